This design comes from an exercise in tuning for small area on the open sky130 flow, not from production work. At most, simulation tests tie the RTL to the original design; equivalence was not proved. Order is by start time. A run may have started before the one above it ended, and the first run may already hold edits. The series may have gaps, and a smaller design here may also do less where the tests do not look. For runs 1 and 2, only the layout was checked, not whether the RTL still works. No activity file was given, so power comes from the tool's default toggle rates.

### flow/design.v
package ctrl_dmem_unit_pkg;
    localparam int unsigned DATA_W = 32;
    localparam int unsigned OP_W   = 6;
    localparam logic [OP_W-1:0] OP_RTYPE = 6'h00;
    localparam logic [OP_W-1:0] OP_LW    = 6'h23;
    localparam logic [OP_W-1:0] OP_SW    = 6'h2B;
    localparam logic [OP_W-1:0] OP_J     = 6'h02;
    localparam logic [OP_W-1:0] OP_BEQ   = 6'h04;
    typedef struct packed {
        logic rtype;
        logic lw;
        logic sw;
        logic jump;
        logic branch;
    } iclass_t;
    typedef struct packed {
        logic reg_dst;
        logic alu_src;
        logic reg_write;
        logic mem2reg;
        logic mem_read;
        logic mem_write;
    } ctrl_t;
endpackage
import ctrl_dmem_unit_pkg::*;
module dm_array
#(
    parameter int unsigned DEPTH = 64,
    parameter int unsigned AW    = $clog2(DEPTH)
) (
    input  logic              clk,
    input  logic              reset,
    input  logic              we_i,
    input  logic [AW-1:0]     idx_i,
    input  logic [DATA_W-1:0] wdata_i,
    output logic [DATA_W-1:0] rdata_o
);
    logic [DATA_W-1:0] mem_q [DEPTH];
    always_ff @(posedge clk or posedge reset) begin
        if (reset) begin
            for (int unsigned i = 0; i < DEPTH; i++) begin
                mem_q[i] <= '0;
            end
        end else if (we_i) begin
            mem_q[idx_i] <= wdata_i;
        end
    end
    assign rdata_o = mem_q[idx_i];
endmodule
import ctrl_dmem_unit_pkg::*;
module ctrl_dmem_unit
#(
    parameter int unsigned DEPTH = 64
) (
    input  logic              clk,
    input  logic              reset,
    input  logic [OP_W-1:0]   opCode,
    input  logic [31:0]       addr,
    input  logic [DATA_W-1:0] wdata,
    output logic              rtype,
    output logic              lw,
    output logic              sw,
    output logic              jump,
    output logic              branch,
    output logic              RegDst,
    output logic              ALUSrc,
    output logic              RegWrite,
    output logic              Mem2Reg,
    output logic              MemRead,
    output logic              MemWrite,
    output logic [DATA_W-1:0] memOut
);
    localparam int unsigned AW = $clog2(DEPTH);
    ctrl_dmem_unit_pkg::iclass_t cls;
    ctrl_dmem_unit_pkg::ctrl_t   ctl;
    logic [AW-1:0]     mem_idx;
    logic [DATA_W-1:0] mem_rdata;
    always_comb begin
        cls = '0;
        case (opCode)
            OP_RTYPE: cls.rtype  = 1'b1;
            OP_LW:    cls.lw     = 1'b1;
            OP_SW:    cls.sw     = 1'b1;
            OP_J:     cls.jump   = 1'b1;
            OP_BEQ:   cls.branch = 1'b1;
            default:  cls        = '0;
        endcase
        ctl.reg_dst   = cls.rtype;
        ctl.alu_src   = ~(cls.rtype | cls.branch);
        ctl.reg_write = cls.rtype | cls.lw;
        ctl.mem2reg   = cls.lw;
        ctl.mem_read  = cls.lw;
        ctl.mem_write = cls.sw;
    end
    assign rtype    = cls.rtype;
    assign lw       = cls.lw;
    assign sw       = cls.sw;
    assign jump     = cls.jump;
    assign branch   = cls.branch;
    assign RegDst   = ctl.reg_dst;
    assign ALUSrc   = ctl.alu_src;
    assign RegWrite = ctl.reg_write;
    assign Mem2Reg  = ctl.mem2reg;
    assign MemRead  = ctl.mem_read;
    assign MemWrite = ctl.mem_write;
    assign mem_idx = addr[AW+1:2];
    logic unused_addr_bits;
    assign unused_addr_bits = ^{addr[31:AW+2], addr[1:0]};
    dm_array #(
        .DEPTH (DEPTH),
        .AW    (AW)
    ) u_dm_array (
        .clk     (clk),
        .reset   (reset),
        .we_i    (ctl.mem_write),
        .idx_i   (mem_idx),
        .wdata_i (wdata),
        .rdata_o (mem_rdata)
    );
    assign memOut = ctl.mem_read ? mem_rdata : '0;
endmodule
### flow/constraint.sdc
create_clock -name core_clock -period 12.0 [get_ports {clk}]
set_input_delay 2.4000 -clock core_clock [delete_from_list [all_inputs] [get_ports {clk}]]
set_output_delay 2.4000 -clock core_clock [all_outputs]
set_load 0.01 [all_outputs]
### flow/config.mk
export PLATFORM = sky130hd
export DESIGN_NAME = ctrl_dmem_unit
export DESIGN_NICKNAME = ctrl_dmem_unit
export VERILOG_FILES = /design/flow/design.v
export SDC_FILE = /design/flow/constraint.sdc
export NUM_CORES = 4
export LEC_CHECK = 0
export CAP_MARGIN = 20
export CORE_MARGIN = 2
export CORE_UTILIZATION = 40
export SLEW_MARGIN = 20
### flow/run.sh
#!/bin/bash
# synth_recipe.tcl (not shown) runs the flow's synth.tcl, then flattens the netlist and writes it again
# the make line also repeats each setting of config.mk as NAME=value (left out here)
make -C /OpenROAD-flow-scripts/flow DESIGN_CONFIG=/design/flow/config.mk WORK_HOME=/design/flow/orfs CLKGATE_MAP_FILE= SYNTH_SCRIPT=/design/flow/synth_recipe.tcl finish
==> reports/qor.yml, run 1 <==
outcome:
  status: "finished clean"
clock_tree:
  ctsHoldBuffers: 0
  clock_path_buffers: 3
  clk_latency_ns: 0.85
  post_cts_buffers: 0
  tritoncts: "built"
  path_clk_slew_ns: 0.06
  clockRootBuffer: "clkbuf_16"
  cts_buffers: 212
  ctsResizeCount: 0
  h-tree-depth: 4
  cts_sinks: 2048
global_routing:
  grtUsageMet1_pct: 41.4
  grt_pass1_vias: 61700
  grtUsageMet2_pct: 44.5
  gr-total-overflow: 0
  antenna_found_initial: 25
  grt_max_degree: 174
  use_met3_pct: 8.34
  grt_pass1_wl_um: 497000
  grt_busiest_layer: "met2"
  track_usage_pct: 30.6
die:
  die_h_um: 482
  die_x_um: 482
  dieArea_um2: 233000
  rows: 175
  io_pins: 115
  initial_core_util_pct: 40.2
  coreArea_um2: 227000
drt:
  detail_route.iter0.violations: 8561
  dr.pass1.iters: 5
  dr_total_vias: 63000
  drtAntennaViolNets: 0
  post-route-drc-count: 0
  wirelength_um: 361000
  routedWlPerCell_um: 37.3
  via_per_inst: 6.52
pwr:
  peakVddDrop_v: 0.000111
  power.total_mw: 14.2
  pwr_density_cell_nw_per_um2: 139
  leakage_nw: 49.5
finish:
  fin_area_um2: 102000
  nFillCells: 20100
  final_common_cell: "dfrtp_1"
  regMostFlops: "u_dm_array.mem_q"
  final_core_util_pct: 44.9
  largest_register_ffs: 2048
  synthToLayoutAreaGrowth_pct: 11.7
  final_nets: 6547
  drive_gt1_share_pct: 40.5
  reg.largest.list: "u_dm_array.mem_q (2048)"
  mostFrequentLayoutCells: "2048 x dfrtp_1, 1913 x mux2_2, 515 x a22oi_1"
  finalNonFillerCells: 9671
sta:
  worst_pin_slew_ns: 1.19
  finalSetupViolCount: 0
  finalCriticalPeriod_ns: 10.35
  clock_skew_ns: 0
  final_max_slew_viol_count: 0
  fmaxAchievable_mhz: 96.7
  rsz0062_at_grt: "false"
  fin_setup_tns_ns: 0
  fin_crit_sh_pct: 86.2
  finalWorstSetupSlack_ns: 1.65
  hold_violations: 0
  hold_ws_ns: 0.485
  relSlewSlack_pct: 18.8
setup_path:
  worst_ep_required_time_ns: 9.60
  crit_type: "in2out"
  critical-path-top-delay-family: "buffers and inverters"
  cp-start-kind: "input port"
  crit_buf_inv: 5
  end_kind: "primary output"
  worstPathMaxFanout: 17
  worstSetupStartpoint: "addr[7]"
  reg2reg_from: "u_dm_array.mem_q[17][2]"
  rrSetupSlack_ns: 11.19
  timing.critical_path.mode_cell: "buf_4"
  cp_data_arrival_time_ns: 7.95
  path_cells: "clkdlybuf4s50_1 > buf_4 > nand2b_2 > buf_4 > nor2_4 > buf_4 > a22oi_1 > nand4_1 > nor4_1 > a31oi_1 > clkdlybuf4s50_1"
  critPathMaxStageDelay_ns: 0.84
  slowest_stage: "clkdlybuf4s50_1"
synthesis:
  ys_warn_count: 3
  synth_edf_count: 0
  synth_ff_type: "dfrtp_1"
  synthArstFlopShare_pct: 100
  synth.avg_cell_area_um2: 13.8
  ys_ff_latch: 2048
  synthesis.area_um2: 91500
  ys_types: 76
  synth_seq_area_share_pct: 56.0
  syn_inst: 6624
hold_path:
  hold_start: "u_dm_array.mem_q[16][0]"
  hold_path.class: "reg2reg"
placement:
  dp_hpwl_um: 214000
  dpl_cell_area_um2: 95000
  post-place-ws_ns: 1.82
  port_buffers: 88
  placedCellCount: 9263
  gp_congestion: 0.919
flow_run:
  max-cap-violations: 0
## routing by layer
| layer | share of wire [%] | wire, um |
|---|---|---|
| met5 | 0.042 | 150 |
| met4 | 6.3 | 22700 |
| met3 | 11 | 39200 |
| met2 | 43 | 155000 |
| met1 | 40 | 144000 |
## cells in the mapped netlist (50+ instances only)
cell type	number	share of area (%)
a221oi_1	62	0.59
a22o_1	99	0.95
a22oi_1	515	4.2
and3_1	106	0.72
buf_2	148	0.81
buf_4	177	1.5
clkbuf_1	320	1.3
dfrtp_1	2048	56
mux2_1	139	1.7
mux2_2	1913	24
mux2i_1	86	0.94
nand2_1	115	0.47
nand3_1	98	0.54
nand4_1	105	0.72
o21ai_0	58	0.32
o2bb2ai_1	50	0.48
## layout make-up
type / instances / area [um2] / share of cell area, %
clock buffer: 331 / 6360 / 6.23
timing repair buffer: 343 / 3010 / 2.94
tap: 3009 / 3760 / 3.68
antenna: 11 / 27.5 / 0.0269
clock inverter: 59 / 667 / 0.652
multi-input combinational: 3865 / 37100 / 36.3
sequential: 2048 / 51200 / 50.1
inverter: 5 / 22.5 / 0.0220
## cells by family (layout without fill, tap and decap cells)
kind of cell	Yosys count	after routing	share of synthesized area [%]
flip-flops	2048	2048	56.0
other	0	11	0
multiplexers	2138	2138	26.2
AND/OR/NAND/NOR	692	692	5.00
buffers and inverters	711	738	3.99
AO/OA/AOI/OAI	1035	1035	8.82
## worst paths after layout
path,endpoint,cells after the start
min in group asynchronous,u_dm_array.mem_q[52][9],2
worst max register to register,u_dm_array.mem_q[17][2],1
worst min-delay path,u_dm_array.mem_q[16][0],1
worst max-delay path,memOut[22],11
max in group asynchronous,u_dm_array.mem_q[48][31],4
worst min register to register,u_dm_array.mem_q[16][0],1
## power by group
group / switching [mW] / leakage [nW] / internal [mW]
clock: 2.88 / 3.47 / 3.79
sequential: 0.0284 / 28.6 / 6.96
combinational: 0.446 / 17.4 / 0.104
==> run 2: changes to the inputs <==
--- a/flow/design.v
+++ b/flow/design.v
@@ -33,2 +33,3 @@
     input  logic              we_i,
+    input  logic              re_i,
     input  logic [AW-1:0]     idx_i,
@@ -37,13 +38,84 @@
 );
-    logic [DATA_W-1:0] mem_q [DEPTH];
-    always_ff @(posedge clk or posedge reset) begin
-        if (reset) begin
-            for (int unsigned i = 0; i < DEPTH; i++) begin
-                mem_q[i] <= '0;
-            end
-        end else if (we_i) begin
-            mem_q[idx_i] <= wdata_i;
+    logic [DEPTH-1:0]             valid_q;
+    logic [DEPTH-1:0][DATA_W-1:0] mem_q;
+    logic [DEPTH-1:0]             hit;     
+    logic [DEPTH-1:0]             wsel;    
+    logic [DEPTH-1:0]             whold;   
+    logic [DEPTH-1:0]             rsel;    
+    always_comb begin
+        for (int unsigned i = 0; i < DEPTH; i++) begin
+            hit[i]   = (idx_i == AW'(i));
+            wsel[i]  = hit[i] & we_i & ~reset;
+            whold[i] = ~(hit[i] & we_i);
+            rsel[i]  = hit[i] & re_i & valid_q[i];
         end
     end
-    assign rdata_o = mem_q[idx_i];
+    always_ff @(posedge clk or posedge reset) begin
+        if (reset) valid_q <= '0;
+        else       valid_q <= valid_q | wsel;
+    end
+    logic [DEPTH-1:0][DATA_W-1:0] mem_d;
+    for (genvar i = 0; i < DEPTH; i++) begin : g_word
+        for (genvar b = 0; b < DATA_W; b++) begin : g_bit
+            dm_next u_next (
+                .load_i (wsel[i]),
+                .hold_i (whold[i]),
+                .d_i    (wdata_i[b]),
+                .q_i    (mem_q[i][b]),
+                .q_o    (mem_d[i][b])
+            );
+        end
+    end
+    always_ff @(posedge clk) begin
+        mem_q <= mem_d;
+    end
+    for (genvar b = 0; b < DATA_W; b++) begin : g_rd
+        logic [DEPTH-1:0] col;
+        for (genvar i = 0; i < DEPTH; i++) begin : g_bit
+            assign col[i] = mem_q[i][b];
+        end
+        dm_rd_col #(.DEPTH(DEPTH)) u_col (
+            .sel_i  (rsel),
+            .bits_i (col),
+            .bit_o  (rdata_o[b])
+        );
+    end
+endmodule
+module dm_rd_col
+#(
+    parameter int unsigned DEPTH = 64
+) (
+    input  logic [DEPTH-1:0] sel_i,
+    input  logic [DEPTH-1:0] bits_i,
+    output logic             bit_o
+);
+    localparam int unsigned NG = (DEPTH + 2) / 3;
+    logic [3*NG-1:0] sel_x, bits_x;
+    logic [NG-1:0]   grp_n;    
+    assign sel_x  = (3*NG)'(sel_i);
+    assign bits_x = (3*NG)'(bits_i);
+    for (genvar g = 0; g < NG; g++) begin : g_grp
+        dm_rd_aoi3 u_aoi (
+            .sel_i  (sel_x[3*g +: 3]),
+            .bits_i (bits_x[3*g +: 3]),
+            .y_n_o  (grp_n[g])
+        );
+    end
+    assign bit_o = ~&grp_n;
+endmodule
+module dm_rd_aoi3 (
+    input  logic [2:0] sel_i,
+    input  logic [2:0] bits_i,
+    output logic       y_n_o
+);
+    assign y_n_o = ~|(sel_i & bits_i);
+endmodule
+module dm_next (
+    input  logic load_i,
+    input  logic hold_i,
+    input  logic d_i,
+    input  logic q_i,
+    output logic q_o
+);
+    assign q_o = (load_i & d_i) | (hold_i & q_i);
 endmodule
@@ -115,2 +187,3 @@
         .we_i    (ctl.mem_write),
+        .re_i    (ctl.mem_read),
         .idx_i   (mem_idx),
@@ -119,3 +192,3 @@
     );
-    assign memOut = ctl.mem_read ? mem_rdata : '0;
+    assign memOut = mem_rdata;
 endmodule
--- a/flow/config.mk
+++ b/flow/config.mk
@@ -11 +11,2 @@
 export SLEW_MARGIN = 20
+export SYNTH_HIERARCHICAL = 1
==> run 2 against run 1 <==
Compared with the run above: synthesized cell count is 17% lower; area after synthesis is 22% lower; largest power group unchanged; hold slack worse by 0.024 ns; global-route usage is 1.4 points lower; combinational power is 37% lower; maximum frequency is 1.6% higher; power is 0.52% lower; first-iteration DRC count is 29% higher; utilization is 2.5 points higher; critical path type unchanged.
==> reports/qor.yml, run 2 <==
die:
  die_h_um: 427  # -11%
  dieArea_um2: 182000  # -22%
  rows: 155  # -11%
  initial_core_util_pct: 40.2  # -0.043 points
  die_x_um: 427  # -11%
  coreArea_um2: 178000  # -22%
  io_pins: 115  # unchanged
placement:
  gp_congestion: 0.940  # +2.3%
  port_buffers: 88  # unchanged
  post-place-ws_ns: 2.01  # +0.185 ns
  dp_hpwl_um: 153000  # -29%
finish:
  nFillCells: 15800  # -22%
  final_core_util_pct: 47.5  # +2.5 points
  largest_register_ffs: 2048  # unchanged
  final_nets: 6133  # -6.3%
  synthToLayoutAreaGrowth_pct: 18.2
  drive_gt1_share_pct: 11.7  # -29 points
  reg.largest.list: "u_dm_array.mem_q (2048), u_dm_array.valid_q (64)"
  regMostFlops: "u_dm_array.mem_q"
  mostFrequentLayoutCells: "2048 x a22o_1, 2048 x dfxtp_1, 704 x a222oi_1"
synthesis:
  ys_ff_latch: 2112  # +3.1%
  synth_top_area_share_pct: 57.3  # +1.3 points
  synth.avg_cell_area_um2: 13.0  # -5.7%
  synth_commonest_cells: "2048 x a22o_1, 2048 x dfxtp_1, 704 x a222oi_1"
  synth_ff_type: "dfxtp_1"
  ys_warn_count: 8  # +5
  ys_types: 40  # -47%
  syn_inst: 5493  # -17%
  synthArstFlopShare_pct: 3.03  # -97 points
  synth_area_leader_cell: "dfxtp_1"
  synthesis.area_um2: 71500  # -22%
  synth_seq_area_share_pct: 59.6  # +3.5 points
  synth_edf_count: 0  # unchanged
  synthTopCellsByArea: "dfxtp_1 57%, a22o_1 25%, a222oi_1 9.9%"
sta:
  finalSetupViolCount: 0  # unchanged
  finalWorstSetupSlack_ns: 1.82  # +0.164 ns
  fmaxAchievable_mhz: 98.2  # +1.6%
  hold_ws_ns: 0.461  # -0.0237 ns
  finalCriticalPeriod_ns: 10.18  # -0.164 ns
  final_max_slew_viol_count: 0  # unchanged
  fin_crit_sh_pct: 84.9  # -1.4 points
  rsz0062_at_grt: "false"
  fin_setup_tns_ns: 0  # unchanged
  worst_pin_slew_ns: 1.20  # +0.00964 ns
  hold_violations: 0  # unchanged
  relSlewSlack_pct: 20.0  # +1.2 points
  clock_skew_ns: 0  # unchanged
pwr:
  peakVddDrop_v: 0.000125  # +13%
  cellInternalPower_mw: 11.0  # +1.6%
  power_switching_mw: 3.12  # -7.2%
  power.total_mw: 14.1  # -0.52%
  leakage_nw: 31.8  # -36%
  sw_frac_of_total_pct: 22.0  # -1.6 points
  power_frac_seq_pct: 49.9  # +0.7 points
  p_comb_share_pct: 2.4  # -1.5 points
  pwr_density_cell_nw_per_um2: 167  # +20%
  p_clk_share_pct: 47.6  # +0.6 points
drt:
  dr_total_vias: 60600  # -3.9%
  wirelength_um: 280000  # -22%
  dr.pass1.iters: 9  # +4
  post-route-drc-count: 0  # unchanged
  routedWlPerCell_um: 32.6  # -13%
  drtAntennaViolNets: 0  # unchanged
  via_per_inst: 7.04  # +8.1%
  detail_route.iter0.violations: 11000  # +29%
clock_tree:
  path_clk_slew_ns: 0.06  # about the same
  cts_buffers: 206  # -2.8%
  tritoncts: "built"
  post_cts_buffers: 0  # unchanged
  clockRootBuffer: "clkbuf_16"
  clock_path_buffers: 3  # unchanged
  ctsResizeCount: 0  # unchanged
  clk_latency_ns: 0.84  # about the same
  ctsHoldBuffers: 0  # unchanged
  cts_sinks: 2112  # +3.1%
  h-tree-depth: 4  # unchanged
global_routing:
  grt_max_degree: 65  # -63%
  grt_busiest_layer: "met2"
  gr-total-overflow: 0  # unchanged
  grt_pass1_wl_um: 400000  # -20%
  track_usage_pct: 29.2  # -1.4 points
  grtUsageMet2_pct: 42.5  # -2.0 points
  grt_pass1_vias: 57700  # -6.4%
  grtUsageMet1_pct: 40.6  # -0.81 points
  use_met3_pct: 7.38  # -0.95 points
  antenna_found_initial: 12  # -52%
flow_run:
  max-cap-violations: 0  # unchanged
outcome:
  status: "finished clean"
setup_path:
  end_kind: "primary output"
  worstPathMaxFanout: 18  # +1
  critPathMaxStageDelay_ns: 1.18  # +0.34 ns
  crit_type: "in2out"
  slowest_stage: "nor4_1"
  path_cells: "clkdlybuf4s50_1 > buf_4 > and4bb_2 > and3_1 > buf_4 > a222oi_1 > nand4_1 > nor4_1 > nand4_1 > clkdlybuf4s50_1"
  cp_data_arrival_time_ns: 7.78  # -0.17 ns
  cp-start-kind: "input port"
  worst_ep_required_time_ns: 9.60  # about the same
hold_path:
  hold_path.class: "reg2reg"
run 2: per-module statistics from Yosys, one instance, submodules excluded, a selection:
module,flip-flops and latches,copies in the design,area (um2)
ctrl_dmem_unit,0,1,128
dm_rd_aoi3,0,704,10.0
dm_next,0,2048,8.76
run 2: area by class of cell:
type,instances,area (um2),area share (%)
diodes,6,15.0,0.0178
clock buffers,322,6310,7.46
clock inverters,64,781,0.924
inverters,1,3.75,0.00444
multi-input cells,3416,29200,34.6
flip-flops and latches,2112,42600,50.4
well taps,2355,2950,3.49
repair buffers,324,2620,3.09
run 2: worst paths after layout:
path	endpoint	start	slack, ns	cells past startpoint
worst min-delay path	u_dm_array.valid_q[13]	u_dm_array.valid_q[13]	0.46	1
min in group asynchronous	u_dm_array.valid_q[48]	reset	2.06	2
max in group asynchronous	u_dm_array.valid_q[36]	reset	8.95	3
worst max register to register	u_dm_array.valid_q[5]	u_dm_array.valid_q[5]	11.29	1
worst min register to register	u_dm_array.valid_q[13]	u_dm_array.valid_q[13]	0.46	1
worst max-delay path	memOut[31]	addr[5]	1.82	10
run 2: critical path, delay by kind of cell:
kind / cells / cell delay (ns)
buffers and inverters: 4 / 2.13
AOI/OAI and AO/OA: 1 / 0.37
and+or+nand+nor: 5 / 2.84
run 2: per-layer routing:
metal,wire [um],share of wire (%),up-vias
met2,118000,42,3862
met1,119000,42,30800
met4,12000,4.3,6
li1,-,-,25300
met5,39,0.014,-
met3,31200,11,552
run 2: logic make-up (layout without fill, tap and decap cells):
group                  count (synthesis)  after routing  share of synthesized area [%]
buffers and inverters                 61            711                          0.443
other                                 32            134                          0.168
AO/OA/AOI/OAI                       2817           2817                           35.7
flip-flops                          2112           2112                           59.6
AND/OR/NAND/NOR                      471            471                           4.14
run 2: power groups by stage:
| stage | clock [mW] | sequential, mW | combinational [mW] |
|---|---|---|---|
| floorplan | 0 | 7.21 | 0.0856 |
| global placement | 0 | 7.22 | 0.328 |
| detailed placement | 0 | 7.22 | 0.334 |
| CTS | 6.79 | 7.06 | 0.335 |
| global route | 7.06 | 7.06 | 0.354 |
| finish | 6.73 | 7.06 | 0.346 |
run 2: stage by stage:
stage	cells	cell area [um2]
after floorplan	5589	71900
after global placement	8205	77300
after detailed placement	8206	77400
after CTS	8592	84400
after global routing	8598	84500
final	8600	84500
==> run 3: changes to the inputs <==
--- a/flow/design.v
+++ b/flow/design.v
@@ -91,13 +91,14 @@
 );
-    localparam int unsigned NG = (DEPTH + 2) / 3;
-    logic [3*NG-1:0] sel_x, bits_x;
-    logic [NG-1:0]   grp_n;    
-    assign sel_x  = (3*NG)'(sel_i);
-    assign bits_x = (3*NG)'(bits_i);
+    localparam int unsigned NG = DEPTH / 3;        
+    localparam int unsigned NR = DEPTH - 3 * NG;   
+    logic [NG+NR-1:0] grp_n;   
     for (genvar g = 0; g < NG; g++) begin : g_grp
         dm_rd_aoi3 u_aoi (
-            .sel_i  (sel_x[3*g +: 3]),
-            .bits_i (bits_x[3*g +: 3]),
+            .sel_i  (sel_i[3*g +: 3]),
+            .bits_i (bits_i[3*g +: 3]),
             .y_n_o  (grp_n[g])
         );
+    end
+    for (genvar r = 0; r < NR; r++) begin : g_rem
+        assign grp_n[NG+r] = ~(sel_i[3*NG+r] & bits_i[3*NG+r]);
     end
--- a/flow/config.mk
+++ b/flow/config.mk
@@ -9,3 +9,7 @@
 export CORE_MARGIN = 2
-export CORE_UTILIZATION = 40
+export CORE_UTILIZATION = 65
+export CTS_BUF_LIST = sky130_fd_sc_hd__clkbuf_8
+export CTS_CLUSTER_DIAMETER = 60
+export CTS_CLUSTER_SIZE = 16
+export PLACE_DENSITY = 0.8
 export SLEW_MARGIN = 20
==> run 3 against run 2 <==
Compared with the run above: worst setup slack got worse by 0.12 ns; combinational power fell by about 30%; clock power fell by 49%; area after synthesis fell by 0.39%; hold slack improved by 0.017 ns; critical path depth fell by 1; first-iteration DRC count rose by 13%; critical path type unchanged; utilization rose by 24 points; non-clock buffer count fell by 22.
==> reports/qor.yml, run 3 <==
synthesis:
  synthArstFlopShare_pct: 3.03  # unchanged
  synthMuxAreaShare_pct: 0  # unchanged
  synth_ff_type: "dfxtp_1"
  synth_edf_count: 0  # unchanged
  synthesis.area_um2: 71300  # -0.39%
  syn_inst: 5493  # unchanged
  synth_xor_area_share_pct: 0  # unchanged
  synth_commonest_cells: "2048 x a22o_1, 2048 x dfxtp_1, 672 x a222oi_1"
  synthAdderAreaFrac_pct: 0  # unchanged
  synth_compound_area_share_pct: 35.7  # about the same
  synth_simple_gate_area_share_pct: 4.05  # -0.096 points
  synth_comb_area_leader: "compound AO/OA/AOI/OAI gates"
  synth_area_leader_cell: "dfxtp_1"
  synth.avg_cell_area_um2: 13.0  # -0.39%
  synth_top_area_share_pct: 57.5  # +0.23 points
  ys_types: 40  # unchanged
  synth_seq_area_share_pct: 59.8  # +0.23 points
  synthTopCellsByArea: "dfxtp_1 58%, a22o_1 25%, a222oi_1 9.4%"
  ys_ff_latch: 2112  # unchanged
  ys_warn_count: 8  # unchanged
pwr:
  leakage_nw: 29.5  # -7.1%
  peakVddDrop_v: 0.000133  # +6.0%
  pwr_density_cell_nw_per_um2: 138  # -18%
setup_path:
  cp_data_arrival_time_ns: 7.90  # +0.12 ns
  path_cells: "clkdlybuf4s50_1 > and4bb_2 > and3_1 > buf_4 > a222oi_1 > nand4_1 > nor4_1 > nand2_1 > clkdlybuf4s50_1"
  crit_type: "in2out"
  worst_r2r_path_depth: 1  # unchanged
  rrSetupSlack_ns: 11.29  # about the same
  worst_ep_required_time_ns: 9.60  # about the same
  cp-start-kind: "input port"
  end_kind: "primary output"
  slowest_stage: "clkdlybuf4s50_1"
  reg2reg_to: "u_dm_array.valid_q[12]"
  timing.critical_path.mode_cell: "clkdlybuf4s50_1"
  critPathMaxStageDelay_ns: 1.20  # +0.02 ns
  worstSetupStartpoint: "addr[5]"
  reg2reg_from: "u_dm_array.valid_q[12]"
  endpoint: "memOut[29]"
  worstPathMaxFanout: 32  # +14
clock_tree:
  ctsHoldBuffers: 0  # unchanged
  ctsResizeCount: 0  # unchanged
  path_clk_slew_ns: 0.10  # +0.04 ns
  clock_path_buffers: 3  # unchanged
  clockRootBuffer: "clkbuf_8"
  h-tree-depth: 4  # unchanged
  clk_latency_ns: 0.89  # +0.05 ns
  post_cts_buffers: 0  # unchanged
  cts_buffers: 151  # -27%
  cts_sinks: 2112  # unchanged
  tritoncts: "built"
finish:
  reg.largest.list: "u_dm_array.mem_q (2048), u_dm_array.valid_q (64)"
  drive_gt1_share_pct: 9.35  # -2.3 points
  final_nets: 5960  # -2.8%
  largest_register_ffs: 2048  # unchanged
  regMostFlops: "u_dm_array.mem_q"
  mostFrequentLayoutCells: "2048 x a22o_1, 2048 x dfxtp_1, 672 x a222oi_1"
  synthToLayoutAreaGrowth_pct: 8.99
hold_path:
  min_path_cells: 1  # unchanged
  hold_path.class: "reg2reg"
  hold_start: "u_dm_array.valid_q[60]"
global_routing:
  grt_pass1_wl_um: 366000  # -8.5%
  gr-total-overflow: 0  # unchanged
  antenna_found_initial: 15  # +3
  grt_pass1_vias: 56300  # -2.4%
  track_usage_pct: 42.6  # +13 points
  grt_max_degree: 65  # unchanged
sta:
  fmaxAchievable_mhz: 97.0  # -1.2%
  rsz0062_at_grt: "false"
  final_max_slew_viol_count: 0  # unchanged
  worst_pin_slew_ns: 1.25  # +0.0540 ns
  finalCriticalPeriod_ns: 10.30  # +0.122 ns
  finalSetupViolCount: 0  # unchanged
  finalWorstSetupSlack_ns: 1.70  # -0.122 ns
  hold_violations: 0  # unchanged
  fin_setup_tns_ns: 0  # unchanged
  fin_crit_sh_pct: 85.9  # +1.0 points
  clock_skew_ns: 0  # unchanged
  relSlewSlack_pct: 15.8  # -4.2 points
drt:
  post-route-drc-count: 0  # unchanged
  dr.pass1.iters: 9  # unchanged
  dr_total_vias: 60000  # -0.94%
  wirelength_um: 251000  # -10%
  drtAntennaViolNets: 0  # unchanged
  detail_route.iter0.violations: 12400  # +13%
  via_per_inst: 8.18  # +16%
  routedWlPerCell_um: 34.2  # +5.0%
die:
  io_pins: 115  # unchanged
  coreArea_um2: 109000  # -39%
  initial_core_util_pct: 65.5  # +25 points
  die_x_um: 335  # -22%
  rows: 121  # -22%
  dieArea_um2: 112000  # -38%
  die_h_um: 335  # -22%
placement:
  port_buffers: 88  # unchanged
  post-place-ws_ns: 2.18  # +0.176 ns
  dp_hpwl_um: 139000  # -8.6%
  gp_congestion: 1.06  # +13%
outcome:
  status: "finished clean"
flow_run:
  max-cap-violations: 0  # unchanged
==> run 3: routing by layer <==
metal / part of all wire (%) / vias to the layer above / global-route usage, %
li1: - / 24800 / -
met2: 42 / 4745 / 60.3
met3: 14 / 731 / 13.3
met5: 0.058 / - / 0.0868
met1: 38 / 29700 / 57.0
met4: 6.4 / 14 / 25.7
==> run 3: power breakdown <==
group	switching, mW	internal, mW	total [mW]
logic	0.191	0.0517	0.242
registers	0.0183	7.04	7.06
clock network	2.19	1.22	3.41
==> run 3: Yosys stat by module, one instance, submodules excluded, excerpt <==
module          flip-flops and latches  cell area, um2
dm_next                              0            8.76
dm_rd_aoi3                           0            10.0
ctrl_dmem_unit                       0             128
==> run 3: worst min-delay path by stage <==
stage | slack (ns) | endpoint
6_report | 0.48 | u_dm_array.valid_q[60]
5_1_grt | 0.49 | u_dm_array.mem_q[974]
4_1_cts | 0.47 | u_dm_array.valid_q[7]
3_5_place_dp | 0.45 | u_dm_array.valid_q[7]
3_3_place_gp | 0.45 | u_dm_array.valid_q[13]
2_1_floorplan | 0.43 | u_dm_array.valid_q[10]
==> run 3: through the flow <==
stage               power [mW]  hold slack (ns)  instances  instance area, um2  util, %
floorplan                 7.27            0.433       5493               71300        -
global placement          7.44            0.447       7145               75200     69.1
detailed placement        7.45            0.447       7145               75200     69.1
CTS                       10.7            0.473       7323               77600     71.2
global route              11.0            0.489       7328               77600     71.3
finish                    10.7            0.477       7337               77700     71.3
==> run 3: kinds of logic after synthesis <==
logic type	count (synthesis)
AO/OA/AOI/OAI	2817
buffers and inverters	61
flip-flops	2112
AND/OR/NAND/NOR	503
==> run 3: critical path, delay by kind of cell <==
family,cells,cell delay (ns)
buffers and inverters,3,2.10
AND/OR/NAND/NOR,5,2.91
AO/OA/AOI/OAI,1,0.44
==> run 3: cell type report <==
| cell class | instances | area (um2) |
|---|---|---|
| clock inverters | 19 | 116 |
| well taps | 1414 | 1770 |
| fillers | 7717 | 31200 |
| inverters | 1 | 3.75 |
| flip-flops and latches | 2112 | 42600 |
| multi-input cells | 3320 | 28600 |
| clock buffers | 159 | 2190 |
| repair buffers | 302 | 2310 |
| diodes | 10 | 25.0 |
==> run 4: changes to the inputs <==
--- a/flow/design.v
+++ b/flow/design.v
@@ -38,14 +38,40 @@
 );
+    localparam int unsigned LO_W = 3;
+    localparam int unsigned HI_W = AW - LO_W;
+    localparam int unsigned NLO  = 1 << LO_W;
+    localparam int unsigned NHI  = 1 << HI_W;
+    localparam int unsigned NH   = 2;
+    localparam int unsigned HW   = DATA_W / NH;
     logic [DEPTH-1:0]             valid_q;
     logic [DEPTH-1:0][DATA_W-1:0] mem_q;
-    logic [DEPTH-1:0]             hit;     
-    logic [DEPTH-1:0]             wsel;    
-    logic [DEPTH-1:0]             whold;   
-    logic [DEPTH-1:0]             rsel;    
+    logic [DEPTH-1:0][DATA_W-1:0] mem_d;
+    logic [NLO-1:0] lo;            
+    logic [NHI-1:0] hi_w;          
+    logic [NHI-1:0] hi_wr;         
+    logic [NHI-1:0] hi_r;          
     always_comb begin
-        for (int unsigned i = 0; i < DEPTH; i++) begin
-            hit[i]   = (idx_i == AW'(i));
-            wsel[i]  = hit[i] & we_i & ~reset;
-            whold[i] = ~(hit[i] & we_i);
-            rsel[i]  = hit[i] & re_i & valid_q[i];
+        for (int unsigned j = 0; j < NLO; j++) begin
+            lo[j]   = (idx_i[LO_W-1:0] == LO_W'(j));
+        end
+        for (int unsigned k = 0; k < NHI; k++) begin
+            hi_w[k]    = (idx_i[AW-1:LO_W] == HI_W'(k)) & we_i;
+            hi_wr[k]   = hi_w[k] & ~reset;
+            hi_r[k]    = (idx_i[AW-1:LO_W] == HI_W'(k)) & re_i;
+        end
+    end
+    logic [NH-1:0][DEPTH-1:0] wsel;    
+    logic [NH-1:0][DEPTH-1:0] whold;   
+    logic [NH-1:0][DEPTH-1:0] rsel;    
+    for (genvar h = 0; h < NH; h++) begin : g_half
+        for (genvar i = 0; i < DEPTH; i++) begin : g_row
+            dm_row_drv u_drv (
+                .hi_w_i    (hi_w[i / NLO]),
+                .hi_wr_i   (hi_wr[i / NLO]),
+                .hi_r_i    (hi_r[i / NLO]),
+                .lo_i      (lo[i % NLO]),
+                .valid_i   (valid_q[i]),
+                .wsel_o    (wsel[h][i]),
+                .whold_o   (whold[h][i]),
+                .rsel_o    (rsel[h][i])
+            );
         end
@@ -54,5 +80,4 @@
         if (reset) valid_q <= '0;
-        else       valid_q <= valid_q | wsel;
-    end
-    logic [DEPTH-1:0][DATA_W-1:0] mem_d;
+        else       valid_q <= valid_q | wsel[0];
+    end
     for (genvar i = 0; i < DEPTH; i++) begin : g_word
@@ -60,4 +85,4 @@
             dm_next u_next (
-                .load_i (wsel[i]),
-                .hold_i (whold[i]),
+                .load_i (wsel[b / HW][i]),
+                .hold_i (whold[b / HW][i]),
                 .d_i    (wdata_i[b]),
@@ -77,3 +102,3 @@
         dm_rd_col #(.DEPTH(DEPTH)) u_col (
-            .sel_i  (rsel),
+            .sel_i  (rsel[b / HW]),
             .bits_i (col),
@@ -121,2 +146,16 @@
     assign q_o = (load_i & d_i) | (hold_i & q_i);
+endmodule
+module dm_row_drv (
+    input  logic hi_w_i,
+    input  logic hi_wr_i,
+    input  logic hi_r_i,
+    input  logic lo_i,
+    input  logic valid_i,
+    output logic wsel_o,
+    output logic whold_o,
+    output logic rsel_o
+);
+    assign wsel_o  = hi_wr_i & lo_i;
+    assign whold_o = ~(hi_w_i & lo_i);
+    assign rsel_o  = hi_r_i & lo_i & valid_i;
 endmodule
--- a/flow/config.mk
+++ b/flow/config.mk
@@ -9,3 +9,3 @@
 export CORE_MARGIN = 2
-export CORE_UTILIZATION = 65
+export CORE_UTILIZATION = 45
 export CTS_BUF_LIST = sky130_fd_sc_hd__clkbuf_8
@@ -13,3 +13,3 @@
 export CTS_CLUSTER_SIZE = 16
-export PLACE_DENSITY = 0.8
+export PLACE_DENSITY = 0.6
 export SLEW_MARGIN = 20
==> run 4 against run 3 <==
Compared with the run above: still clean; cell area rose by 1.3%; clock power up 13%; maximum frequency increased by 3.2%; die area grew 45%; first-iteration DRC count shrank 12%; non-clock buffer count decreased by 169; register-to-register slack got worse by 0.34 ns; global-route usage fell by 12 points; sequential power about the same; routed wire length increased by 6.3%; area after synthesis rose by 0.90%; largest cell class unchanged.
==> reports/qor.yml, run 4 <==
flow_run:
  max-cap-violations: 0  # unchanged
global_routing:
  antenna_found_initial: 20  # +5
  grt_max_degree: 65  # unchanged
  gr-total-overflow: 0  # unchanged
  grt_pass1_wl_um: 383000  # +4.8%
  track_usage_pct: 31.0  # -12 points
  grt_pass1_vias: 54700  # -2.9%
drt:
  detail_route.iter0.violations: 10900  # -12%
  drtAntennaViolNets: 0  # unchanged
  dr.pass1.iters: 8  # -1
  post-route-drc-count: 0  # unchanged
  via_per_inst: 7.25  # -11%
  wirelength_um: 267000  # +6.3%
  dr_total_vias: 58500  # -2.5%
  routedWlPerCell_um: 33.0  # -3.4%
clock_tree:
  ctsHoldBuffers: 0  # unchanged
  clockRootBuffer: "clkbuf_8"
  path_clk_slew_ns: 0.09  # about the same
  clk_latency_ns: 0.92  # +0.03 ns
  cts_sinks: 2112  # unchanged
  h-tree-depth: 4  # unchanged
  ctsResizeCount: 0  # unchanged
  post_cts_buffers: 0  # unchanged
  tritoncts: "built"
  clock_path_buffers: 3  # unchanged
  cts_buffers: 158  # +4.6%
setup_path:
  worstPathMaxFanout: 27  # -16%
  slowest_stage: "nor4_1"
  critPathMaxStageDelay_ns: 1.06  # -0.14 ns
  cp_data_arrival_time_ns: 7.58  # -0.32 ns
  timing.critical_path.mode_cell: "clkdlybuf4s50_1"
  path_cells: "clkdlybuf4s50_1 > and3b_2 > buf_4 > and3_1 > a222oi_1 > nand4_1 > nor4_1 > nand2_1 > clkdlybuf4s50_1"
  cp-start-kind: "input port"
  crit_type: "in2out"
  end_kind: "primary output"
  worst_ep_required_time_ns: 9.60  # about the same
  reg2reg_from: "u_dm_array.valid_q[0]"
  worstSetupStartpoint: "addr[4]"
placement:
  gp_congestion: 0.855  # -20%
  dp_hpwl_um: 156000  # +12%
  dpl_cell_area_um2: 75700  # +0.63%
  port_buffers: 88  # unchanged
  post-place-ws_ns: 2.15  # -0.0364 ns
pwr:
  peakVddDrop_v: 0.000122  # -8.2%
  pwr_density_cell_nw_per_um2: 142  # +2.8%
  leakage_nw: 30.0  # +1.6%
sta:
  clock_skew_ns: 0  # unchanged
  fin_setup_tns_ns: 0  # unchanged
  fmaxAchievable_mhz: 100  # +3.2%
  hold_violations: 0  # unchanged
  rsz0062_at_grt: "false"
  finalCriticalPeriod_ns: 9.98  # -0.323 ns
  final_max_slew_viol_count: 0  # unchanged
  hold_ws_ns: 0.476  # -0.00131 ns
  relSlewSlack_pct: 17.2  # +1.3 points
  finalWorstSetupSlack_ns: 2.02  # +0.323 ns
  finalSetupViolCount: 0  # unchanged
  fin_crit_sh_pct: 83.2  # -2.7 points
  worst_pin_slew_ns: 1.23  # -0.0197 ns
synthesis:
  synth_seq_area_share_pct: 59.3  # -0.53 points
  ys_types: 30  # -25%
  synth_top_area_share_pct: 57.0  # -0.51 points
  synth.avg_cell_area_um2: 12.8  # -1.5%
  synthArstFlopShare_pct: 3.03  # unchanged
  synth_commonest_cells: "2048 x a22o_1, 2048 x dfxtp_1, 672 x a222oi_1"
  ys_warn_count: 8  # unchanged
  synthesis.area_um2: 71900  # +0.90%
  syn_inst: 5629  # +2.5%
  synth_edf_count: 0  # unchanged
  ys_ff_latch: 2112  # unchanged
  synth_area_leader_cell: "dfxtp_1"
  synth_ff_type: "dfxtp_1"
  synthTopCellsByArea: "dfxtp_1 57%, a22o_1 25%, a222oi_1 9.4%"
die:
  dieArea_um2: 163000  # +45%
  io_pins: 115  # unchanged
  die_x_um: 404  # +20%
  coreArea_um2: 159000  # +46%
  die_h_um: 404  # +20%
  rows: 146  # +21%
  initial_core_util_pct: 45.3  # -20 points
finish:
  regArea_um2: 42600  # unchanged
  final_nets: 5989  # +0.49%
  fin_area_um2: 78700  # +1.3%
  regMostFlops: "u_dm_array.mem_q"
  multi_input_area_um2: 29400  # +2.5%
  drive_gt1_share_pct: 8.43  # -0.93 points
  reg.largest.list: "u_dm_array.mem_q (2048), u_dm_array.valid_q (64)"
  nFillCells: 14100  # +82%
  largest_register_ffs: 2048  # unchanged
  mostFrequentLayoutCells: "2048 x a22o_1, 2048 x dfxtp_1, 672 x a222oi_1"
  synthToLayoutAreaGrowth_pct: 9.40
outcome:
  status: "finished clean"
hold_path:
  hold_path.class: "reg2reg"
  hold_start: "u_dm_array.mem_q[884]"
==> run 4: cell types whose count changed in the layout (fill, tap and decap cells not counted), sizes merged, moves of 63 or more <==
| cell | before | now |
|---|---|---|
| and2 | 0 | 128 |
| and3 | 66 | 129 |
| buf | 247 | 77 |
| nand2 | 128 | 196 |
| o21bai | 64 | 0 |
| or2 | 1 | 66 |
==> run 4: cell families (layout without fill, tap and decap cells) <==
| kind of cell | after synthesis | in the layout | share of synthesized area [%] |
|---|---|---|---|
| compound gates | 2753 | 2753 | 34.7 |
| buf+inv | 6 | 371 | 0.0539 |
| flops | 2112 | 2112 | 59.3 |
| other cells | 0 | 8 | 0 |
| simple gates | 758 | 758 | 6.03 |
==> run 4: path summary, 6_finish.rpt <==
path,to,slack [ns],depth (start not counted)
max,memOut[16],2.02,9
min,u_dm_array.mem_q[884],0.48,1
max reg2reg,u_dm_array.valid_q[0],10.95,1
min reg2reg,u_dm_array.mem_q[884],0.48,1
max in group asynchronous,u_dm_array.valid_q[47],8.85,3
min in group asynchronous,u_dm_array.valid_q[29],1.89,2
==> run 4: report_power, final <==
part	total [mW]	internal (mW)	switching (mW)
logic	0.256	0.0478	0.208
clock network	3.84	1.48	2.35
registers	7.06	7.04	0.0215
total	11.2	8.57	2.58
==> run 4: layout make-up <==
| cell class | count | area share, % |
|---|---|---|
| Antenna cell | 8 | 0.0255 |
| Tap cell | 2072 | 3.30 |
| Timing Repair Buffer | 133 | 1.51 |
| Sequential cell | 2112 | 54.2 |
| Clock buffer | 177 | 3.10 |
| Inverter | 1 | 0.00636 |
| Multi-Input combinational cell | 3511 | 37.3 |
| Clock inverter | 60 | 0.587 |
==> run 4: metrics by stage <==
step	utilization (%)	power, mW	cells
floorplan	-	7.26	5629
CTS	49.6	11.2	8065
detailed placement	47.8	7.47	7828
finish	49.6	11.2	8074
global placement	47.7	7.47	7827
global route	49.6	11.5	8069
==> run 4: per-layer routing <==
metal,track usage [%],routed length [um],share of wire (%)
met1,44.2,113000,42
met2,45.6,116000,44
met3,7.19,27200,10
met4,11.7,10300,3.8
met5,0,79,0.030
==> run 4: per-module statistics from Yosys (local to each module, per instance), a selection <==
module          area [um2]  cells
dm_row_drv            17.5      3
dm_next               8.76      1
ctrl_dmem_unit         128     16
dm_rd_aoi3            10.0      1
==> run 4: critical path, delay by kind of cell <==
| kind | cells | cell delay [ns] |
|---|---|---|
| AO/OA/AOI/OAI | 1 | 0.74 |
| buffers and inverters | 3 | 1.67 |
| AND/OR/NAND/NOR | 5 | 2.72 |
==> run 5: changes to the inputs <==
==> flow/flow/run.sh (new file) <==
#!/bin/bash
# Own layout flow: the standard layout (standard.sh), with the clock tree
# built without dummy loads and the ports buffered with a small buffer.
set -e
export CTS_ARGS="-sink_clustering_enable -repair_clock_nets -dont_use_dummy_load -buf_list sky130_fd_sc_hd__clkbuf_8 -sink_clustering_size 16 -sink_clustering_max_diameter 60"
export BUFFER_PORTS_ARGS="-buffer_cell sky130_fd_sc_hd__buf_2"
bash standard.sh > standard.log 2>&1
==> flow/standard.sh (new file) <==
#!/bin/bash
# synth_recipe.tcl (not shown) runs the flow's synth.tcl, then flattens the netlist and writes it again
# the make line also repeats each setting of config.mk as NAME=value (left out here)
make -C /OpenROAD-flow-scripts/flow DESIGN_CONFIG=/design/flow/config.mk WORK_HOME=/design/flow/orfs CLKGATE_MAP_FILE= SYNTH_SCRIPT=/design/flow/synth_recipe.tcl "${@:-finish}"
removed: flow/run.sh
==> run 5 against run 4 <==
Compared with the run above: global-route usage down 0.11 points; routed wire length decreased by 0.34%; via count down 0.14%; maximum frequency rose by 9.4%; combinational power is 2% lower.
==> reports/qor.yml, run 5 <==
clock_tree:
  tritoncts: "built"
  clockRootBuffer: "clkbuf_8"
  post_cts_buffers: 0  # unchanged
  ctsHoldBuffers: 0  # unchanged
  clk_latency_ns: 0.93  # about the same
  path_clk_slew_ns: 0.06  # -0.03 ns
  cts_buffers: 157  # -0.63%
  cts_sinks: 2112  # unchanged
  h-tree-depth: 4  # unchanged
  clock_path_buffers: 3  # unchanged
  ctsResizeCount: 0  # unchanged
finish:
  reg.largest.list: "u_dm_array.mem_q (2048), u_dm_array.valid_q (64)"
  largest_register_ffs: 2048  # unchanged
  nFillCells: 14100  # +0.021%
  mostFrequentLayoutCells: "2048 x a22o_1, 2048 x dfxtp_1, 672 x a222oi_1"
  synthToLayoutAreaGrowth_pct: 7.91
  final_nets: 5983  # -0.10%
  drive_gt1_share_pct: 8.56  # +0.14 points
  regMostFlops: "u_dm_array.mem_q"
synthesis:
  syn_inst: 5629  # unchanged
  synthArstFlopShare_pct: 3.03  # unchanged
  synthTopCellsByArea: "dfxtp_1 57%, a22o_1 25%, a222oi_1 9.4%"
  synth.avg_cell_area_um2: 12.8  # unchanged
  ys_types: 30  # unchanged
  synth_ff_type: "dfxtp_1"
  synth_edf_count: 0  # unchanged
  ys_ff_latch: 2112  # unchanged
  synth_area_leader_cell: "dfxtp_1"
  ys_warn_count: 8  # unchanged
  synth_commonest_cells: "2048 x a22o_1, 2048 x dfxtp_1, 672 x a222oi_1"
  synth_seq_area_share_pct: 59.3  # unchanged
  synthesis.area_um2: 71900  # unchanged
  synth_top_area_share_pct: 57.0  # unchanged
die:
  dieArea_um2: 163000  # unchanged
  initial_core_util_pct: 45.3  # unchanged
  die_h_um: 404  # unchanged
  io_pins: 115  # unchanged
  die_x_um: 404  # unchanged
  coreArea_um2: 159000  # unchanged
  rows: 146  # unchanged
drt:
  route.met3.wl_um: 26200  # -3.6%
  met2_wirelength_um: 114000  # -1.5%
  dr_total_vias: 58400  # -0.14%
  dr.pass1.iters: 8  # unchanged
  detail_route.iter0.violations: 10900  # -0.27%
  wirelength_um: 266000  # -0.34%
  wl_met1_um: 115000  # +1.6%
  routedWlPerCell_um: 33.3  # +0.70%
  via_per_inst: 7.31  # +0.90%
  drtAntennaViolNets: 0  # unchanged
  highest_layer: "met5"
  post-route-drc-count: 0  # unchanged
setup_path:
  crit_type: "in2out"
  worstPathMaxFanout: 18  # -33%
  worst_ep_required_time_ns: 9.60  # about the same
  cp-start-kind: "input port"
  cp_data_arrival_time_ns: 6.72  # -0.86 ns
  end_kind: "primary output"
global_routing:
  track_usage_pct: 30.9  # -0.11 points
  gr-total-overflow: 0  # unchanged
  antenna_found_initial: 18  # -10%
  grt_pass1_wl_um: 381000  # -0.50%
  grt_max_degree: 65  # unchanged
  grt_pass1_vias: 54100  # -1.0%
sta:
  relSlewSlack_pct: 12.1  # -5.1 points
  worst_pin_slew_ns: 1.31  # +0.0755 ns
  final_max_slew_viol_count: 0  # unchanged
  rsz0062_at_grt: "false"
  finalCriticalPeriod_ns: 9.12  # -0.856 ns
  fin_setup_tns_ns: 0  # unchanged
  hold_ws_ns: 0.466  # -0.00965 ns
  fin_crit_sh_pct: 76.0  # -7.1 points
  finalSetupViolCount: 0  # unchanged
  hold_violations: 0  # unchanged
  clock_skew_ns: 0  # unchanged
  fmaxAchievable_mhz: 110  # +9.4%
pwr:
  leakage_nw: 29.6  # -1.2%
  power.total_mw: 10.7  # -3.8%
  pwr_density_cell_nw_per_um2: 138  # -2.5%
  peakVddDrop_v: 0.000142  # +16%
outcome:
  status: "finished clean"
placement:
  gp_congestion: 0.859  # +0.48%
  port_buffers: 88  # unchanged
  dp_hpwl_um: 156000  # +0.29%
hold_path:
  hold_path.class: "reg2reg"
flow_run:
  max-cap-violations: 0  # unchanged
[run 5: cell counts after synthesis]
Identical to the previous run, type by type.
[run 5: critical path, cell delays in order]
cell and delay, ns:
buf_2 0.12, nand4b_1 0.19, nor3_1 0.78, nand2b_1 0.33
nor2_4 0.85, and3_1 0.82, a222oi_1 0.37, nand4_1 0.32
nor4_1 0.20, nand2_1 0.15, buf_2 0.14
[run 5: final timing paths]
| check | slack, ns | end | cells past startpoint | start |
|---|---|---|---|---|
| max in group asynchronous | 9.68 | u_dm_array.valid_q[49] | 3 | reset |
| min reg2reg | 0.47 | u_dm_array.mem_q[1288] | 1 | u_dm_array.mem_q[1288] |
| max reg2reg | 10.91 | u_dm_array.valid_q[2] | 1 | u_dm_array.valid_q[2] |
| min in group asynchronous | 1.77 | u_dm_array.valid_q[23] | 3 | reset |
| max | 2.88 | memOut[16] | 11 | opCode[4] |
| min | 0.47 | u_dm_array.mem_q[1288] | 1 | u_dm_array.mem_q[1288] |
[run 5: area by class of cell]
cell class | count | area (um2) | area share [%]
diodes | 10 | 25.0 | 0.0323
clock buffers | 157 | 2160 | 2.79
inverters | 1 | 5.00 | 0.00645
multi-input cells | 3511 | 29400 | 37.8
flip-flops and latches | 2112 | 42600 | 54.9
well taps | 2072 | 2590 | 3.34
repair buffers | 128 | 846 | 1.09
[run 5: stage by stage]
stage	std cells	setup WS (ns)	util [%]	cell area [um2]
floorplan	5629	4.21	-	71900
CTS	7980	2.92	48.9	77500
global route	7983	2.91	48.9	77600
global placement	7822	3.02	47.5	75400
finish	7991	2.88	48.9	77600
detailed placement	7823	2.96	47.5	75400
[run 5: cells by family (layout without fill, tap and decap cells)]
group | Yosys count | after routing | synth area share [%]
AOI/OAI and AO/OA | 2753 | 2753 | 34.7
and+or+nand+nor | 758 | 758 | 6.03
other | 0 | 10 | 0
buffers and inverters | 6 | 286 | 0.0539
DFF | 2112 | 2112 | 59.3
[run 5: modules after synthesis (local to each module, per instance), excerpt]
module	flip-flops and latches	times used
dm_rd_aoi3	0	672
dm_row_drv	0	128
ctrl_dmem_unit	0	1
dm_next	0	2048
[run 5: report_power, final]
group	internal, mW	switching, mW
combinational	0.0453	0.207
clock	1.18	2.24
sequential	7.04	0.0211
total	8.26	2.47
[run 5: routing by layer]
| metal | vias up | track usage, % |
|---|---|---|
| met2 | 3539 | 45.0 |
| met1 | 29500 | 45.1 |
| li1 | 25000 | - |
| met4 | 8 | 11.6 |
| met3 | 444 | 6.15 |
| met5 | - | 0 |
==> run 6: changes to the inputs <==
--- a/flow/design.v
+++ b/flow/design.v
@@ -44,3 +44,4 @@
     localparam int unsigned HW   = DATA_W / NH;
-    logic [DEPTH-1:0]             valid_q;
+    logic                         init_q;    
+    logic                         clr;       
     logic [DEPTH-1:0][DATA_W-1:0] mem_q;
@@ -48,3 +49,5 @@
     logic [NLO-1:0] lo;            
+    logic [NLO-1:0] lo_c;          
     logic [NHI-1:0] hi_w;          
+    logic [NHI-1:0] hi_wc;         
     logic [NHI-1:0] hi_wr;         
@@ -52,4 +55,6 @@
     always_comb begin
+        clr = we_i & ~init_q;
         for (int unsigned j = 0; j < NLO; j++) begin
             lo[j]   = (idx_i[LO_W-1:0] == LO_W'(j));
+            lo_c[j] = lo[j] | clr;
         end
@@ -58,3 +63,4 @@
             hi_wr[k]   = hi_w[k] & ~reset;
-            hi_r[k]    = (idx_i[AW-1:LO_W] == HI_W'(k)) & re_i;
+            hi_wc[k]   = hi_w[k] | clr;
+            hi_r[k]    = (idx_i[AW-1:LO_W] == HI_W'(k)) & re_i & init_q;
         end
@@ -67,3 +73,3 @@
             dm_row_drv u_drv (
-                .hi_w_i    (hi_w[i / NLO]),
+                .hi_wc_i   (hi_wc[i / NLO]),
                 .hi_wr_i   (hi_wr[i / NLO]),
@@ -71,3 +77,3 @@
                 .lo_i      (lo[i % NLO]),
-                .valid_i   (valid_q[i]),
+                .lo_c_i    (lo_c[i % NLO]),
                 .wsel_o    (wsel[h][i]),
@@ -79,4 +85,4 @@
     always_ff @(posedge clk or posedge reset) begin
-        if (reset) valid_q <= '0;
-        else       valid_q <= valid_q | wsel[0];
+        if (reset) init_q <= 1'b0;
+        else       init_q <= init_q | we_i;
     end
@@ -148,3 +154,3 @@
 module dm_row_drv (
-    input  logic hi_w_i,
+    input  logic hi_wc_i,
     input  logic hi_wr_i,
@@ -152,3 +158,3 @@
     input  logic lo_i,
-    input  logic valid_i,
+    input  logic lo_c_i,
     output logic wsel_o,
@@ -158,4 +164,4 @@
     assign wsel_o  = hi_wr_i & lo_i;
-    assign whold_o = ~(hi_w_i & lo_i);
-    assign rsel_o  = hi_r_i & lo_i & valid_i;
+    assign whold_o = ~(hi_wc_i & lo_c_i);
+    assign rsel_o  = hi_r_i & lo_i;
 endmodule
==> flow/run.sh (new file) <==
#!/bin/bash
# synth_recipe.tcl (not shown) runs the flow's synth.tcl, then flattens the netlist and writes it again
# the make line also repeats each setting of config.mk as NAME=value (left out here)
make -C /OpenROAD-flow-scripts/flow DESIGN_CONFIG=/design/flow/config.mk WORK_HOME=/design/flow/orfs CLKGATE_MAP_FILE= SYNTH_SCRIPT=/design/flow/synth_recipe.tcl finish
removed: flow/flow/run.sh
removed: flow/standard.sh
==> run 6 against run 5 <==
Compared with the run above: still clean on timing, DRC and antenna; maximum frequency shrank 7.0%; utilization is 0.67 points higher; sequential share of layout area down 1.2 points; global-route usage decreased by 0.49 points; routed wire length decreased by 4.0%; largest cell class unchanged.
==> reports/qor.yml, run 6 <==
outcome:
  status: "finished clean"
setup_path:
  reg2reg_from: "u_dm_array.init_q"
  crit_type: "in2out"
  reg2reg_to: "u_dm_array.mem_q[2031]"
  rrSetupSlack_ns: 8.78  # -2.13 ns
  worstPathMaxFanout: 16  # -2
  critPathMaxStageDelay_ns: 1.05  # +0.20 ns
  cp-start-kind: "input port"
  slowest_stage: "nor4_1"
  worst_ep_required_time_ns: 9.60  # about the same
  end_kind: "primary output"
  worst_r2r_path_depth: 5  # +4
  cp_data_arrival_time_ns: 7.41  # +0.69 ns
  worstSetupStartpoint: "opCode[4]"
  path_cells: "clkdlybuf4s50_1 > nand4b_1 > nor3_1 > buf_4 > nand3_1 > nor2_2 > buf_4 > and2_1 > a222oi_1 > nand4_1 > nor4_1 > nand2_1 > clkdlybuf4s50_1"
  endpoint: "memOut[0]"
sta:
  fin_crit_sh_pct: 81.8  # +5.7 points
  hold_violations: 0  # unchanged
  final_max_slew_viol_count: 0  # unchanged
  relSlewSlack_pct: 19.3  # +7.3 points
  worst_pin_slew_ns: 1.21  # -0.0968 ns
  fmaxAchievable_mhz: 102  # -7.0%
  finalCriticalPeriod_ns: 9.81  # +0.686 ns
  clock_skew_ns: 0.0257  # +0.0257 ns
  fin_setup_tns_ns: 0  # unchanged
  finalWorstSetupSlack_ns: 2.19  # -0.686 ns
  finalSetupViolCount: 0  # unchanged
  rsz0062_at_grt: "false"
clock_tree:
  cts_sinks: 2049  # -3.0%
  cts_buffers: 156  # -0.64%
  clk_latency_ns: 0.96  # +0.03 ns
  ctsResizeCount: 0  # unchanged
  path_clk_slew_ns: 0.09  # +0.03 ns
  h-tree-depth: 4  # unchanged
  tritoncts: "built"
  clock_path_buffers: 3  # unchanged
  ctsHoldBuffers: 0  # unchanged
  post_cts_buffers: 0  # unchanged
  clockRootBuffer: "clkbuf_8"
synthesis:
  synth_ff_type: "dfxtp_1"
  synthesis.area_um2: 69800  # -2.9%
  synth_commonest_cells: "2048 x a22o_1, 2048 x dfxtp_1, 672 x a222oi_1"
  ys_ff_latch: 2049  # -3.0%
  ys_types: 31  # +3.3%
  synth_seq_area_share_pct: 58.7  # -0.51 points
  synth_top_area_share_pct: 58.7  # +1.7 points
  ys_warn_count: 8  # unchanged
  synth_area_leader_cell: "dfxtp_1"
  synth.avg_cell_area_um2: 12.7  # -0.80%
  synthTopCellsByArea: "dfxtp_1 59%, a22o_1 26%, a222oi_1 9.6%"
  synth_edf_count: 0  # unchanged
  synthArstFlopShare_pct: 0.0488  # -3.0 points
  syn_inst: 5512  # -2.1%
placement:
  dp_hpwl_um: 148000  # -5.4%
  post-place-ws_ns: 2.32  # -0.640 ns
  gp_congestion: 0.858  # about the same
  port_buffers: 88  # unchanged
die:
  io_pins: 115  # unchanged
  die_h_um: 398  # -1.4%
  coreArea_um2: 154000  # -2.8%
  rows: 144  # -1.4%
  initial_core_util_pct: 45.3  # about the same
  die_x_um: 398  # -1.4%
  dieArea_um2: 158000  # -2.8%
global_routing:
  grt_busiest_layer: "met1"
  grt_max_degree: 65  # unchanged
  gr-total-overflow: 0  # unchanged
  grt_pass1_vias: 52800  # -2.4%
  use_met3_pct: 6.21  # +0.066 points
  grtUsageMet1_pct: 46.3  # +1.2 points
  grtUsageMet2_pct: 42.3  # -2.7 points
  track_usage_pct: 30.4  # -0.49 points
  antenna_found_initial: 9  # -9
  grt_pass1_wl_um: 366000  # -3.9%
finish:
  reg.largest.list: "u_dm_array.mem_q (2048), u_dm_array.init_q (1)"
  regMostFlops: "u_dm_array.mem_q"
  synthToLayoutAreaGrowth_pct: 9.42
  mostFrequentLayoutCells: "2048 x a22o_1, 2048 x dfxtp_1, 672 x a222oi_1"
  final_nets: 5867  # -1.9%
  largest_register_ffs: 2048  # unchanged
  drive_gt1_share_pct: 5.39  # -3.2 points
drt:
  drtAntennaViolNets: 0  # unchanged
  wirelength_um: 255000  # -4.0%
  routedWlPerCell_um: 32.3  # -3.0%
  detail_route.iter0.violations: 11100  # +1.3%
  dr_total_vias: 57500  # -1.6%
  post-route-drc-count: 0  # unchanged
  via_per_inst: 7.27  # -0.56%
  dr.pass1.iters: 9  # +1
hold_path:
  hold_path.class: "reg2reg"
  min_path_cells: 1  # unchanged
pwr:
  pwr_density_cell_nw_per_um2: 142  # +2.9%
  peakVddDrop_v: 0.000118  # -17%
  leakage_nw: 28.2  # -4.8%
flow_run:
  max-cap-violations: 0  # unchanged
==> run 6: worst min-delay path by stage <==
stage          slack [ns]                    from                endpoint
6_report             0.48   u_dm_array.mem_q[807]   u_dm_array.mem_q[807]
2_1_floorplan        0.44     u_dm_array.mem_q[0]     u_dm_array.mem_q[0]
3_5_place_dp         0.45   u_dm_array.mem_q[405]   u_dm_array.mem_q[405]
3_3_place_gp         0.45   u_dm_array.mem_q[769]   u_dm_array.mem_q[769]
4_1_cts              0.48   u_dm_array.mem_q[592]   u_dm_array.mem_q[592]
5_1_grt              0.49  u_dm_array.mem_q[1491]  u_dm_array.mem_q[1491]
==> run 6: per-layer routing <==
| metal | part of all wire, % | routed length (um) |
|---|---|---|
| met3 | 10 | 26300 |
| met5 | 0.019 | 49 |
| met2 | 42 | 107000 |
| met4 | 3.2 | 8290 |
| met1 | 45 | 114000 |
==> run 6: final cells by class <==
cell class | count | area (um2)
fillers | 13700 | 77600
flip-flops and latches | 2049 | 41000
multi-input cells | 3456 | 28900
well taps | 2044 | 2560
clock buffers | 172 | 2370
repair buffers | 131 | 1140
clock inverters | 50 | 454
diodes | 2 | 5.00
inverters | 1 | 3.75
==> run 6: through the flow <==
step | power, mW | instance area, um2 | utilization (%) | hold slack [ns] | instances
final | 10.9 | 76400 | 49.6 | 0.477 | 7905
after global routing | 11.2 | 76400 | 49.6 | 0.487 | 7904
after CTS | 10.9 | 76400 | 49.6 | 0.477 | 7903
after detailed placement | 7.26 | 73600 | 47.8 | 0.451 | 7681
after global placement | 7.26 | 73600 | 47.7 | 0.450 | 7679
after floorplan | 7.05 | 69800 | - | 0.438 | 5512
==> run 6: cells by family (layout without fill, tap and decap cells) <==
family	Yosys count	count (layout)	share of synthesized area, %
AO/OA/AOI/OAI	2761	2761	35.7
buffers and inverters	7	354	0.0591
flip-flops	2049	2049	58.7
other	0	2	0
AND/OR/NAND/NOR	695	695	5.46
==> run 6: per-module statistics from Yosys, one instance, submodules excluded, a selection <==
module,flops+latches,cells
dm_rd_aoi3,0,1
ctrl_dmem_unit,0,16
dm_row_drv,0,3
dm_next,0,1
==> run 6: critical path, delay by kind of cell <==
family / cells / cell delay (ns)
and+or+nand+nor: 8 / 2.79
buffers and inverters: 4 / 1.54
AOI/OAI and AO/OA: 1 / 0.66
==> run 6: power by group <==
group | total [mW] | internal, mW | switching [mW]
logic | 0.273 | 0.0484 | 0.225
registers | 6.84 | 6.83 | 0.0175
clock network | 3.76 | 1.45 | 2.31
total | 10.9 | 8.32 | 2.55
==> run 7: changes to the inputs <==
==> flow/flow/run.sh (new file) <==
#!/bin/bash
# Own layout flow: the standard layout (standard.sh), with the clock tree
# built without dummy loads and the ports buffered with a small buffer.
set -e
export CTS_ARGS="-sink_clustering_enable -repair_clock_nets -dont_use_dummy_load -buf_list sky130_fd_sc_hd__clkbuf_8 -sink_clustering_size 16 -sink_clustering_max_diameter 60"
export BUFFER_PORTS_ARGS="-buffer_cell sky130_fd_sc_hd__buf_2"
bash standard.sh > standard.log 2>&1
==> flow/standard.sh (new file) <==
#!/bin/bash
# synth_recipe.tcl (not shown) runs the flow's synth.tcl, then flattens the netlist and writes it again
# the make line also repeats each setting of config.mk as NAME=value (left out here)
make -C /OpenROAD-flow-scripts/flow DESIGN_CONFIG=/design/flow/config.mk WORK_HOME=/design/flow/orfs CLKGATE_MAP_FILE= SYNTH_SCRIPT=/design/flow/synth_recipe.tcl "${@:-finish}"
removed: flow/run.sh
==> run 7 against run 6 <==
Compared with the run above: critical path depth decreased by 1; first-iteration DRC count down 5.1%; combinational power decreased by 1%; routed wire length increased by 0.22%; largest power group unchanged.
==> reports/qor.yml, run 7 <==
outcome:
  status: "finished clean"
synthesis:
  synth_commonest_cells: "2048 x a22o_1, 2048 x dfxtp_1, 672 x a222oi_1"
  synthesis.area_um2: 69800  # unchanged
  synthArstFlopShare_pct: 0.0488  # unchanged
  synth_simple_gate_area_share_pct: 5.46  # unchanged
  synth_comb_area_leader: "compound AO/OA/AOI/OAI gates"
  ys_warn_count: 8  # unchanged
  synthMuxAreaShare_pct: 0  # unchanged
  synth_compound_area_share_pct: 35.7  # unchanged
  synth_area_leader_cell: "dfxtp_1"
  synth_top_area_share_pct: 58.7  # unchanged
  ys_types: 31  # unchanged
  synthAdderAreaFrac_pct: 0  # unchanged
  synth_seq_area_share_pct: 58.7  # unchanged
  syn_inst: 5512  # unchanged
  synth_edf_count: 0  # unchanged
  synth_xor_area_share_pct: 0  # unchanged
  ys_ff_latch: 2049  # unchanged
  synth.avg_cell_area_um2: 12.7  # unchanged
  synth_ff_type: "dfxtp_1"
  synthTopCellsByArea: "dfxtp_1 59%, a22o_1 26%, a222oi_1 9.6%"
placement:
  dp_hpwl_um: 147000  # -0.34%
  port_buffers: 88  # unchanged
  gp_congestion: 0.872  # +1.6%
hold_path:
  hold_path.class: "reg2reg"
  hold_end: "u_dm_array.mem_q[510]"
  hold_start: "u_dm_array.mem_q[510]"
  min_path_cells: 1  # unchanged
finish:
  mostFrequentLayoutCells: "2048 x a22o_1, 2048 x dfxtp_1, 672 x a222oi_1"
  regMostFlops: "u_dm_array.mem_q"
  nFillCells: 13700  # +0.12%
  reg.largest.list: "u_dm_array.mem_q (2048), u_dm_array.init_q (1)"
  final_nets: 5858  # -0.15%
  synthToLayoutAreaGrowth_pct: 7.98
  drive_gt1_share_pct: 5.39  # about the same
  largest_register_ffs: 2048  # unchanged
pwr:
  peakVddDrop_v: 0.000108  # -8.3%
  leakage_nw: 27.9  # -1.1%
  power.total_mw: 10.5  # -3.8%
  pwr_density_cell_nw_per_um2: 139  # -2.5%
drt:
  dr_total_vias: 57000  # -0.76%
  routedWlPerCell_um: 32.7  # +1.2%
  detail_route.iter0.violations: 10500  # -5.1%
  via_per_inst: 7.28  # +0.18%
  drtAntennaViolNets: 0  # unchanged
  met2_wirelength_um: 108000  # +1.1%
  post-route-drc-count: 0  # unchanged
  highest_layer: "met5"
  route.met3.wl_um: 26200  # -0.16%
  wl_met1_um: 112000  # -2.0%
  wirelength_um: 256000  # +0.22%
  dr.pass1.iters: 8  # -1
flow_run:
  max-cap-violations: 0  # unchanged
sta:
  finalSetupViolCount: 0  # unchanged
  relSlewSlack_pct: 20.5  # +1.2 points
  hold_ws_ns: 0.472  # -0.00523 ns
  fmaxAchievable_mhz: 110  # +8.1%
  clock_skew_ns: 0.0587  # +0.0330 ns
  hold_violations: 0  # unchanged
  finalCriticalPeriod_ns: 9.08  # -0.733 ns
  final_max_slew_viol_count: 0  # unchanged
  rsz0062_at_grt: "false"
  fin_setup_tns_ns: 0  # unchanged
  fin_crit_sh_pct: 75.7  # -6.1 points
  worst_pin_slew_ns: 1.19  # -0.0182 ns
clock_tree:
  post_cts_buffers: 0  # unchanged
  ctsHoldBuffers: 0  # unchanged
  ctsResizeCount: 0  # unchanged
  cts_buffers: 156  # unchanged
  h-tree-depth: 4  # unchanged
  clockRootBuffer: "clkbuf_8"
  cts_sinks: 2049  # unchanged
  clock_path_buffers: 3  # unchanged
  clk_latency_ns: 0.92  # -0.04 ns
  tritoncts: "built"
  path_clk_slew_ns: 0.04  # -0.05 ns
die:
  die_x_um: 398  # unchanged
  coreArea_um2: 154000  # unchanged
  initial_core_util_pct: 45.3  # unchanged
  io_pins: 115  # unchanged
  rows: 144  # unchanged
  dieArea_um2: 158000  # unchanged
  die_h_um: 398  # unchanged
global_routing:
  grt_pass1_vias: 52600  # -0.38%
  antenna_found_initial: 12  # +3
  grt_pass1_wl_um: 367000  # +0.12%
  gr-total-overflow: 0  # unchanged
  grt_max_degree: 65  # unchanged
  track_usage_pct: 30.6  # +0.12 points
setup_path:
  rrSetupSlack_ns: 8.73  # -0.05 ns
  path_cells: "buf_2 > nand4b_1 > nor3_1 > buf_4 > nand3b_1 > nor2_2 > and2_1 > a222oi_1 > nand4_1 > nor4_1 > nand2_1 > buf_2"
  crit_buf_inv: 3  # -1
  reg2reg_from: "u_dm_array.init_q"
  slowest_stage: "nor4_1"
  cp-start-kind: "input port"
  critPathMaxStageDelay_ns: 0.91  # -0.14 ns
  worst_r2r_path_depth: 5  # unchanged
  cp_data_arrival_time_ns: 6.68  # -0.73 ns
  timing.critical_path.mode_cell: "buf_2"
  critical-path-top-delay-family: "simple AND/OR/NAND/NOR gates"
  end_kind: "primary output"
  worst_ep_required_time_ns: 9.60  # about the same
  crit_type: "in2out"
  reg2reg_to: "u_dm_array.mem_q[492]"
  worstPathMaxFanout: 16  # unchanged
## run 7: layout make-up
cell class | count | area [um2] | share of cell area (%)
Inverter | 1 | 3.75 | 0.00498
Antenna cell | 3 | 7.51 | 0.00995
Sequential cell | 2049 | 41000 | 54.4
Timing Repair Buffer | 122 | 779 | 1.03
Tap cell | 2044 | 2560 | 3.39
Clock buffer | 156 | 2150 | 2.85
Multi-Input combinational cell | 3456 | 28900 | 38.3
## run 7: where the power goes
group / switching [mW] / internal [mW] / total (mW)
Clock: 2.18 / 1.17 / 3.35
Combinational: 0.224 / 0.0450 / 0.269
Sequential: 0.0175 / 6.83 / 6.84
## run 7: stage by stage
step           util, %  worst slack, ns  area (um2)  std cells
2_1_floorplan        -             5.06       69800       5512
3_3_place_gp      47.5             2.95       73200       7670
3_5_place_dp      47.5             3.14       73200       7670
4_1_cts           48.9             3.14       75400       7826
5_1_grt           49.0             2.90       75400       7829
6_report          49.0             2.92       75400       7831
## run 7: worst max path at each step
stage               from          to  slack (ns)  cells after the start
4_1_cts        opCode[4]  memOut[14]        3.14                     12
6_report       opCode[4]   memOut[6]        2.92                     12
3_3_place_gp   opCode[4]   memOut[0]        2.95                     12
5_1_grt        opCode[4]   memOut[6]        2.90                     12
2_1_floorplan  opCode[4]   memOut[0]        5.06                      9
3_5_place_dp   opCode[4]  memOut[14]        3.14                     12
## run 7: per-layer routing
layer / GRT usage, % / vias to the layer above
met5: 0 / -
met4: 11.6 / 8
met3: 6.44 / 437
met2: 43.1 / 3364
met1: 45.3 / 28800
li1: - / 24500
## run 7: Yosys stat by module (local to each module, per instance), a selection
module | copies in the design | area (um2) | flops+latches
dm_rd_aoi3 | 672 | 10.0 | 0
dm_row_drv | 128 | 16.3 | 0
dm_next | 2048 | 8.76 | 0
ctrl_dmem_unit | 1 | 128 | 0
## run 7: kinds of logic after synthesis
family / Yosys count
buf+inv: 7
simple gates: 695
flops: 2049
compound gates: 2761
==> run 8: changes to the inputs <==
==> flow/flow/run.sh (replaced) <==
#!/bin/bash
# Own layout flow: the standard layout (standard.sh), with the clock tree
# built from buf_4 buffers without dummy loads, and the ports buffered with a
# small buffer.
set -e
export CTS_ARGS="-sink_clustering_enable -repair_clock_nets -dont_use_dummy_load -buf_list sky130_fd_sc_hd__buf_4 -sink_clustering_size 10 -sink_clustering_max_diameter 50"
export BUFFER_PORTS_ARGS="-buffer_cell sky130_fd_sc_hd__buf_2"
bash standard.sh > standard.log 2>&1
==> run 8 against run 7 <==
Compared with the run above: count of clock-buffer cells in the layout is 73 higher; via count is 0.39% higher; register-to-register slack worse by 0.03 ns; largest power group unchanged; critical path type unchanged; global-route usage is 0.090 points higher; final cell count is 0.97% higher.
==> reports/qor.yml, run 8 <==
outcome:
  status: "finished clean"
pwr:
  cellInternalPower_mw: 7.83  # -2.6%
  p_comb_share_pct: 2.6  # about the same
  power_switching_mw: 2.45  # +1.3%
  sw_frac_of_total_pct: 23.9  # +0.70 points
  pwr_density_cell_nw_per_um2: 137  # -1.2%
  p_clk_share_pct: 30.8  # -1.2 points
  power_frac_seq_pct: 66.6  # +1.2 points
  power.total_mw: 10.3  # -1.7%
  leakage_nw: 27.8  # about the same
  peakVddDrop_v: 0.000103  # -4.7%
clock_tree:
  cts_sinks: 2049  # unchanged
  clock_path_buffers: 3  # unchanged
  clk_latency_ns: 1.13  # +0.21 ns
  h-tree-depth: 4  # unchanged
  cts_buffers: 229  # +47%
  ctsResizeCount: 0  # unchanged
  clockRootBuffer: "buf_4"
  post_cts_buffers: 0  # unchanged
  ctsHoldBuffers: 0  # unchanged
  tritoncts: "built"
  path_clk_slew_ns: 0.04  # about the same
setup_path:
  rrSetupSlack_ns: 8.70  # -0.03 ns
  worst_r2r_path_depth: 5  # unchanged
  reg2reg_to: "u_dm_array.mem_q[582]"
  reg2reg_from: "u_dm_array.init_q"
  cp-start-kind: "input port"
  cp_data_arrival_time_ns: 6.58  # -0.10 ns
  worst_ep_required_time_ns: 9.60  # about the same
  crit_type: "in2out"
  end_kind: "primary output"
  worstPathMaxFanout: 16  # unchanged
finish:
  regArea_um2: 41000  # unchanged
  nFillCells: 13800  # +0.62%
  synthToLayoutAreaGrowth_pct: 7.37
  fin_area_um2: 75000  # -0.57%
  final_nets: 5930  # +1.2%
  regMostFlops: "u_dm_array.mem_q"
  reg.largest.list: "u_dm_array.mem_q (2048), u_dm_array.init_q (1)"
  finalNonFillerCells: 7907  # +0.97%
  largest_register_ffs: 2048  # unchanged
  mostFrequentLayoutCells: "2048 x a22o_1, 2048 x dfxtp_1, 672 x a222oi_1"
  multi_input_area_um2: 28900  # unchanged
  drive_gt1_share_pct: 6.56  # +1.2 points
  final_core_util_pct: 48.7  # -0.28 points
sta:
  fin_setup_tns_ns: 0  # unchanged
  final_max_slew_viol_count: 0  # unchanged
  rsz0062_at_grt: "false"
  hold_violations: 0  # unchanged
  worst_pin_slew_ns: 1.21  # +0.0144 ns
  fin_crit_sh_pct: 74.8  # -0.86 points
  finalWorstSetupSlack_ns: 3.02  # +0.103 ns
  finalCriticalPeriod_ns: 8.98  # -0.103 ns
  hold_ws_ns: 0.473  # +0.00143 ns
  finalSetupViolCount: 0  # unchanged
  relSlewSlack_pct: 19.6  # -0.96 points
  clock_skew_ns: 0.102  # +0.0435 ns
  fmaxAchievable_mhz: 111  # +1.1%
flow_run:
  max-cap-violations: 0  # unchanged
synthesis:
  ys_ff_latch: 2049  # unchanged
  synth_edf_count: 0  # unchanged
  ys_warn_count: 8  # unchanged
  syn_inst: 5512  # unchanged
  synth_top_area_share_pct: 58.7  # unchanged
  synthesis.area_um2: 69800  # unchanged
  synth.avg_cell_area_um2: 12.7  # unchanged
  synth_seq_area_share_pct: 58.7  # unchanged
  ys_types: 31  # unchanged
  synthArstFlopShare_pct: 0.0488  # unchanged
  synthTopCellsByArea: "dfxtp_1 59%, a22o_1 26%, a222oi_1 9.6%"
  synth_commonest_cells: "2048 x a22o_1, 2048 x dfxtp_1, 672 x a222oi_1"
  synth_area_leader_cell: "dfxtp_1"
  synth_ff_type: "dfxtp_1"
global_routing:
  grt_pass1_vias: 53400  # +1.5%
  grt_pass1_wl_um: 368000  # +0.32%
  track_usage_pct: 30.6  # +0.090 points
  gr-total-overflow: 0  # unchanged
  grt_max_degree: 65  # unchanged
  antenna_found_initial: 13  # +1
drt:
  dr_total_vias: 57300  # +0.39%
  via_per_inst: 7.24  # -0.57%
  drtAntennaViolNets: 0  # unchanged
  dr.pass1.iters: 9  # +1
  post-route-drc-count: 0  # unchanged
  detail_route.iter0.violations: 10800  # +2.7%
  wirelength_um: 256000  # +0.27%
  routedWlPerCell_um: 32.4  # -0.69%
hold_path:
  hold_end: "u_dm_array.mem_q[510]"
  min_path_cells: 1  # unchanged
  hold_path.class: "reg2reg"
  hold_start: "u_dm_array.mem_q[510]"
placement:
  gp_congestion: 0.872  # unchanged
  dp_hpwl_um: 147000  # unchanged
  placedCellCount: 7670  # unchanged
  dpl_cell_area_um2: 73200  # unchanged
  post-place-ws_ns: 3.14  # unchanged
  port_buffers: 88  # unchanged
die:
  coreArea_um2: 154000  # unchanged
  die_h_um: 398  # unchanged
  initial_core_util_pct: 45.3  # unchanged
  io_pins: 115  # unchanged
  rows: 144  # unchanged
  dieArea_um2: 158000  # unchanged
  die_x_um: 398  # unchanged
[run 8: cell counts after synthesis]
No cell type changed its count.
[run 8: worst max path at each step]
| stage | slack (ns) | cells past startpoint | to | start |
|---|---|---|---|---|
| floorplan | 5.06 | 9 | memOut[0] | opCode[4] |
| global placement | 2.95 | 12 | memOut[0] | opCode[4] |
| detailed placement | 3.14 | 12 | memOut[14] | opCode[4] |
| CTS | 3.13 | 12 | memOut[14] | opCode[4] |
| global route | 3.02 | 13 | memOut[5] | opCode[4] |
| finish | 3.02 | 12 | memOut[3] | opCode[4] |
[run 8: cell type report]
class / count / area share [%]
inverter: 1 / 0.00501
timing repair buffer: 121 / 1.02
antenna: 7 / 0.0234
tap: 2044 / 3.41
clock buffer: 229 / 2.29
sequential: 2049 / 54.7
multi-input combinational: 3456 / 38.5
[run 8: cells by family after synthesis]
group                  Yosys count  share of synthesized area, %
AO/OA/AOI/OAI                 2761                          35.7
buffers and inverters            7                        0.0591
flip-flops                    2049                          58.7
AND/OR/NAND/NOR                695                          5.46
[run 8: Yosys stat by module (local to each module, per instance), excerpt]
module / flip-flops and latches / times used
dm_next: 0 / 2048
dm_rd_aoi3: 0 / 672
ctrl_dmem_unit: 0 / 1
dm_row_drv: 0 / 128
[run 8: per-layer routing]
metal | vias up | global-route usage, % | part of all wire, %
met3 | 442 | 7.32 | 11
li1 | 24600 | - | -
met2 | 3443 | 42.8 | 42
met5 | - | 0 | 0.013
met4 | 6 | 12.2 | 3.8
met1 | 28800 | 45.0 | 44
[run 8: critical path, cell delays in order]
cell      delay, ns
buf_2          0.12
nand4b_1       0.16
nor3_1         0.06
buf_4          0.20
nand3b_1       0.34
nor2_2         0.25
and2_1         0.45
a222oi_1       0.82
nand4_1        0.47
nor4_1         0.89
nand2_1        0.18
buf_2          0.20
[run 8: power by group through the flow]
stage | registers, mW | clock network [mW] | logic (mW)
4_1_cts | 6.84 | 3.23 | 0.263
3_5_place_dp | 7.00 | 0 | 0.263
3_3_place_gp | 7.00 | 0 | 0.259
2_1_floorplan | 7.00 | 0 | 0.0508
5_1_grt | 6.85 | 3.50 | 0.274
6_report | 6.84 | 3.17 | 0.269

==> re-timing with driven ports <==
How much do the figures lean on ideal ports? The routed layouts below were timed once more, with nothing changed but the port constraints.
Step 1 assumes that a clkbuf_16 drives the clock port and a buf_2 every other input.
Step 2 moves the port delays by t, midway between the first and last clock arrival at a register: inputs arrive t later, outputs are due t later. That takes back most of the time a late clock gives input paths.
a / b / c = ideal / step 1 / step 2; a / b = the first two.
run | t (ns) | setup slack, ns | hold slack, ns | worst register clock-pin slew, ns | worst data-port slew with drivers (ns)
run 1 | 0.965 | 1.653 / 1.623 / 1.623 | 0.485 / 0.485 / 0.485 | 0.07 / 0.07 | 0.17
run 2 | 0.936 | 1.818 / 1.782 / 1.782 | 0.461 / 0.461 / 0.461 | 0.07 / 0.07 | 0.15
run 3 | 0.980 | 1.696 / 1.535 / 1.535 | 0.477 / 0.477 / 0.477 | 0.12 / 0.12 | 0.16
run 4 | 1.002 | 2.019 / 1.997 / 1.997 | 0.476 / 0.476 / 0.476 | 0.11 / 0.11 | 0.04
run 5 | 0.991 | 2.875 / 2.856 / 2.856 | 0.466 / 0.466 / 0.466 | 0.11 / 0.11 | 0.12
run 6 | 1.008 | 2.189 / 2.165 / 2.165 | 0.477 / 0.477 / 0.477 | 0.11 / 0.11 | 0.10
run 7 | 0.978 | 2.921 / 2.879 / 2.879 | 0.472 / 0.472 / 0.472 | 0.11 / 0.11 | 0.10
run 8 | 1.163 | 3.024 / 2.982 / 2.982 | 0.473 / 0.473 / 0.473 | 0.11 / 0.11 | 0.09
After both steps every run listed still meets setup and hold. For run 3, which loses most, drivers alone change the setup slack by -0.161 ns; drivers and shift together by -0.161 ns.
